Context: an optimization exercise on an open-source flow, tuned for small area. The choices shown serve that exercise and are no tape-out recipe. Only simulation tests tie the RTL to the original design; equivalence was not proved. The runs stand in the order in which they began. Some may have run side by side, so a run need not build on the results above it, and the first need not be the original design. Some runs may be left out. An edit can pass the tests and still lose a function that they never use. The clock cells of runs 3 to 13 come from the design's own scripts or RTL, not from TritonCTS. The clock input has no modelled driver; a real chip could not lean on it and would need a root buffer or a full tree. Power and IR drop assume default switching activity.

==> flow/design.v <==
package snake_pkg;
    typedef enum logic [1:0] {
        UP    = 2'd0,
        DOWN  = 2'd1,
        LEFT  = 2'd2,
        RIGHT = 2'd3
    } dir_e;
    typedef struct packed {
        logic [3:0] x;
        logic [3:0] y;
    } coord_t;
    typedef enum logic [1:0] {
        OFF = 2'b00,
        GRN = 2'b01,
        RED = 2'b10,
        YEL = 2'b11
    } color_e;
    localparam logic [3:0] INIT_HEAD_X = 4'd8;
    localparam logic [3:0] INIT_HEAD_Y = 4'd6;
    function automatic [1:0] opposite(input [1:0] d);
        opposite = d ^ 2'b01;
    endfunction
endpackage
module snake_body_fifo
#(
    parameter int SLOTS = 64
) (
    input  logic       clk,
    input  logic       i_wr,
    input  logic [1:0] i_data,
    output logic [1:0] o_data
);
    logic [2*SLOTS-1:0] r_ring;
    always_ff @(posedge clk) begin
        r_ring <= {r_ring[2*SLOTS-3:0], i_wr ? i_data : r_ring[2*SLOTS-1:2*SLOTS-2]};
    end
    assign o_data = r_ring[2*SLOTS-1:2*SLOTS-2];
endmodule
module snake_game_ctrl
#(
    parameter int MAX_LEN  = 64,
    parameter int INIT_LEN = 3
) (
    input  logic       clk,
    input  logic       reset,
    input  logic       tick,
    input  logic       dir_valid,
    input  logic [1:0] dir,
    input  logic [3:0] apple_x,
    input  logic [3:0] apple_y,
    output logic       draw_valid,
    input  logic       draw_ready,
    output logic [3:0] draw_x,
    output logic [3:0] draw_y,
    output logic [1:0] draw_color,
    output logic [3:0] head_x,
    output logic [3:0] head_y,
    output logic [8:0] length,
    output logic [7:0] score,
    output logic       apple_eaten,
    output logic       busy,
    output logic       game_over
);
    localparam logic [2:0] S_IDLE  = 3'd0;
    localparam logic [2:0] S_ALIGN = 3'd1;
    localparam logic [2:0] S_WALK  = 3'd2;
    localparam logic [2:0] S_OVER  = 3'd3;
    localparam logic [2:0] S_DHEAD = 3'd4;
    localparam logic [2:0] S_DBODY = 3'd5;
    localparam logic [2:0] S_ERASE = 3'd6;
    localparam logic [2:0] S_INIT  = 3'd7;
    logic [2:0] r_state;
    logic       r_init;       
    logic [5:0] r_c;          
    logic [3:0] r_hx, r_hy;   
    logic [3:0] r_wx, r_wy;   
    logic [6:0] r_len;
    logic [7:0] r_score;
    logic [1:0] r_pend;
    logic [1:0] r_cur;
    logic [1:0] w_move;
    logic       w_wr;
    logic [3:0] w_nx, w_ny;
    logic       w_wall;
    logic       w_eat, w_grow, w_match, w_last;
    assign w_wr = r_init || ((r_state == S_ALIGN) && (&r_c));
    snake_body_fifo u_body (
        .clk    (clk),
        .i_wr   (w_wr),
        .i_data (r_pend),
        .o_data (w_move)
    );
    always_comb begin
        w_nx = r_hx;
        w_ny = r_hy;
        w_wall = 1'b0;
        case (r_pend)
            snake_pkg::UP:    begin w_ny = r_hy - 4'd1; w_wall = (r_hy == 4'd0);  end
            snake_pkg::DOWN:  begin w_ny = r_hy + 4'd1; w_wall = (r_hy == 4'd15); end
            snake_pkg::LEFT:  begin w_nx = r_hx - 4'd1; w_wall = (r_hx == 4'd0);  end
            default:          begin w_nx = r_hx + 4'd1; w_wall = (r_hx == 4'd15); end
        endcase
    end
    assign w_eat   = (w_nx == apple_x) && (w_ny == apple_y) && !r_init;
    assign w_grow  = w_eat && !r_len[6];
    assign w_match = (r_wx == w_nx) && (r_wy == w_ny);
    assign w_last  = (r_c == r_len[5:0]);
    always_ff @(posedge clk) begin
        if (reset) begin
            r_state <= S_INIT;
            r_init  <= 1'b1;
            r_c     <= 6'd0;
            r_hx    <= snake_pkg::INIT_HEAD_X + 4'd1;
            r_hy    <= snake_pkg::INIT_HEAD_Y;
            r_wx    <= snake_pkg::INIT_HEAD_X + 4'd2;
            r_wy    <= snake_pkg::INIT_HEAD_Y;
            r_len   <= 7'(INIT_LEN);
            r_score <= 8'd0;
            r_pend  <= snake_pkg::LEFT;
            r_cur   <= snake_pkg::LEFT;
        end else begin
            r_c <= (w_wr && !r_init) ? 6'd1 : r_c + 6'd1;
            case (r_state)
                S_INIT: r_state <= S_DHEAD;
                S_IDLE: begin
                    if (dir_valid && (dir != snake_pkg::opposite(r_cur))) r_pend <= dir;
                    if (tick) r_state <= S_ALIGN;
                end
                S_ALIGN: begin
                    r_cur <= r_pend;
                    r_wx  <= r_hx;
                    r_wy  <= r_hy;
                    if (w_wall)     r_state <= S_OVER;
                    else if (w_wr)  r_state <= S_WALK;
                end
                S_WALK: begin
                    if (w_last) begin
                        r_state <= (w_match && w_grow) ? S_OVER : S_DHEAD;
                    end else if (w_match) begin
                        r_state <= S_OVER;
                    end else begin
                        case (w_move)
                            snake_pkg::UP:    r_wy <= r_wy + 4'd1;
                            snake_pkg::DOWN:  r_wy <= r_wy - 4'd1;
                            snake_pkg::LEFT:  r_wx <= r_wx + 4'd1;
                            default:          r_wx <= r_wx - 4'd1;
                        endcase
                    end
                end
                S_DHEAD: begin
                    if (draw_ready) begin
                        r_state <= S_DBODY;
                        if (w_eat && (r_score != 8'hFF)) r_score <= r_score + 8'd1;
                    end
                end
                S_DBODY: begin
                    if (draw_ready) begin
                        if (w_grow) begin
                            r_state <= S_IDLE;
                            r_hx    <= w_nx;
                            r_hy    <= w_ny;
                            r_len   <= r_len + 7'd1;
                        end else begin
                            r_state <= S_ERASE;
                        end
                    end
                end
                S_ERASE: begin
                    if (draw_ready) begin
                        r_state <= S_IDLE;
                        r_init  <= 1'b0;
                        r_hx    <= w_nx;
                        r_hy    <= w_ny;
                    end
                end
                default: ;
            endcase
        end
    end
    assign draw_valid  = r_state[2] && (r_state != S_INIT);
    assign draw_x      = (r_state == S_DHEAD) ? w_nx : (r_state == S_DBODY) ? r_hx : r_wx;
    assign draw_y      = (r_state == S_DHEAD) ? w_ny : (r_state == S_DBODY) ? r_hy : r_wy;
    assign draw_color  = (r_state == S_DHEAD) ? snake_pkg::GRN :
                         ((r_state == S_DBODY) || r_init) ? snake_pkg::YEL : snake_pkg::OFF;
    assign head_x      = r_hx;
    assign head_y      = r_hy;
    assign length      = {2'b00, r_len};
    assign score       = r_score;
    assign apple_eaten = (r_state == S_DHEAD) && draw_ready && w_eat;
    assign busy        = (r_state != S_IDLE);
    assign game_over   = (r_state == S_OVER);
endmodule
==> flow/run.sh <==
#!/bin/bash
# synth_recipe.tcl (not shown) runs the flow's synth.tcl, then flattens the netlist and writes it again
# the make line also repeats each setting of config.mk as NAME=value (left out here)
make -C /OpenROAD-flow-scripts/flow DESIGN_CONFIG=/design/flow/config.mk WORK_HOME=/design/flow/orfs CLKGATE_MAP_FILE= SYNTH_SCRIPT=/design/flow/synth_recipe.tcl finish
==> flow/config.mk <==
export PLATFORM = sky130hd
export DESIGN_NAME = snake_game_ctrl
export DESIGN_NICKNAME = snake_game_ctrl
export VERILOG_FILES = /design/flow/design.v
export SDC_FILE = /design/flow/constraint.sdc
export NUM_CORES = 4
export LEC_CHECK = 0
export CAP_MARGIN = 20
export CORE_MARGIN = 2
export CORE_UTILIZATION = 40
export SLEW_MARGIN = 20
==> flow/constraint.sdc <==
create_clock -name core_clock -period 12.0 [get_ports {clk}]
set_input_delay 2.4000 -clock core_clock [delete_from_list [all_inputs] [get_ports {clk}]]
set_output_delay 2.4000 -clock core_clock [all_outputs]
set_load 0.01 [all_outputs]
==> results_dict.tcl, run 1 <==
set metrics [dict create \
    status "timing/DRC/antenna clean" \
    drive_gt1_frac 0.0617 \
    p_sw_w 0.000390 \
    worstPathRequired_ns 9.60 \
    setup_viol 0 \
    post_dp_cell_area_um2 6520 \
    worst_slack_ns 4.36 \
    ios 54 \
    cts_max_level 4 \
    vias 4039 \
    period_share 0.637 \
    clk_latency_ns 0.42 \
    area_growth_pct 21.2 \
    ys_ff_latch 173 \
    ir_drop_uv 127 \
    cts_num_sinks 173 \
    numCtsBuffers 17 \
    r2r_setup_slack_ns 7.14 \
    port-buffer-count 51 \
    grt_max_degree 51 \
    core_area_um2 14500 \
    cap_violations 0 \
    slowest_stage "nor4b_1" \
    nets 631 \
    netlist_instances 557 \
    initial_core_util 0.407 \
    hold_path_class "reg -> reg" \
    gp_congestion 0.842 \
    wl_per_cell_um 14.3 \
    pwr-share-seq 0.461 \
    cp.arrival_ns 5.24 \
    netlist_top_cells_area "dfxtp_1 (59%), xnor2_1 (3.6%), xor2_1 (3.3%)" \
    slew_violations 0 \
    yosys_warnings 2 \
    cts.path.max_buffers 2 \
    power_density_nw_per_um2 203 \
    crit_chain "clkdlybuf4s50_1 > xor2_1 > or4_4 > a211oi_2 > nor4b_1 > and3_1 > clkdlybuf4s50_1" \
    p_leak_nw 2.73 \
    power_frac_comb 0.145 \
    drtPass1Iterations 4 \
    worstMarginPinSlew_ns 0.812 \
    power_frac_clock 0.394 \
    cp_slowest_stage_delay_ns 0.69 \
    die-height_um 125 \
    totalWireLength_mm 11.5 \
    swShare 0.269 \
    synthFlopType "dfxtp_1" \
    drtAntennaViolNets 0 \
    die_w_um 125 \
    drc_errors 0 \
    synth_edf_count 0 \
    post-place-ws_ns 4.38 \
    grt_setup_unrepaired "false" \
    fmax_ghz 0.131 \
    synth_cell_type_count 57 \
    dp_hpwl_mm 7.72 \
    grt_usage 0.151 \
    hold_slack_ns 0.323 \
    postSynth.asyncResetShare 0 \
    cts_resized 0 \
    diodes 0 \
    path_max_fanout 3 \
    synth.avg_cell_area_um2 10.6 \
    antenna_found_initial 0 \
    cts_tree "built" \
    fin_crit_ns 7.64 \
    design.die.area_um2 15700 \
    synth_top_area_share 0.587 \
    crit_top_cell "clkdlybuf4s50_1" \
    cts.clk_slew.worst_paths_ns 0.06 \
    via_per_inst 5.05 \
    first_global_vias 3874 \
    grt_overflow 0 \
    clockRootBuffer "clkbuf_16" \
    cts_hold_buf 0 \
    intPower_w 0.00106 \
    crit_type "in -> out" \
    grt_first_pass_wirelength_mm 19.2 \
    skew_ns 0.00614 \
    netlist_area_um2 5900 \
    fillers 1323 \
    start_kind "primary input" \
    post_cts_buffers 0 \
    hold_violations 0 \
    finalSetupTns_ns 0 \
    yosysTopAreaCell "dfxtp_1" \
    rows 44 \
    first_iter_violations 237 \
    ys_seq_area_frac 0.587 \
    finalInstanceArea_um2 7150 \
    critPathCaptureType "output port" \
    max_slew_margin 0.451 \
]
[critical path: cells and delay by family]
family | cells | cell delay [ns]
buf+inv | 2 | 0.95
simple gates | 3 | 1.49
xor+xnor | 1 | 0.16
compound gates | 1 | 0.24
[power groups by stage]
| stage | Sequential [W] | Clock [W] | Combinational [W] |
|---|---|---|---|
| floorplan | 0.000653 | 0 | 0.000158 |
| global placement | 0.000679 | 0 | 0.000205 |
| global route | 0.000674 | 0.000610 | 0.000233 |
| finish | 0.000668 | 0.000571 | 0.000210 |
| CTS | 0.000668 | 0.000585 | 0.000210 |
| detailed placement | 0.000679 | 0 | 0.000209 |
[flip-flops by register name, indices dropped and copies added, names as in the netlist]
signal and cells:
r_hy 4, r_hx 4, u_body.r_ring 128, r_c 6, r_init 1, r_wx 4, r_score 8, r_pend 2
r_cur 2, r_wy 4, r_state 3, r_len 7
[cell type report]
class | count | area [um2] | area share
Multi-Input combinational cell | 339 | 2230 | 0.313
Sequential cell | 173 | 3460 | 0.484
Tap cell | 184 | 230 | 0.0322
Inverter | 20 | 75.1 | 0.0105
Clock inverter | 14 | 199 | 0.0278
Clock buffer | 18 | 429 | 0.0600
Timing Repair Buffer | 52 | 518 | 0.0725
[final timing paths]
check                                  startpoint  cells past startpoint                end
worst max-delay path                   apple_x[0]                      7        apple_eaten
worst max register to register          r_pend[1]                     11         r_score[7]
worst min register to register  u_body.r_ring[88]                      0  u_body.r_ring[90]
worst min-delay path            u_body.r_ring[88]                      0  u_body.r_ring[90]
[cells in the mapped netlist, types with 13 or more instances]
library cell    n
o21ai_0        26
dfxtp_1       173
xor2_1         22
inv_1          19
mux2i_1        13
nor2_1         32
nand2_1        39
clkbuf_1       15
nand3_1        15
a21oi_1        32
xnor2_1        24
nand2b_1       14
[through the flow]
step / util / std cells / total power, W
2_1_floorplan: - / 558 / 0.000810
3_3_place_gp: 0.450 / 768 / 0.000884
3_5_place_dp: 0.450 / 768 / 0.000888
4_1_cts: 0.494 / 800 / 0.00146
5_1_grt: 0.494 / 800 / 0.00152
6_report: 0.494 / 800 / 0.00145
[kinds of logic after synthesis]
group           share of synthesized area
mux                                0.0240
simple gates                        0.145
xor+xnor                           0.0683
fa+ha+maj                          0.0314
buf+inv                            0.0348
compound gates                      0.109
flops                               0.587
other cells                      0.000636
[layer usage]
layer  routed length (um)  GRT usage
met5                    0          0
met2                 4980      0.217
met1                 5810      0.214
met4                  196     0.0634
met3                  469     0.0402
[cells in the final DEF (no fill, tap or decap), types with 6 or more instances in the layout]
cell             synthesis  routed
inv_1                   19      19
mux2i_1                 13      13
nand3_1                 15      15
nor2b_1                  7       7
clkdlybuf4s50_1          0      51
nand2_1                 39      39
nor3_1                   9       9
nor2_1                  32      32
xnor2_1                 24      24
dfxtp_1                173     173
or4_1                   12      12
xor2_1                  22      22
and3_1                   7       7
nor4_1                   6       6
nand2b_1                14      14
clkbuf_16                0      17
or3_1                    7       7
o21ai_0                 26      26
ha_1                    10      10
a21oi_1                 32      32
o31ai_1                  7       7
==> inputs of run 2 (changes only) <==
--- a/flow/design.v
+++ b/flow/design.v
@@ -75,5 +75,4 @@
     logic [3:0] r_hx, r_hy;   
     logic [3:0] r_wx, r_wy;   
-    logic [6:0] r_len;
     logic [7:0] r_score;
     logic [1:0] r_pend;
@@ -84,4 +83,6 @@
     logic       w_wall;
     logic       w_eat, w_grow, w_match, w_last;
+    logic       w_full;
+    logic [5:0] w_len6;
     assign w_wr = r_init || ((r_state == S_ALIGN) && (&r_c));
     snake_body_fifo u_body (
@@ -103,7 +104,9 @@
     end
     assign w_eat   = (w_nx == apple_x) && (w_ny == apple_y) && !r_init;
-    assign w_grow  = w_eat && !r_len[6];
+    assign w_full  = (r_score >= 8'(MAX_LEN - INIT_LEN));
+    assign w_len6  = w_full ? 6'd0 : (r_score[5:0] + 6'(INIT_LEN));
+    assign w_grow  = w_eat && !w_full;
     assign w_match = (r_wx == w_nx) && (r_wy == w_ny);
-    assign w_last  = (r_c == r_len[5:0]);
+    assign w_last  = (r_c == w_len6);
     always_ff @(posedge clk) begin
         if (reset) begin
@@ -115,5 +118,4 @@
             r_wx    <= snake_pkg::INIT_HEAD_X + 4'd2;
             r_wy    <= snake_pkg::INIT_HEAD_Y;
-            r_len   <= 7'(INIT_LEN);
             r_score <= 8'd0;
             r_pend  <= snake_pkg::LEFT;
@@ -151,5 +153,4 @@
                     if (draw_ready) begin
                         r_state <= S_DBODY;
-                        if (w_eat && (r_score != 8'hFF)) r_score <= r_score + 8'd1;
                     end
                 end
@@ -160,5 +161,5 @@
                             r_hx    <= w_nx;
                             r_hy    <= w_ny;
-                            r_len   <= r_len + 7'd1;
+                            r_score <= r_score + 8'd1;
                         end else begin
                             r_state <= S_ERASE;
@@ -172,4 +173,5 @@
                         r_hx    <= w_nx;
                         r_hy    <= w_ny;
+                        if (w_eat && (r_score != 8'hFF)) r_score <= r_score + 8'd1;
                     end
                 end
@@ -185,5 +187,5 @@
     assign head_x      = r_hx;
     assign head_y      = r_hy;
-    assign length      = {2'b00, r_len};
+    assign length      = {2'b00, w_full, w_len6};
     assign score       = r_score;
     assign apple_eaten = (r_state == S_DHEAD) && draw_ready && w_eat;
==> flow/flow/run.sh (new file) <==
#!/bin/bash
# Own layout flow: the standard ORFS flow with three changes that only affect cell area.
#  1. Synthesis is ORFS's synth.tcl (through synth_recipe.tcl, so registers, names, flattening
#     and renaming are those of the standard synthesis) but ABC maps the combinational logic
#     with the area-oriented script flow/area.abc instead of the speed script.
#  2. Port buffers use sky130_fd_sc_hd__buf_1 instead of the default delay buffer.
#  3. CTS uses clkbuf_8 for root and sinks and no dummy loads.
# Every tool's output goes to a log file in the work folder (and ORFS's own logs under orfs/).
set -euo pipefail
W=$(pwd)
F=$W/flow

sed "s#^\s*log_cmd abc {\*}\$abc_args#  log_cmd abc {*}[lreplace \$abc_args 1 1 $F/area.abc]#" \
    "$FLOW_HOME/scripts/synth.tcl" > "$W/synth_area.tcl"
grep -q "$F/area.abc" "$W/synth_area.tcl"
{
    head -n 1 "$W/synth_recipe.tcl"
    echo "source $W/synth_area.tcl"
    tail -n +3 "$W/synth_recipe.tcl"
} > "$W/own_synth.tcl"
grep -q "^source .*synth.tcl" <(sed -n 2p "$W/synth_recipe.tcl")

sed "s#SYNTH_SCRIPT=[^ ]*#SYNTH_SCRIPT=$W/own_synth.tcl#" "$W/standard.sh" > "$W/own_standard.sh"
grep -q "SYNTH_SCRIPT=$W/own_synth.tcl" "$W/own_standard.sh"

export BUFFER_PORTS_ARGS="-buffer_cell sky130_fd_sc_hd__buf_1"
export CTS_ARGS="-sink_clustering_enable -repair_clock_nets -dont_use_dummy_load -buf_list sky130_fd_sc_hd__clkbuf_8 -root_buf sky130_fd_sc_hd__clkbuf_8"

bash "$W/own_standard.sh" finish > "$W/own_flow.log" 2>&1
==> flow/flow/area.abc (new file) <==
strash
dch
amap
topo
dnsize -c
==> flow/standard.sh (new file) <==
#!/bin/bash
# synth_recipe.tcl (not shown) runs the flow's synth.tcl, then flattens the netlist and writes it again
# the make line also repeats each setting of config.mk as NAME=value (left out here)
make -C /OpenROAD-flow-scripts/flow DESIGN_CONFIG=/design/flow/config.mk WORK_HOME=/design/flow/orfs CLKGATE_MAP_FILE= SYNTH_SCRIPT=/design/flow/synth_recipe.tcl "${@:-finish}"
removed: flow/run.sh
==> run 2 against run 1 <==
Clock-buffer cell count fell by 1. Still clean on timing, DRC and antenna. Critical endpoint unchanged. Combinational power up 55%. Area after synthesis is 12% lower. First-iteration DRC count is 5.1% higher. Clock power fell by 51%.
==> results_dict.tcl, run 2 <==
set metrics [dict create \
    status "timing/DRC/antenna clean" \
    rows 41 \
    clk_latency_ns 0.43 \
    r2r-end "r_score[7]" \
    start_kind "primary input" \
    cts.path.max_buffers 2 \
    setup_viol 0 \
    nets 600 \
    placed_cells 724 \
    diodes 0 \
    synthFlopType "dfxtp_1" \
    cts.clk_slew.worst_paths_ns 0.08 \
    netlist_instances 500 \
    hold_violations 0 \
    critPathCaptureType "output port" \
    busiest_layer "met1" \
    grt_util_met1 0.226 \
    ys_seq_area_frac 0.643 \
    synth_edf_count 0 \
    die-height_um 118 \
    worst_slack_ns 5.36 \
    p_leak_nw 2.09 \
    finalInstanceArea_um2 5810 \
    via_per_inst 5.13 \
    postSynth.asyncResetShare 0 \
    die_w_um 118 \
    design.die.area_um2 13800 \
    numCtsBuffers 17 \
    worstMarginPinSlew_ns 0.915 \
    period_share 0.553 \
    grt_overflow 0 \
    cts_resized 0 \
    grt_setup_unrepaired "false" \
    max_slew_margin 0.374 \
    synth.avg_cell_area_um2 10.3 \
    gp_congestion 0.858 \
    ios 54 \
    grt_first_pass_wirelength_mm 17.5 \
    synth_top_area_share 0.643 \
    port-buffer-count 51 \
    cts_hold_buf 0 \
    grt_usage 0.160 \
    skew_ns 0.0287 \
    fillers 1227 \
    drc_errors 0 \
    cap_violations 0 \
    worstHoldStart "u_body.r_ring[5]" \
    synth.most_common_cell "dfxtp_1" \
    path_max_fanout 3 \
    final_cell_mix "dfxtp_1 (166), clkinv_1 (67), nor2_1 (53), buf_1 (51), o22ai_1 (41)" \
    ys_ff_latch 166 \
    area_growth_pct 12.5 \
    drtAntennaViolNets 0 \
    crit_type "in -> out" \
    synth_cell_type_count 32 \
    top_register "u_body.r_ring" \
    yosys_warnings 2 \
    wl_per_cell_um 14.3 \
    yosysTopAreaCell "dfxtp_1" \
    top_regs "u_body.r_ring (128), r_score (8), r_c (6)" \
    final_common_cell "dfxtp_1" \
    grt_max_degree 20 \
    fin_util 0.461 \
    cts_max_level 4 \
    post_dp_cell_area_um2 5580 \
    gr-usage-met2 0.221 \
    first_iter_violations 249 \
    r2r_setup_slack_ns 6.89 \
    r2r_cells 20 \
    r2r_start "r_pend[1]" \
    netlist_top_cells_area "dfxtp_1 (64%), o22ai_1 (5.0%), clkinv_1 (4.9%)" \
    drive_gt1_frac 0.0351 \
    hold_depth 0 \
    cts_tree "built" \
    antenna_found_initial 0 \
    initial_core_util 0.410 \
    fmax_ghz 0.151 \
    finalSetupTns_ns 0 \
    totalWireLength_mm 10.6 \
    post-place-ws_ns 5.40 \
    cp.arrival_ns 4.24 \
    fin_crit_ns 6.64 \
    drtPass1Iterations 5 \
    cts_num_sinks 166 \
    clockRootBuffer "clkbuf_8" \
    netlist_area_um2 5170 \
    hold_path_class "reg -> reg" \
    synth_commonest_cells "dfxtp_1 (166), clkinv_1 (67), nor2_1 (53)" \
    worstPathRequired_ns 9.60 \
    met3_usage 0.0446 \
    final_cells 741 \
    largest_reg_flops 128 \
    slew_violations 0 \
    first_global_vias 3520 \
    core_area_um2 12600 \
    post_cts_buffers 0 \
    power_density_nw_per_um2 226 \
    ir_drop_uv 80.6 \
    hold_path_end "u_body.r_ring[7]" \
    dp_hpwl_mm 7.22 \
    vias 3803 \
]
==> run 2: cell count changes after synthesis, moves of 9 or more <==
cell      delta
a211oi_1     +9
clkbuf_1    -15
clkinv_1    +66
inv_1       -19
mux2i_1     -13
nand2_1     -22
nand2b_1    -14
nor2_1      +21
o22ai_1     +41
or4_1       -10
xnor2_1     -24
xor2_1      -22
==> run 2: area by class of cell <==
class	count	area, um2	area share
Clock buffer	17	234	0.0402
Inverter	67	251	0.0433
Multi-Input combinational cell	265	1580	0.271
Sequential cell	166	3320	0.572
Tap cell	172	215	0.0370
Timing Repair Buffer	54	214	0.0368
==> run 2: worst max path at each step <==
stage          slack (ns)        from          end
6_report             5.36  apple_y[0]  apple_eaten
3_5_place_dp         5.40  apple_y[0]  apple_eaten
4_1_cts              5.39  apple_y[0]  apple_eaten
3_3_place_gp         5.43  apple_y[0]  apple_eaten
2_1_floorplan        5.85  apple_y[0]  apple_eaten
5_1_grt              4.80   r_pend[1]  apple_eaten
==> run 2: power breakdown <==
group | switching [W] | leakage, nW | total (W) | internal [W]
combinational | 0.000211 | 0.609 | 0.000325 | 0.000114
clock | 0.000156 | 0.122 | 0.000281 | 0.000125
sequential | 0.0000532 | 1.36 | 0.000708 | 0.000655
total | 0.000420 | 2.09 | 0.00131 | 0.000894
==> run 2: kinds of logic (layout without fill, tap and decap cells) <==
kind of cell               count (synthesis)  in the layout  synth area share
buffers and inverters                     70            138            0.0530
AOI/OAI and AO/OA                        142            142             0.175
and+or+nand+nor                          107            107            0.0900
other                                      1              2          0.000725
DFF                                      166            166             0.643
adders and majority gates                 14             14            0.0382
==> run 2: per-layer routing <==
layer	up-vias	part of all wire
met5	-	0
met4	0	0.016
met3	15	0.065
met2	121	0.42
met1	1766	0.50
li1	1901	-
==> run 2: stage by stage <==
step                      total power (W)  hold slack (ns)
after floorplan                  0.000931            0.310
after global placement            0.00104            0.312
after detailed placement          0.00104            0.312
after CTS                         0.00133            0.313
after global routing              0.00140            0.320
final                             0.00131            0.312
==> run 2: critical path: stages <==
cell	delay (ns)
buf_1	0.08
nand2_1	0.05
o21ai_0	0.08
a2111oi_0	0.37
o21ai_0	0.27
a2111oi_0	0.36
o21ai_0	0.24
nor3_1	0.22
buf_1	0.18
==> inputs of run 3 (changes only) <==
==> flow/flow/run.sh (replaced) <==
#!/bin/bash
# Own layout flow: the standard ORFS flow (standard.sh) with changes that only affect how
# the cells are chosen and the clock is buffered:
#  1. Synthesis is ORFS's synth.tcl through synth_recipe.tcl (same registers, names, flattening
#     and renaming as the standard synthesis), without the adder pre-mapping, and with ABC
#     mapping the combinational logic with an area-oriented script. Each flow/abc*.script is
#     tried and the one giving the smallest synthesised area is used for the layout.
#  2. Port buffers use sky130_fd_sc_hd__buf_1.
#  3. The clock tree is built by flow/mcts.tcl inside ORFS's CTS step (in place of
#     clock_tree_synthesis): the clock port drives one root buffer, which drives clkbuf_8 leaf
#     buffers, one per cluster of flip-flops; leaves are added until the estimated clock-pin
#     slew is under the limit. The rest of the CTS step (legalisation, timing repair) is ORFS's.
# Every tool's output goes to log files in the work folder (and ORFS's logs under orfs*/).
set -euo pipefail
W=$(pwd)
F=$W/flow

# ORFS scripts, with the CTS step's clock_tree_synthesis call replaced
rm -rf "$W/scripts"
cp -r "$FLOW_HOME/scripts" "$W/scripts"
sed -i "s#^log_cmd clock_tree_synthesis {\*}\$cts_args#source $F/mcts.tcl\nmanual_cts_auto 9 16 sky130_fd_sc_hd__clkbuf_8 sky130_fd_sc_hd__clkbuf_8 118#" "$W/scripts/cts.tcl"
grep -q "^manual_cts_auto" "$W/scripts/cts.tcl"
export SCRIPTS_DIR=$W/scripts
export BUFFER_PORTS_ARGS="-buffer_cell sky130_fd_sc_hd__buf_1"

# synthesis script: synth_recipe.tcl, with synth.tcl's ABC call using $::env(OWN_ABC_SCRIPT)
sed "s#^\s*log_cmd abc {\*}\$abc_args#  log_cmd abc {*}[lreplace \$abc_args 1 1 \$::env(OWN_ABC_SCRIPT)]#" \
    "$W/scripts/synth.tcl" > "$W/scripts/synth_area.tcl"
grep -q "OWN_ABC_SCRIPT" "$W/scripts/synth_area.tcl"
{
    head -n 1 "$W/synth_recipe.tcl"
    echo "source $W/scripts/synth_area.tcl"
    tail -n +3 "$W/synth_recipe.tcl"
} > "$W/own_synth.tcl"
sed -n 2p "$W/synth_recipe.tcl" | grep -q "^source .*synth.tcl"

sed "s#SYNTH_SCRIPT=[^ ]*#SYNTH_SCRIPT=$W/own_synth.tcl ADDER_MAP_FILE=#" "$W/standard.sh" > "$W/own_standard.sh"
grep -q "SYNTH_SCRIPT=$W/own_synth.tcl" "$W/own_standard.sh"

# try each ABC script in a scratch ORFS folder; keep the smallest
best=""; best_area=""
for s in "$F"/abc*.script; do
    n=$(basename "$s" .script)
    sed "s#WORK_HOME=[^ ]*#WORK_HOME=$W/try_$n#" "$W/own_standard.sh" > "$W/try_$n.sh"
    if OWN_ABC_SCRIPT=$s bash "$W/try_$n.sh" synth > "$W/try_$n.log" 2>&1; then
        a=$(sed -n "s/.*Chip area for module '.snake_game_ctrl': *\([0-9.]*\).*/\1/p" \
            "$W"/try_$n/reports/*/snake_game_ctrl/base/synth_stat.txt | head -n 1)
        echo "$n $a" >> "$W/abc_choice.log"
        if [[ -n "$a" ]] && { [[ -z "$best" ]] || awk "BEGIN{exit !($a < $best_area)}"; }; then
            best=$s; best_area=$a
        fi
    fi
done
[[ -n "$best" ]]
echo "chosen $best $best_area" >> "$W/abc_choice.log"

OWN_ABC_SCRIPT=$best bash "$W/own_standard.sh" finish > "$W/own_flow.log" 2>&1
==> flow/flow/abc1.script (new file) <==
strash
refactor -N 12
rewrite
dch
amap
==> flow/flow/abc2.script (new file) <==
strash
refactor -N 12
rewrite
dch
if -K 4 -a
mfs2 -a
strash
refactor -N 12
rewrite
dch
amap
==> flow/flow/abc3.script (new file) <==
strash
dch
if -K 4 -a
mfs2 -a
strash
refactor -N 12
rewrite
dch
amap
==> flow/flow/abc4.script (new file) <==
strash
dch
amap
topo
dnsize -c
==> flow/flow/abc5.script (new file) <==
strash
dch
if -K 4 -a
mfs2 -a
strash
dch
if -K 4 -a
mfs2 -a
strash
refactor -N 12
rewrite
dch
amap
==> flow/flow/mcts.tcl (new file) <==
# Manual clock tree: the clock port drives NBUF clock buffers directly; each drives the
# flip-flops of one cluster (k-means on flip-flop locations). Sourced by a step with the
# design loaded and placed.
proc manual_cts {nbuf bufcell {rootcell ""}} {
  set block [ord::get_db_block]
  set db [ord::get_db]
  set clk_net [$block findNet clk]
  set master [$db findMaster $bufcell]
  set sinks {}
  foreach it [$clk_net getITerms] {
    set inst [$it getInst]
    set b [$inst getBBox]
    lappend sinks [list $it [expr {([$b xMin] + [$b xMax]) / 2.0}] [expr {([$b yMin] + [$b yMax]) / 2.0}]]
  }
  set n [llength $sinks]
  # initial centres: spread along the sinks sorted by x then y
  set sorted [lsort -real -index 1 $sinks]
  set cx {}; set cy {}
  for {set k 0} {$k < $nbuf} {incr k} {
    set s [lindex $sorted [expr {int(($k + 0.5) * $n / $nbuf)}]]
    lappend cx [lindex $s 1]; lappend cy [lindex $s 2]
  }
  set cap [expr {int(ceil(double($n) / $nbuf)) + 2}]
  for {set iter 0} {$iter < 30} {incr iter} {
    # balanced assignment: each sink to its nearest centre with room, farthest-first
    set cand {}
    foreach s $sinks {
      set best 1e30
      for {set k 0} {$k < $nbuf} {incr k} {
        set d [expr {abs([lindex $s 1] - [lindex $cx $k]) + abs([lindex $s 2] - [lindex $cy $k])}]
        if {$d < $best} { set best $d }
      }
      lappend cand [list $s $best]
    }
    set cand [lsort -real -decreasing -index 1 $cand]
    set count [lrepeat $nbuf 0]
    set assign {}
    foreach c $cand {
      set s [lindex $c 0]
      set order {}
      for {set k 0} {$k < $nbuf} {incr k} {
        lappend order [list $k [expr {abs([lindex $s 1] - [lindex $cx $k]) + abs([lindex $s 2] - [lindex $cy $k])}]]
      }
      foreach o [lsort -real -index 1 $order] {
        set k [lindex $o 0]
        if {[lindex $count $k] < $cap} { break }
      }
      lset count $k [expr {[lindex $count $k] + 1}]
      lappend assign [list $s $k]
    }
    set sx [lrepeat $nbuf 0.0]; set sy [lrepeat $nbuf 0.0]
    foreach a $assign {
      set k [lindex $a 1]; set s [lindex $a 0]
      lset sx $k [expr {[lindex $sx $k] + [lindex $s 1]}]
      lset sy $k [expr {[lindex $sy $k] + [lindex $s 2]}]
    }
    for {set k 0} {$k < $nbuf} {incr k} {
      if {[lindex $count $k] > 0} {
        lset cx $k [expr {[lindex $sx $k] / [lindex $count $k]}]
        lset cy $k [expr {[lindex $sy $k] / [lindex $count $k]}]
      }
    }
  }
  if {$rootcell ne ""} {
    set rmaster [$db findMaster $rootcell]
    set root [odb::dbInst_create $block $rmaster "clkbuf_man_root"]
    set rootnet [odb::dbNet_create $block "clknet_man_root"]
    $rootnet setSigType CLOCK
    [$root findITerm A] connect $clk_net
    [$root findITerm X] connect $rootnet
    set ax 0.0; set ay 0.0
    for {set k 0} {$k < $nbuf} {incr k} { set ax [expr {$ax + [lindex $cx $k]}]; set ay [expr {$ay + [lindex $cy $k]}] }
    $root setLocation [expr {int($ax / $nbuf)}] [expr {int($ay / $nbuf)}]
    $root setPlacementStatus PLACED
  }
  for {set k 0} {$k < $nbuf} {incr k} {
    set buf [odb::dbInst_create $block $master "clkbuf_man_$k"]
    set net [odb::dbNet_create $block "clknet_man_$k"]
    $net setSigType CLOCK
    if {$rootcell ne ""} { [$buf findITerm A] connect $rootnet } else { [$buf findITerm A] connect $clk_net }
    [$buf findITerm X] connect $net
    set w [[$buf getMaster] getWidth]; set h [[$buf getMaster] getHeight]
    $buf setLocation [expr {int([lindex $cx $k] - $w / 2)}] [expr {int([lindex $cy $k] - $h / 2)}]
    $buf setPlacementStatus PLACED
    set nets($k) $net
  }
  foreach a $assign {
    set it [lindex [lindex $a 0] 0]
    $it disconnect
    $it connect $nets([lindex $a 1])
  }
  set_propagated_clock [all_clocks]
  puts "manual_cts: $n sinks on $nbuf x $bufcell, counts $count"
}

# Worst slew (ps) at the flip-flops' clock pins, from placement parasitics.
proc clk_pin_slew_est {} {
  estimate_parasitics -placement
  set worst 0.0
  foreach pin [all_registers -clock_pins -edge_triggered] {
    foreach edge {rise fall} {
      foreach a {min max} {
        set s [get_property $pin slew_${a}_$edge]
        set ps [expr {[sta::time_ui_sta $s] * 1e12}]
        if {$ps > $worst} { set worst $ps }
      }
    }
  }
  return $worst
}

# Undo manual_cts: every sink back on the clock net, the added buffers and nets removed.
proc manual_cts_undo {} {
  set block [ord::get_db_block]
  set clk_net [$block findNet clk]
  foreach inst [$block getInsts] {
    if {![string match clkbuf_man_* [$inst getName]]} { continue }
    set out [[$inst findITerm X] getNet]
    foreach it [$out getITerms] {
      if {[$it getInst] eq $inst} { continue }
      $it disconnect
      $it connect $clk_net
    }
    odb::dbInst_destroy $inst
    odb::dbNet_destroy $out
  }
}

# Build the tree with nbuf leaves, adding leaves until the estimated clock-pin slew is at most
# limit_ps.
proc manual_cts_auto {nbuf maxbuf bufcell rootcell limit_ps} {
  while {1} {
    manual_cts $nbuf $bufcell $rootcell
    set s [clk_pin_slew_est]
    puts "manual_cts_auto: $nbuf leaves, estimated clock-pin slew $s ps"
    if {$s <= $limit_ps || $nbuf >= $maxbuf} { break }
    manual_cts_undo
    incr nbuf
  }
}
removed: flow/flow/area.abc
==> run 3 against run 2 <==
Still clean on timing, DRC and antenna. Die area shrank 5.1%. Clock skew is 0.0058 ns lower. Combinational power is 6.2% lower. Sequential power is essentially flat. Global-route usage down 1.3 points. Power down 5.3%. Critical path depth grew 1. First-iteration DRC count down 7.2%. Hold slack improved by 0.013 ns. Core utilization decreased by 0.56 points. Wire length decreased by 6.9%.
==> results_dict.tcl, run 3 <==
set metrics [dict create \
    synth_commonest_cells "dfxtp_1 (166), nor2_1 (65), clkinv_1 (54)" \
    slew_violations 0 \
    hold_slack_ns 0.325 \
    synthFlopType "dfxtp_1" \
    r2r_setup_slack_ns 7.81 \
    grt_max_degree 21 \
    synth.avg_cell_area_um2 10.3 \
    diodes 0 \
    yosysTopAreaCell "dfxtp_1" \
    startpoint "apple_x[0]" \
    die_w_um 115 \
    cap_violations 0 \
    first_iter_violations 231 \
    netlist_area_um2 4900 \
    die-height_um 115 \
    hold_violations 0 \
    postSynth.asyncResetShare 0 \
    final_cell_mix "dfxtp_1 (166), nor2_1 (65), clkinv_1 (54), buf_1 (51), o22ai_1 (33)" \
    synth_comb_area_leader "compound AO/OA/AOI/OAI gates" \
    muxShareOfSynthArea 0 \
    synthSimpleGateAreaFrac 0.102 \
    met3_usage 0.0201 \
    status "timing/DRC/antenna clean" \
    fmax_ghz 0.154 \
    setup_viol 0 \
    cts_hold_buf 0 \
    critPathCaptureType "output port" \
    totalWireLength_mm 9.83 \
    hold_path_class "reg -> reg" \
    top_regs "u_body.r_ring (128), r_score (8), r_c (6)" \
    ir_drop_uv 161 \
    via_per_inst 5.14 \
    wl_per_cell_um 14.3 \
    grt_usage 0.148 \
    netlist_top_cells_area "dfxtp_1 (68%), nor2_1 (5.0%), o22ai_1 (4.2%)" \
    grt_overflow 0 \
    core_area_um2 12000 \
    rows 40 \
    synth.most_common_cell "dfxtp_1" \
    netlist_instances 477 \
    first_global_vias 3296 \
    top_register "u_body.r_ring" \
    initial_core_util 0.410 \
    crit_end "apple_eaten" \
    synth_cell_type_count 28 \
    dp_hpwl_mm 6.81 \
    grt_setup_unrepaired "false" \
    gp_congestion 0.897 \
    synth_top_area_share 0.678 \
    nets 559 \
    start_kind "primary input" \
    period_share 0.540 \
    fin_crit_ns 6.48 \
    drive_gt1_frac 0.0295 \
    drtPass1Iterations 5 \
    r2r_cells 18 \
    antenna_found_initial 0 \
    gr-usage-met2 0.234 \
    final_common_cell "dfxtp_1" \
    busiest_layer "met2" \
    design.die.area_um2 13100 \
    port-buffer-count 51 \
    ys_ff_latch 166 \
    cp.arrival_ns 4.08 \
    drc_errors 0 \
    worstPathRequired_ns 9.60 \
    p_leak_nw 1.97 \
    post_cts_buffers 0 \
    synth_xor_area_frac 0 \
    clk_latency_ns 0.40 \
    skew_ns 0.0229 \
    finalSetupTns_ns 0 \
    grt_util_met1 0.214 \
    worstMarginPinSlew_ns 0.772 \
    r2r-end "r_score[6]" \
    synth_edf_count 0 \
    grt_first_pass_wirelength_mm 16.1 \
    cts.clk_slew.worst_paths_ns 0.10 \
    ys_seq_area_frac 0.678 \
    area_growth_pct 11.1 \
    r2r_start "r_pend[1]" \
    path_max_fanout 3 \
    drtAntennaViolNets 0 \
    synthAdderAreaFrac 0 \
    cts_resized 0 \
    ios 54 \
    power_density_nw_per_um2 229 \
    vias 3544 \
    max_slew_margin 0.472 \
    yosys_warnings 2 \
    synth_compound_area_frac 0.173 \
    largest_reg_flops 128 \
    crit_type "in -> out" \
]
[run 3: changes by cell type after synthesis, moves of 3 or more]
cell      previous run  this run
o22ai_1             41        33
nand3_1              9         4
a221oi_1             8         5
ha_1                11         0
clkinv_1            67        54
a21oi_1             27        32
nand2_1             17        22
fa_1                 3         0
nor2_1              53        65
o21ai_0             29        32
[run 3: layer usage]
| layer | routed length, um | vias to the layer above |
|---|---|---|
| met2 | 4450 | 95 |
| met4 | 108 | 0 |
| met3 | 585 | 8 |
| met1 | 4690 | 1642 |
| met5 | 0 | - |
| li1 | - | 1799 |
[run 3: final cells by class]
type	instances	area, um2
Inverter	54	203
Tap cell	147	184
Multi-Input combinational cell	255	1350
Buffer	11	151
Timing Repair Buffer	56	229
Sequential cell	166	3320
Fill cell	1165	6520
[run 3: critical path, cell delays in order]
cell and delay, ns:
buf_1 0.10, nor2_1 0.05, a21oi_1 0.14, o2111ai_1 0.13, a21oi_1 0.13, o21ai_0 0.09, a2111oi_0 0.28, o2111ai_1 0.32
nor3_1 0.25, buf_1 0.18
[run 3: how the worst min path moves through the flow]
stage / startpoint / end / slack (ns) / depth (start not counted)
final: u_body.r_ring[96] / u_body.r_ring[98] / 0.32 / 0
after detailed placement: u_body.r_ring[74] / u_body.r_ring[76] / 0.31 / 0
after global routing: u_body.r_ring[96] / u_body.r_ring[98] / 0.32 / 0
after CTS: u_body.r_ring[96] / u_body.r_ring[98] / 0.32 / 0
after floorplan: u_body.r_ring[98] / u_body.r_ring[100] / 0.31 / 0
after global placement: u_body.r_ring[123] / u_body.r_ring[125] / 0.31 / 0
[run 3: cell families (layout without fill, tap and decap cells)]
kind of cell,Yosys count,in the layout
compound gates,136,136
other cells,1,2
simple gates,117,117
flops,166,166
buf+inv,57,121
[run 3: through the flow]
stage                     utilization  setup slack [ns]  cells  cell area (um2)  power [W]
after floorplan                     -              6.03    478             4900   0.000913
after detailed placement        0.442              5.52    678             5290    0.00102
final                           0.455              5.52    689             5440    0.00124
after global placement          0.442              5.57    678             5290    0.00102
after CTS                       0.455              5.50    689             5440    0.00126
after global routing            0.455              5.32    689             5440    0.00133
[run 3: power by group]
group | switching, W | internal, W
combinational | 0.000200 | 0.000105
clock | 0.000149 | 0.0000828
sequential | 0.0000541 | 0.000654
==> inputs of run 4 (changes only) <==
--- a/flow/config.mk
+++ b/flow/config.mk
@@ -8,4 +8,4 @@
 export CAP_MARGIN = 20
 export CORE_MARGIN = 2
-export CORE_UTILIZATION = 40
+export CORE_UTILIZATION = 60
 export SLEW_MARGIN = 20
==> run 4 against run 3 <==
Via count is 1.9% higher. Maximum frequency is 1.1% lower. Sequential power hardly changed. Critical endpoint unchanged. Clock skew is 0.0095 ns higher. Power is 0.60% lower. Flip-flop and latch count stayed put. Still clean. Largest power group unchanged. First-iteration DRC count is 4.3% lower. Combinational power hardly changed.
==> results_dict.tcl, run 4 <==
set metrics [dict create \
    first_iter_violations 221 \
    synth_top_area_share 0.678 \
    final_common_cell "dfxtp_1" \
    netlist_area_um2 4900 \
    die_w_um 94.4 \
    post_cts_buffers 0 \
    synth_commonest_cells "dfxtp_1 (166), nor2_1 (65), clkinv_1 (54)" \
    vias 3612 \
    cap_violations 0 \
    crit_chain "buf_1 > nor2_1 > a21oi_1 > o2111ai_1 > a21oi_1 > o21ai_0 > a2111oi_0 > o2111ai_1 > nor3_1 > buf_1" \
    totalWireLength_mm 9.84 \
    cp.arrival_ns 4.16 \
    hold_path_end "u_body.r_ring[86]" \
    placed_cells 633 \
    cp_slowest_stage_delay_ns 0.34 \
    slew_violations 0 \
    final_cell_mix "dfxtp_1 (166), nor2_1 (65), clkinv_1 (54), buf_1 (51), o22ai_1 (33)" \
    setup_viol 0 \
    path_max_fanout 3 \
    antenna_found_initial 0 \
    yosys_warnings 2 \
    synth.avg_cell_area_um2 10.3 \
    netlist_instances 477 \
    post-place-ws_ns 5.48 \
    pwr-share-seq 0.573 \
    top_register "u_body.r_ring" \
    swShare 0.325 \
    finalInstanceArea_um2 5370 \
    via_per_inst 5.62 \
    yosysTopAreaCell "dfxtp_1" \
    p_leak_nw 1.96 \
    grt_first_pass_wirelength_mm 15.9 \
    worstMarginPinSlew_ns 0.793 \
    ios 54 \
    power_frac_comb 0.247 \
    ir_drop_uv 165 \
    cts_resized 0 \
    drc_errors 0 \
    fmax_ghz 0.153 \
    top_regs "u_body.r_ring (128), r_score (8), r_c (6)" \
    design.die.area_um2 8900 \
    hold_depth 0 \
    skew_ns 0.0324 \
    rows 32 \
    power_frac_clock 0.179 \
    synthFlopType "dfxtp_1" \
    r2r_setup_slack_ns 7.52 \
    nets 558 \
    synth.most_common_cell "dfxtp_1" \
    status "timing/DRC/antenna clean" \
    grt_max_degree 22 \
    grt_usage 0.221 \
    finalSetupTns_ns 0 \
    initial_core_util 0.627 \
    grt_overflow 0 \
    fin_crit_ns 6.56 \
    wl_per_cell_um 15.3 \
    crit_type "in -> out" \
    slowest_stage "o2111ai_1" \
    r2r_start "r_pend[1]" \
    hold_slack_ns 0.311 \
    final_cells 643 \
    ys_ff_latch 166 \
    netlist_top_cells_area "dfxtp_1 (68%), nor2_1 (5.0%), o22ai_1 (4.2%)" \
    first_global_vias 3286 \
    die-height_um 94.4 \
    largest_reg_flops 128 \
    hold_violations 0 \
    multi_input_area_um2 1350 \
    intPower_w 0.000835 \
    power_density_nw_per_um2 230 \
    r2r-end "r_score[6]" \
    hold_path_class "reg -> reg" \
    drtPass1Iterations 5 \
    grt_setup_unrepaired "false" \
    regArea_um2 3320 \
    diodes 0 \
    area_growth_pct 9.71 \
    worstHoldStart "u_body.r_ring[84]" \
    max_slew_margin 0.458 \
    fillers 616 \
    postSynth.asyncResetShare 0 \
    critPathCaptureType "output port" \
    port-buffer-count 51 \
    r2r_cells 19 \
    clk_latency_ns 0.41 \
    p_sw_w 0.000402 \
    start_kind "primary input" \
    cts_hold_buf 0 \
    drtAntennaViolNets 0 \
    synth_cell_type_count 28 \
    drive_gt1_frac 0.0277 \
    worstPathRequired_ns 9.60 \
    cts.clk_slew.worst_paths_ns 0.11 \
    core_area_um2 7810 \
    worst_slack_ns 5.44 \
    ys_seq_area_frac 0.678 \
    synth_edf_count 0 \
    gp_congestion 0.953 \
    post_dp_cell_area_um2 5240 \
    dp_hpwl_mm 6.81 \
    period_share 0.546 \
]
run 4: worst max-delay path: cells and delay by family:
family	cells	cell delay, ns
buffers and inverters	2	0.28
AND/OR/NAND/NOR	2	0.33
AO/OA/AOI/OAI	6	1.15
run 4: layer usage:
| layer | share of wire | GRT usage | vias up |
|---|---|---|---|
| li1 | - | - | 1795 |
| met1 | 0.47 | 0.326 | 1654 |
| met2 | 0.43 | 0.351 | 143 |
| met3 | 0.073 | 0.0279 | 20 |
| met4 | 0.022 | 0.0483 | 0 |
| met5 | 0 | 0 | - |
run 4: layout make-up:
cell class              count  share of cell area
repair buffers             56              0.0426
multi-input cells         255               0.252
plain buffers              10              0.0256
flip-flops and latches    166               0.618
well taps                 102              0.0237
inverters                  54              0.0377
run 4: power groups by stage:
stage / Clock [W] / Sequential (W) / Combinational (W)
4_1_cts: 0.000227 / 0.000709 / 0.000301
3_3_place_gp: 0 / 0.000717 / 0.000294
5_1_grt: 0.000247 / 0.000720 / 0.000340
6_report: 0.000222 / 0.000709 / 0.000306
2_1_floorplan: 0 / 0.000707 / 0.000207
3_5_place_dp: 0 / 0.000719 / 0.000300
run 4: worst max path at each step:
stage	endpoint	slack, ns	startpoint
2_1_floorplan	apple_eaten	6.03	apple_x[0]
3_5_place_dp	apple_eaten	5.48	apple_x[0]
4_1_cts	apple_eaten	5.47	apple_x[0]
5_1_grt	apple_eaten	5.19	apple_x[0]
3_3_place_gp	apple_eaten	5.58	apple_x[0]
6_report	apple_eaten	5.44	apple_x[0]
run 4: kinds of logic (layout without fill, tap and decap cells):
| logic type | after synthesis | in the layout | synth area share |
|---|---|---|---|
| DFF | 166 | 166 | 0.678 |
| AOI/OAI and AO/OA | 136 | 136 | 0.173 |
| and+or+nand+nor | 117 | 117 | 0.102 |
| other | 1 | 2 | 0.000766 |
| buffers and inverters | 57 | 120 | 0.0460 |
run 4: metrics by stage:
step	total power, W	utilization
2_1_floorplan	0.000913	-
3_3_place_gp	0.00101	0.671
3_5_place_dp	0.00102	0.671
4_1_cts	0.00124	0.688
5_1_grt	0.00131	0.688
6_report	0.00124	0.688
==> inputs of run 5 (changes only) <==
--- a/flow/config.mk
+++ b/flow/config.mk
@@ -9,3 +9,4 @@
 export CORE_MARGIN = 2
 export CORE_UTILIZATION = 60
+export GPL_TIMING_DRIVEN = 0
 export SLEW_MARGIN = 20
==> run 5 against run 4 <==
Flip-flop and latch count stayed put. Sequential share of layout area is 0.10 points lower. Register-to-register slack got worse by 0.25 ns. Wire length grew 1.5%. Area after synthesis unchanged. Still clean on timing, DRC and antenna. Largest cell class unchanged. Clock skew increased by 0.00089 ns. Die area stayed put. Power about the same. Global-route usage is 0.73 points higher. Core utilization rose by 0.11 points. Highest routed layer unchanged.
==> results_dict.tcl, run 5 <==
set metrics [dict create \
    post_cts_buffers 0 \
    cap_violations 0 \
    netlist_instances 477 \
    skew_ns 0.0333 \
    r2r_setup_slack_ns 7.27 \
    yosys_warnings 2 \
    vias 3568 \
    hold_violations 0 \
    drc_errors 0 \
    muxShareOfSynthArea 0 \
    fillers 608 \
    drtAntennaViolNets 0 \
    wl_per_cell_um 15.6 \
    yosysTopAreaCell "dfxtp_1" \
    grt_setup_unrepaired "false" \
    cts_resized 0 \
    synth_cell_type_count 28 \
    synth.most_common_cell "dfxtp_1" \
    synth.avg_cell_area_um2 10.3 \
    antenna_found_initial 0 \
    synth_edf_count 0 \
    ir_drop_uv 160 \
    synth_commonest_cells "dfxtp_1 (166), nor2_1 (65), clkinv_1 (54)" \
    worstMarginPinSlew_ns 1.10 \
    final_common_cell "dfxtp_1" \
    synth_comb_area_leader "compound AO/OA/AOI/OAI gates" \
    fin_crit_ns 6.67 \
    first_iter_violations 234 \
    critPathCaptureType "output port" \
    worst_slack_ns 5.33 \
    cp.arrival_ns 4.27 \
    drtPass1Iterations 7 \
    drive_gt1_frac 0.0315 \
    nets 557 \
    max_slew_margin 0.261 \
    final_cell_mix "dfxtp_1 (166), nor2_1 (65), clkinv_1 (54), buf_1 (51), o22ai_1 (33)" \
    regArea_um2 3320 \
    rows 32 \
    largest_reg_flops 128 \
    synthSimpleGateAreaFrac 0.102 \
    p_leak_nw 1.96 \
    ios 54 \
    synthFlopType "dfxtp_1" \
    postSynth.asyncResetShare 0 \
    synth_top_area_share 0.678 \
    grt_overflow 0 \
    diodes 0 \
    die_w_um 94.4 \
    netlist_area_um2 4900 \
    crit_chain "buf_1 > nor2_1 > a21oi_1 > o2111ai_1 > a21oi_1 > o21ai_0 > a2111oi_0 > o2111ai_1 > nor3_1 > buf_1" \
    r2r_start "r_pend[0]" \
    synth_xor_area_frac 0 \
    worstHoldStart "u_body.r_ring[7]" \
    core_area_um2 7810 \
    totalWireLength_mm 9.99 \
    dp_hpwl_mm 7.03 \
    initial_core_util 0.627 \
    worstPathRequired_ns 9.60 \
    port-buffer-count 51 \
    hold_depth 0 \
    setup_viol 0 \
    via_per_inst 5.56 \
    cts_hold_buf 0 \
    netlist_top_cells_area "dfxtp_1 (68%), nor2_1 (5.0%), o22ai_1 (4.2%)" \
    grt_first_pass_wirelength_mm 16.3 \
    slowest_stage "a2111oi_0" \
    ys_seq_area_frac 0.678 \
    period_share 0.556 \
    clk_latency_ns 0.41 \
    first_global_vias 3366 \
    area_growth_pct 9.89 \
    die-height_um 94.4 \
    synthAdderAreaFrac 0 \
    synth_compound_area_frac 0.173 \
    fmax_ghz 0.150 \
    crit_type "in -> out" \
    design.die.area_um2 8900 \
    multi_input_area_um2 1370 \
    cp_slowest_stage_delay_ns 0.38 \
    hold_path_end "u_body.r_ring[9]" \
    gp_congestion 0.932 \
    cts.clk_slew.worst_paths_ns 0.10 \
    slew_violations 0 \
    hold_path_class "reg -> reg" \
    power_density_nw_per_um2 230 \
    start_kind "primary input" \
    r2r_cells 18 \
    top_register "u_body.r_ring" \
    path_max_fanout 3 \
    grt_usage 0.228 \
    ys_ff_latch 166 \
    grt_max_degree 22 \
    r2r-end "r_score[6]" \
    status "timing/DRC/antenna clean" \
    top_regs "u_body.r_ring (128), r_score (8), r_c (6)" \
    post-place-ws_ns 5.33 \
    finalSetupTns_ns 0 \
]
run 5: area by class of cell:
type | count | share of cell area
plain buffers | 13 | 0.0298
flip-flops and latches | 166 | 0.617
inverters | 54 | 0.0377
well taps | 102 | 0.0237
repair buffers | 52 | 0.0370
multi-input cells | 255 | 0.255
run 5: how the worst max path moves through the flow:
stage                          start     endpoint  slack, ns  cells after the start
final                     apple_x[0]  apple_eaten       5.33                     10
after global routing      apple_x[0]  apple_eaten       5.11                     10
after CTS                 apple_x[0]  apple_eaten       5.31                     10
after detailed placement  apple_x[0]  apple_eaten       5.33                     10
after global placement    apple_x[0]   r_score[6]       4.91                     17
after floorplan           apple_x[0]  apple_eaten       6.03                      8
run 5: routing by layer:
metal  up-vias  part of all wire  track usage
li1       1796                 -            -
met1      1630              0.46        0.329
met2       126              0.44        0.370
met3        16             0.077       0.0335
met4         0             0.021       0.0471
met5         -                 0            0
run 5: cell families (layout without fill, tap and decap cells):
| family | count (synthesis) | after routing |
|---|---|---|
| AOI/OAI and AO/OA | 136 | 136 |
| buffers and inverters | 57 | 119 |
| and+or+nand+nor | 117 | 117 |
| other | 1 | 2 |
| DFF | 166 | 166 |
run 5: stage by stage:
step           total power, W  hold WS [ns]  std cells  instance area [um2]  utilization
5_1_grt               0.00131         0.320        642                 5380        0.689
6_report              0.00124         0.326        642                 5380        0.689
4_1_cts               0.00124         0.323        642                 5380        0.689
3_3_place_gp          0.00100         0.312        631                 5220        0.669
2_1_floorplan        0.000913         0.310        478                 4900            -
3_5_place_dp          0.00102         0.312        632                 5250        0.672
run 5: critical path: cells and delay by family:
kind | cells | cell delay, ns
AOI/OAI and AO/OA | 6 | 1.28
and+or+nand+nor | 2 | 0.30
buffers and inverters | 2 | 0.27
run 5: report_power, final:
group          leakage, nW  internal [W]  total [W]  switching, W
clock               0.0719     0.0000756   0.000222      0.000146
sequential            1.36      0.000654   0.000710     0.0000559
combinational        0.529      0.000103   0.000306      0.000203
total                 1.96      0.000833    0.00124      0.000405
==> inputs of run 6 (changes only) <==
--- a/flow/flow/run.sh
+++ b/flow/flow/run.sh
@@ -8,7 +8,8 @@
 #  2. Port buffers use sky130_fd_sc_hd__buf_1.
 #  3. The clock tree is built by flow/mcts.tcl inside ORFS's CTS step (in place of
-#     clock_tree_synthesis): the clock port drives one root buffer, which drives clkbuf_8 leaf
-#     buffers, one per cluster of flip-flops; leaves are added until the estimated clock-pin
-#     slew is under the limit. The rest of the CTS step (legalisation, timing repair) is ORFS's.
+#     clock_tree_synthesis): the clock port drives one root inverter (inv_12), which drives
+#     inv_8 leaf inverters, one per cluster of flip-flops (two inversions, so the flip-flops see
+#     the clock's own polarity); leaves are added until the estimated clock-pin slew is under
+#     the limit. The rest of the CTS step (legalisation, timing repair) is ORFS's.
 # Every tool's output goes to log files in the work folder (and ORFS's logs under orfs*/).
 set -euo pipefail
@@ -19,5 +20,5 @@
 rm -rf "$W/scripts"
 cp -r "$FLOW_HOME/scripts" "$W/scripts"
-sed -i "s#^log_cmd clock_tree_synthesis {\*}\$cts_args#source $F/mcts.tcl\nmanual_cts_auto 9 16 sky130_fd_sc_hd__clkbuf_8 sky130_fd_sc_hd__clkbuf_8 118#" "$W/scripts/cts.tcl"
+sed -i "s#^log_cmd clock_tree_synthesis {\*}\$cts_args#source $F/mcts.tcl\nmanual_cts_auto 8 16 sky130_fd_sc_hd__inv_8 sky130_fd_sc_hd__inv_12 118#" "$W/scripts/cts.tcl"
 grep -q "^manual_cts_auto" "$W/scripts/cts.tcl"
 export SCRIPTS_DIR=$W/scripts
==> flow/flow/abc6.script (new file) <==
strash
refactor -N 12
rewrite
dch
if -K 4 -a
mfs2 -a
strash
refactor -N 12
rewrite
dch
if -K 4 -a
mfs2 -a
strash
refactor -N 12
rewrite
dch
if -K 4 -a
mfs2 -a
strash
refactor -N 12
rewrite
dch
amap
==> flow/flow/abc7.script (new file) <==
strash
refactor -N 12
rewrite
dch
if -K 4 -a
mfs2 -a
strash
refactor -N 12
rewrite
dch
if -K 4 -a
mfs2 -a
strash
refactor -N 12
rewrite
dch
amap
==> flow/flow/abc8.script (new file) <==
strash
refactor -N 12
rewrite
dch
if -K 4 -a
mfs2 -a
strash
dc2
dch
amap
--- a/flow/flow/mcts.tcl
+++ b/flow/flow/mcts.tcl
@@ -1,2 +1,10 @@
+# The output pin of a one-output cell (X of a buffer, Y of an inverter).
+proc out_iterm {inst} {
+  foreach it [$inst getITerms] {
+    if {[$it isOutputSignal]} { return $it }
+  }
+  error "no output on [$inst getName]"
+}
+
 # Manual clock tree: the clock port drives NBUF clock buffers directly; each drives the
 # flip-flops of one cluster (k-means on flip-flop locations). Sourced by a step with the
@@ -68,5 +76,5 @@
     $rootnet setSigType CLOCK
     [$root findITerm A] connect $clk_net
-    [$root findITerm X] connect $rootnet
+    [out_iterm $root] connect $rootnet
     set ax 0.0; set ay 0.0
     for {set k 0} {$k < $nbuf} {incr k} { set ax [expr {$ax + [lindex $cx $k]}]; set ay [expr {$ay + [lindex $cy $k]}] }
@@ -79,5 +87,5 @@
     $net setSigType CLOCK
     if {$rootcell ne ""} { [$buf findITerm A] connect $rootnet } else { [$buf findITerm A] connect $clk_net }
-    [$buf findITerm X] connect $net
+    [out_iterm $buf] connect $net
     set w [[$buf getMaster] getWidth]; set h [[$buf getMaster] getHeight]
     $buf setLocation [expr {int([lindex $cx $k] - $w / 2)}] [expr {int([lindex $cy $k] - $h / 2)}]
@@ -116,5 +124,5 @@
   foreach inst [$block getInsts] {
     if {![string match clkbuf_man_* [$inst getName]]} { continue }
-    set out [[$inst findITerm X] getNet]
+    set out [[out_iterm $inst] getNet]
     foreach it [$out getITerms] {
       if {[$it getInst] eq $inst} { continue }
--- a/flow/config.mk
+++ b/flow/config.mk
@@ -8,5 +8,4 @@
 export CAP_MARGIN = 20
 export CORE_MARGIN = 2
-export CORE_UTILIZATION = 60
-export GPL_TIMING_DRIVEN = 0
+export CORE_UTILIZATION = 75
 export SLEW_MARGIN = 20
==> run 6 against run 5 <==
Critical path depth decreased by 1. Power is 0.42% higher. Final area is 1.6% lower. Die area fell by 19%. Final cell count shrank 5.5%. Via count is 12% higher. First-iteration DRC count increased by 96%. Clock skew down 0.0018 ns. Area after synthesis fell by 0.31%. Sequential share of layout area increased by 1.0 points. Still clean. Register-to-register slack worse by 0.17 ns.
==> results_dict.tcl, run 6 <==
set metrics [dict create \
    slew_violations 0 \
    r2r_setup_slack_ns 7.10 \
    yosysTopAreaCell "dfxtp_1" \
    netlist_instances 469 \
    worstPathRequired_ns 9.60 \
    first_iter_violations 458 \
    crit_type "in -> out" \
    clk_latency_ns 0.19 \
    die-height_um 84.7 \
    totalWireLength_mm 11.9 \
    first_global_vias 3794 \
    synth_cell_type_count 31 \
    worstHoldStart "u_body.r_ring[73]" \
    vias 4011 \
    grt_first_pass_wirelength_mm 18.5 \
    status "timing/DRC/antenna clean" \
    fin_crit_ns 6.65 \
    netlist_area_um2 4880 \
    max_slew_margin 0.448 \
    regArea_um2 3320 \
    diodes 0 \
    top_register "u_body.r_ring" \
    cap_violations 0 \
    netlist_top_cells_area "dfxtp_1 (68%), nor2_1 (4.5%), o22ai_1 (4.0%)" \
    grt_usage 0.319 \
    design.die.area_um2 7170 \
    p_leak_nw 1.91 \
    initial_core_util 0.773 \
    post-place-ws_ns 5.40 \
    die_w_um 84.7 \
    grt_setup_unrepaired "false" \
    fmax_ghz 0.150 \
    via_per_inst 6.61 \
    final_cell_mix "dfxtp_1 (166), nor2_1 (58), buf_1 (51), clkinv_1 (50), o21ai_0 (34)" \
    synth_commonest_cells "dfxtp_1 (166), nor2_1 (58), clkinv_1 (50)" \
    yosys_warnings 2 \
    setup_viol 0 \
    final_common_cell "dfxtp_1" \
    grt_overflow 0 \
    largest_reg_flops 128 \
    core_area_um2 6310 \
    drtAntennaViolNets 0 \
    worstMarginPinSlew_ns 0.820 \
    top_regs "u_body.r_ring (128), r_score (8), r_c (6)" \
    power_w 0.00124 \
    multi_input_area_um2 1370 \
    hold_depth 0 \
    gp_congestion 0.956 \
    fillers 341 \
    r2r_cells 16 \
    grt_max_degree 24 \
    worst_slack_ns 5.35 \
    crit_buf_inv 2 \
    power_density_nw_per_um2 235 \
    hold_slack_ns 0.320 \
    cp_slowest_stage_delay_ns 0.56 \
    r2r_start "r_pend[1]" \
    skew_ns 0.0315 \
    cts.clk_slew.worst_paths_ns 0.10 \
    port-buffer-count 51 \
    cts_resized 0 \
    ys_ff_latch 166 \
    start_kind "primary input" \
    cts_hold_buf 0 \
    finalSetupTns_ns 0 \
    rows 29 \
    cp_num_cells 9 \
    ios 54 \
    synth.most_common_cell "dfxtp_1" \
    synth.avg_cell_area_um2 10.4 \
    drive_gt1_frac 0.0283 \
    drtPass1Iterations 6 \
    slowest_stage "or4_1" \
    cp_top_family "compound AO/OA/AOI/OAI gates" \
    wl_per_cell_um 19.6 \
    critPathCaptureType "output port" \
    antenna_found_initial 0 \
    ys_seq_area_frac 0.681 \
    post_cts_buffers 0 \
    dp_hpwl_mm 8.49 \
    synth_top_area_share 0.681 \
    crit_chain "buf_1 > nand2_1 > o21ai_0 > a211oi_1 > o221ai_1 > or4_1 > a2111o_1 > nor3_1 > buf_1" \
    crit_top_cell "buf_1" \
    synthFlopType "dfxtp_1" \
    r2r-end "r_score[6]" \
    synth_edf_count 0 \
    path_max_fanout 4 \
    period_share 0.554 \
    cp.arrival_ns 4.25 \
    area_growth_pct 8.46 \
    postSynth.asyncResetShare 0 \
    hold_violations 0 \
    hold_path_class "reg -> reg" \
    hold_path_end "u_body.r_ring[75]" \
    ir_drop_uv 175 \
    nets 547 \
    drc_errors 0 \
]
run 6: cell count changes after synthesis, moves of 3 or more:
cell,change
clkinv_1,-4
nand3_1,+3
nor2_1,-7
a21oi_1,-3
a31oi_1,+3
run 6: per-layer routing:
metal | vias up | GRT usage | routed length, um
met5 | - | 0 | 0
li1 | 1772 | - | -
met4 | 0 | 0.150 | 768
met2 | 330 | 0.564 | 5720
met1 | 1812 | 0.383 | 4290
met3 | 97 | 0.0472 | 1140
run 6: worst max path at each step:
stage | from | to | slack, ns
floorplan | apple_x[0] | apple_eaten | 5.70
global placement | apple_x[0] | apple_eaten | 5.40
detailed placement | apple_x[0] | apple_eaten | 5.40
CTS | apple_x[0] | apple_eaten | 5.40
global route | apple_x[0] | apple_eaten | 5.26
finish | apple_x[0] | apple_eaten | 5.35
run 6: kinds of logic (layout without fill, tap and decap cells):
family                    Yosys count  after routing  synth area share
DFF                               166            166             0.681
other                               1              2          0.000768
and+or+nand+nor                   109            109            0.0938
buffers and inverters              53            113            0.0430
AOI/OAI and AO/OA                 139            139             0.180
xor gates and xnor gates            1              1           0.00179
run 6: power breakdown:
part	switching, W	total [W]	leakage, nW	internal, W
Combinational	0.000216	0.000325	0.496	0.000109
Clock	0.000177	0.000207	0.0557	0.0000295
Sequential	0.0000609	0.000712	1.36	0.000651
Total	0.000454	0.00124	1.91	0.000789
run 6: worst reg2reg max path, stage by stage (launching register included):
cell      delay (ns)
dfxtp_1         0.48
clkinv_1        0.28
a21oi_1         0.22
o21ai_0         0.13
o21ai_0         0.67
a21oi_1         0.20
or4_1           0.59
a2111o_1        0.37
nor2_1          0.11
nor2_1          0.08
a211oi_1        0.27
o21ai_0         0.28
nor2_1          0.29
nand2_1         0.16
nor2_1          0.22
nand2_1         0.13
a211oi_1        0.32
run 6: through the flow:
stage / utilization / instance area, um2 / cells
detailed placement: 0.820 / 5170 / 598
floorplan: - / 4890 / 470
CTS: 0.837 / 5280 / 607
global placement: 0.820 / 5170 / 598
global route: 0.839 / 5300 / 607
finish: 0.839 / 5300 / 607
run 6: cell type report:
type,instances,share of cell area
multi-input combinational,251,0.258
timing repair buffer,54,0.0404
inverter,59,0.0555
sequential,166,0.627
tap,77,0.0182
==> inputs of run 7 (changes only) <==
--- a/flow/config.mk
+++ b/flow/config.mk
@@ -6,6 +6,6 @@
 export NUM_CORES = 4
 export LEC_CHECK = 0
-export CAP_MARGIN = 20
+export CAP_MARGIN = 0
 export CORE_MARGIN = 2
-export CORE_UTILIZATION = 75
-export SLEW_MARGIN = 20
+export CORE_UTILIZATION = 60
+export SLEW_MARGIN = 0
==> run 7 against run 6 <==
Flip-flop and latch count unchanged. Critical path depth unchanged. Die area increased by 24%. Hold slack worse by 0.00073 ns. Global-route usage is 10 points lower. Setup slack gained 0.031 ns. Final area rose by 0.73%. Area after synthesis stayed put. Wire length is 19% lower. Core utilization down 16 points. Sequential share of layout area down 0.46 points. Highest routed layer unchanged.
==> results_dict.tcl, run 7 <==
set metrics [dict create \
    status "timing/DRC/antenna clean" \
    grt_first_pass_wirelength_mm 15.8 \
    postSynth.asyncResetShare 0 \
    cts.clk_slew.worst_paths_ns 0.11 \
    totalWireLength_mm 9.70 \
    met3_usage 0.0209 \
    start_kind "primary input" \
    netlist_top_cells_area "dfxtp_1 (68%), nor2_1 (4.5%), o22ai_1 (4.0%)" \
    final_cell_mix "dfxtp_1 (166), nor2_1 (58), buf_1 (51), clkinv_1 (50), o21ai_0 (34)" \
    synth.most_common_cell "dfxtp_1" \
    r2r_cells 18 \
    final_common_cell "dfxtp_1" \
    grt_usage 0.220 \
    fmax_ghz 0.151 \
    power_density_nw_per_um2 229 \
    clk_latency_ns 0.19 \
    ys_ff_latch 166 \
    dp_hpwl_mm 6.71 \
    gp_congestion 0.951 \
    rows 32 \
    busiest_layer "met2" \
    grt_util_met1 0.321 \
    ys_seq_area_frac 0.681 \
    grt_overflow 0 \
    drc_errors 0 \
    ir_drop_uv 142 \
    die_w_um 94.2 \
    yosys_warnings 2 \
    drtPass1Iterations 5 \
    diodes 0 \
    netlist_area_um2 4880 \
    finalSetupTns_ns 0 \
    cts_hold_buf 0 \
    ios 54 \
    critPathCaptureType "output port" \
    cp.arrival_ns 4.22 \
    max_slew_margin 0.278 \
    first_iter_violations 188 \
    period_share 0.552 \
    crit_type "in -> out" \
    first_global_vias 3291 \
    die-height_um 94.2 \
    wl_per_cell_um 15.3 \
    core_area_um2 7810 \
    worstPathRequired_ns 9.60 \
    cts_resized 0 \
    cap_violations 0 \
    r2r_start "r_pend[1]" \
    r2r-end "r_score[6]" \
    largest_reg_flops 128 \
    antenna_found_initial 0 \
    area_growth_pct 9.25 \
    synth_cell_type_count 31 \
    drtAntennaViolNets 0 \
    worstMarginPinSlew_ns 1.08 \
    gr-usage-met2 0.354 \
    top_register "u_body.r_ring" \
    port-buffer-count 51 \
    setup_viol 0 \
    vias 3594 \
    post_cts_buffers 0 \
    slew_violations 0 \
    synth.avg_cell_area_um2 10.4 \
    hold_path_end "u_body.r_ring[4]" \
    synth_commonest_cells "dfxtp_1 (166), nor2_1 (58), clkinv_1 (50)" \
    netlist_instances 469 \
    p_leak_nw 1.92 \
    yosysTopAreaCell "dfxtp_1" \
    grt_setup_unrepaired "false" \
    synthFlopType "dfxtp_1" \
    hold_depth 0 \
    drive_gt1_frac 0.0281 \
    initial_core_util 0.625 \
    r2r_setup_slack_ns 7.36 \
    design.die.area_um2 8880 \
    worstHoldStart "u_body.r_ring[2]" \
    power_w 0.00122 \
    fin_crit_ns 6.62 \
    hold_path_class "reg -> reg" \
    grt_max_degree 24 \
    skew_ns 0.0255 \
    nets 550 \
    top_regs "u_body.r_ring (128), r_score (8), r_c (6)" \
    synth_top_area_share 0.681 \
    path_max_fanout 4 \
    synth_edf_count 0 \
    hold_violations 0 \
    via_per_inst 5.66 \
]
==> run 7: cells by family after synthesis <==
family / count (synthesis) / synth area share
buffers and inverters: 53 / 0.0430
other: 1 / 0.000768
flip-flops: 166 / 0.681
AND/OR/NAND/NOR: 109 / 0.0938
XOR/XNOR: 1 / 0.00179
AO/OA/AOI/OAI: 139 / 0.180
==> run 7: through the flow <==
step	area (um2)	std cells	setup WS, ns	util	hold slack [ns]
detailed placement	5230	626	5.41	0.670	0.312
global route	5340	635	5.19	0.683	0.331
global placement	5230	626	5.49	0.670	0.312
finish	5340	635	5.38	0.683	0.319
CTS	5340	635	5.42	0.683	0.324
floorplan	4890	470	5.70	-	0.310
==> run 7: cell type report <==
class / count / area, um2
fill: 626 / 2470
multi-input combinational: 251 / 1350
timing repair buffer: 57 / 236
tap: 102 / 128
inverter: 59 / 294
sequential: 166 / 3320
==> run 7: power by group <==
group	internal, W	switching [W]	leakage (nW)
clock network	0.0000294	0.000179	0.0557
logic	0.000113	0.000200	0.510
registers	0.000650	0.0000524	1.36
total	0.000792	0.000431	1.92
==> run 7: how the worst max path moves through the flow <==
stage / from / endpoint / slack (ns) / cells past startpoint
after floorplan: apple_x[0] / apple_eaten / 5.70 / 7
after global placement: apple_x[0] / apple_eaten / 5.49 / 9
after detailed placement: apple_x[0] / apple_eaten / 5.41 / 9
after CTS: apple_x[0] / apple_eaten / 5.42 / 9
after global routing: apple_x[0] / apple_eaten / 5.19 / 9
final: apple_x[0] / apple_eaten / 5.38 / 9
==> run 7: routing by layer <==
layer | wire length (um) | part of all wire
met1 | 4540 | 0.47
met2 | 4270 | 0.44
met3 | 622 | 0.064
met4 | 260 | 0.027
met5 | 0 | 0
==> run 7: critical path, cell delays in order <==
cell	delay, ns
buf_1	0.08
nand2_1	0.05
o21ai_0	0.08
a211oi_1	0.20
o221ai_1	0.15
or4_1	0.52
a2111o_1	0.38
nor3_1	0.18
buf_1	0.18
==> inputs of run 8 (changes only) <==
--- a/flow/config.mk
+++ b/flow/config.mk
@@ -6,6 +6,6 @@
 export NUM_CORES = 4
 export LEC_CHECK = 0
-export CAP_MARGIN = 0
+export CAP_MARGIN = 20
 export CORE_MARGIN = 2
 export CORE_UTILIZATION = 60
-export SLEW_MARGIN = 0
+export SLEW_MARGIN = 20
==> run 8 against run 7 <==
Still clean on timing, DRC and antenna. Die area is the same. Flip-flop and latch count unchanged. Register-to-register slack is essentially flat. Clock skew stayed put. Sequential power about the same. Final cell count unchanged. Maximum frequency did not move. Hold slack unchanged. Critical path type unchanged. Critical endpoint unchanged. Largest cell class unchanged.
==> results_dict.tcl, run 8 <==
set metrics [dict create \
    final_common_cell "dfxtp_1" \
    antenna_found_initial 0 \
    crit_chain "buf_1 > nand2_1 > o21ai_0 > a211oi_1 > o221ai_1 > or4_1 > a2111o_1 > nor3_1 > buf_1" \
    p_sw_w 0.000431 \
    critPathCaptureType "output port" \
    skew_ns 0.0255 \
    nets 550 \
    grt_usage 0.220 \
    path_max_fanout 4 \
    postSynth.asyncResetShare 0 \
    largest_reg_flops 128 \
    hold_path_class "reg -> reg" \
    cp_slowest_stage_delay_ns 0.52 \
    rows 32 \
    r2r_cells 18 \
    grt_first_pass_wirelength_mm 15.8 \
    top_regs "u_body.r_ring (128), r_score (8), r_c (6)" \
    final_cells 635 \
    placed_cells 626 \
    cp_top_family "compound AO/OA/AOI/OAI gates" \
    via_per_inst 5.66 \
    grt_overflow 0 \
    start_kind "primary input" \
    first_global_vias 3291 \
    synthFlopType "dfxtp_1" \
    vias 3594 \
    synth_top_area_share 0.681 \
    setup_viol 0 \
    netlist_top_cells_area "dfxtp_1 (68%), nor2_1 (4.5%), o22ai_1 (4.0%)" \
    power_density_nw_per_um2 229 \
    drtAntennaViolNets 0 \
    max_slew_margin 0.278 \
    grt_max_degree 24 \
    period_share 0.552 \
    swShare 0.353 \
    p_leak_nw 1.92 \
    worstMarginPinSlew_ns 1.08 \
    final_cell_mix "dfxtp_1 (166), nor2_1 (58), buf_1 (51), clkinv_1 (50), o21ai_0 (34)" \
    slew_violations 0 \
    ios 54 \
    top_register "u_body.r_ring" \
    power_w 0.00122 \
    drive_gt1_frac 0.0281 \
    cp_num_cells 9 \
    fillers 626 \
    cp.arrival_ns 4.22 \
    r2r_setup_slack_ns 7.36 \
    ys_ff_latch 166 \
    ys_seq_area_frac 0.681 \
    drc_errors 0 \
    status "timing/DRC/antenna clean" \
    cap_violations 0 \
    clk_latency_ns 0.19 \
    cts_resized 0 \
    synth_cell_type_count 31 \
    synth.avg_cell_area_um2 10.4 \
    crit_buf_inv 2 \
    area_growth_pct 9.25 \
    synth.most_common_cell "dfxtp_1" \
    slowest_stage "or4_1" \
    worstPathRequired_ns 9.60 \
    finalSetupTns_ns 0 \
    crit_top_cell "buf_1" \
    r2r-end "r_score[6]" \
    post_cts_buffers 0 \
    netlist_area_um2 4880 \
    diodes 0 \
    wl_per_cell_um 15.3 \
    first_iter_violations 188 \
    r2r_start "r_pend[1]" \
    fin_crit_ns 6.62 \
    crit_type "in -> out" \
    cts.clk_slew.worst_paths_ns 0.11 \
    synth_edf_count 0 \
    intPower_w 0.000792 \
    initial_core_util 0.625 \
    synth_commonest_cells "dfxtp_1 (166), nor2_1 (58), clkinv_1 (50)" \
    startpoint "apple_x[0]" \
    worstHoldStart "u_body.r_ring[2]" \
    grt_setup_unrepaired "false" \
    crit_end "apple_eaten" \
    cts_hold_buf 0 \
    die-height_um 94.2 \
    dp_hpwl_mm 6.71 \
    core_area_um2 7810 \
    design.die.area_um2 8880 \
    yosysTopAreaCell "dfxtp_1" \
    ir_drop_uv 142 \
    hold_violations 0 \
    yosys_warnings 2 \
    die_w_um 94.2 \
    power_frac_comb 0.256 \
    drtPass1Iterations 5 \
    netlist_instances 469 \
    gp_congestion 0.951 \
    hold_slack_ns 0.319 \
    totalWireLength_mm 9.70 \
    port-buffer-count 51 \
    pwr-share-seq 0.574 \
    fmax_ghz 0.151 \
    power_frac_clock 0.170 \
]
[run 8: per-layer routing]
metal  vias up  global-route usage  part of all wire
li1       1789                   -                 -
met1      1636               0.321              0.47
met2       140               0.354              0.44
met3        29              0.0209             0.064
met4         0              0.0556             0.027
met5         -                   0                 0
[run 8: final cells by class]
cell class	instances	area (um2)	area share
Multi-Input combinational cell	251	1350	0.254
Inverter	59	294	0.0551
Sequential cell	166	3320	0.623
Tap cell	102	128	0.0239
Timing Repair Buffer	57	236	0.0443
[run 8: worst min-delay path by stage]
stage,end,cells past startpoint
after detailed placement,u_body.r_ring[91],0
after global placement,u_body.r_ring[105],0
after floorplan,u_body.r_ring[100],0
after CTS,u_body.r_ring[4],0
after global routing,u_body.r_ring[118],0
final,u_body.r_ring[4],0
[run 8: kinds of logic after synthesis]
group | share of synthesized area
simple gates | 0.0938
other cells | 0.000768
xor+xnor | 0.00179
buf+inv | 0.0430
compound gates | 0.180
flops | 0.681
[run 8: stage by stage]
stage                     worst slack [ns]  cell area (um2)   util
after floorplan                       5.70             4890      -
after global placement                5.49             5230  0.670
after detailed placement              5.41             5230  0.670
after CTS                             5.42             5340  0.683
after global routing                  5.19             5340  0.683
final                                 5.38             5340  0.683
[run 8: power groups by stage]
stage               Sequential [W]  Combinational (W)  Clock [W]
finish                    0.000703           0.000313   0.000208
global route              0.000714           0.000343   0.000233
CTS                       0.000703           0.000307   0.000214
detailed placement        0.000713           0.000306          0
global placement          0.000712           0.000300          0
floorplan                 0.000701           0.000213          0
==> inputs of run 9 (changes only) <==
--- a/flow/flow/run.sh
+++ b/flow/flow/run.sh
@@ -6,5 +6,4 @@
 #     mapping the combinational logic with an area-oriented script. Each flow/abc*.script is
 #     tried and the one giving the smallest synthesised area is used for the layout.
-#  2. Port buffers use sky130_fd_sc_hd__buf_1.
 #  3. The clock tree is built by flow/mcts.tcl inside ORFS's CTS step (in place of
 #     clock_tree_synthesis): the clock port drives one root inverter (inv_12), which drives
@@ -22,4 +21,7 @@
 sed -i "s#^log_cmd clock_tree_synthesis {\*}\$cts_args#source $F/mcts.tcl\nmanual_cts_auto 8 16 sky130_fd_sc_hd__inv_8 sky130_fd_sc_hd__inv_12 118#" "$W/scripts/cts.tcl"
 grep -q "^manual_cts_auto" "$W/scripts/cts.tcl"
+# global placement: remove synthesis buffers even without timing-driven placement
+sed -i '0,/^if { \$::env(GPL_TIMING_DRIVEN) } {$/s//if { 1 } {/' "$W/scripts/global_place.tcl"
+grep -A1 "^if { 1 } {" "$W/scripts/global_place.tcl" | grep -q remove_buffers
 export SCRIPTS_DIR=$W/scripts
 export BUFFER_PORTS_ARGS="-buffer_cell sky130_fd_sc_hd__buf_1"
==> flow/flow/abc10.script (new file) <==
strash
refactor -N 12
rewrite
&get -n
&deepsyn -T 60
&put
dch
if -K 4 -a
mfs2 -a
strash
refactor -N 12
rewrite
dch
amap
==> flow/flow/abc9.script (new file) <==
strash
refactor -N 12
rewrite
&get -n
&deepsyn -T 20
&put
dch
if -K 4 -a
mfs2 -a
strash
refactor -N 12
rewrite
dch
amap
--- a/flow/config.mk
+++ b/flow/config.mk
@@ -6,6 +6,7 @@
 export NUM_CORES = 4
 export LEC_CHECK = 0
-export CAP_MARGIN = 20
+export CAP_MARGIN = 0
 export CORE_MARGIN = 2
 export CORE_UTILIZATION = 60
-export SLEW_MARGIN = 20
+export GPL_TIMING_DRIVEN = 0
+export SLEW_MARGIN = 0
==> run 9 against run 8 <==
Hold slack better by 0.0078 ns. Final cell count decreased by 0.79%. Flip-flop and latch count unchanged.
==> results_dict.tcl, run 9 <==
set metrics [dict create \
    totalWireLength_mm 9.18 \
    grt_first_pass_wirelength_mm 15.1 \
    crit_buf_inv 2 \
    ios 54 \
    wl_per_cell_um 14.6 \
    top_register "u_body.r_ring" \
    skew_ns 0.0288 \
    yosysTopAreaCell "dfxtp_1" \
    netlist_instances 470 \
    cts_resized 0 \
    grt_overflow 0 \
    netlist_area_um2 4850 \
    final_common_cell "dfxtp_1" \
    top_regs "u_body.r_ring (128), r_score (8), r_c (6)" \
    status "timing/DRC/antenna clean" \
    ys_seq_area_frac 0.685 \
    critPathCaptureType "output port" \
    crit_end "apple_eaten" \
    synth_edf_count 0 \
    grt_max_degree 24 \
    grt_usage 0.212 \
    final_cell_mix "dfxtp_1 (166), nor2_1 (72), clkinv_1 (53), buf_1 (51), nand2_1 (36)" \
    cp_num_cells 11 \
    largest_reg_flops 128 \
    p_leak_nw 1.98 \
    die_w_um 93.9 \
    swShare 0.310 \
    slowest_stage "nor4_1" \
    synth_commonest_cells "dfxtp_1 (166), nor2_1 (72), clkinv_1 (53)" \
    startpoint "apple_y[0]" \
    yosys_warnings 2 \
    diodes 0 \
    r2r_start "r_pend[1]" \
    port-buffer-count 51 \
    fillers 634 \
    top_layer "met4" \
    setup_viol 0 \
    cp_top_family "compound AO/OA/AOI/OAI gates" \
    area_growth_pct 8.38 \
    postSynth.asyncResetShare 0 \
    start_kind "primary input" \
    grt_setup_unrepaired "false" \
    die-height_um 93.9 \
    detailroute.wirelength.met2_mm 4.11 \
    r2r_cells 20 \
    hold_slack_ns 0.327 \
    r2r_setup_slack_ns 7.04 \
    synth_cell_type_count 32 \
    power_frac_clock 0.189 \
    cts_hold_buf 0 \
    netlist_top_cells_area "dfxtp_1 (68%), nor2_1 (5.6%), clkinv_1 (4.1%)" \
    fmax_ghz 0.154 \
    post_cts_buffers 0 \
    finalInstanceArea_um2 5260 \
    drtAntennaViolNets 0 \
    ir_drop_uv 154 \
    synth_top_area_share 0.685 \
    cap_violations 0 \
    crit_type "in -> out" \
    wl_met3_um 561 \
    power_density_nw_per_um2 205 \
    r2r-end "r_score[7]" \
    cp.arrival_ns 4.07 \
    nets 545 \
    clk_latency_ns 0.19 \
    first_global_vias 3143 \
    post_dp_cell_area_um2 5150 \
    gp_congestion 0.889 \
    max_slew_margin 0.391 \
    crit_chain "buf_1 > nor2_1 > a21oi_1 > nor3_1 > a31oi_1 > nor2_1 > o2111ai_1 > a211oi_1 > o2111ai_1 > nor4_1 > buf_1" \
    synth.most_common_cell "dfxtp_1" \
    p_sw_w 0.000334 \
    design.die.area_um2 8820 \
    worstMarginPinSlew_ns 0.914 \
    intPower_w 0.000743 \
    hold_path_class "reg -> reg" \
    fin_crit_ns 6.47 \
    slew_violations 0 \
    ys_ff_latch 166 \
    path_max_fanout 3 \
    drtPass1Iterations 5 \
    pwr-share-seq 0.650 \
    worstPathRequired_ns 9.60 \
    power_frac_comb 0.161 \
    first_iter_violations 290 \
    core_area_um2 7770 \
    hold_depth 0 \
    drc_errors 0 \
    rows 32 \
    initial_core_util 0.625 \
    synth.avg_cell_area_um2 10.3 \
    cts.clk_slew.worst_paths_ns 0.10 \
    wl_met1_mm 4.35 \
    synthFlopType "dfxtp_1" \
    finalSetupTns_ns 0 \
    vias 3446 \
    drive_gt1_frac 0.0170 \
    power_w 0.00108 \
    cp_slowest_stage_delay_ns 0.26 \
    hold_violations 0 \
    antenna_found_initial 0 \
    period_share 0.540 \
    dp_hpwl_mm 6.52 \
    via_per_inst 5.47 \
]
==> run 9: changes by cell type after synthesis, moves of 7 or more <==
cell	delta
a21oi_1	-7
o21ai_0	-10
o22ai_1	-12
nand2_1	+13
nor2_1	+14
==> run 9: worst min path at each step <==
stage,startpoint,to
2_1_floorplan,u_body.r_ring[98],u_body.r_ring[100]
6_report,u_body.r_ring[102],u_body.r_ring[104]
5_1_grt,u_body.r_ring[12],u_body.r_ring[14]
3_3_place_gp,u_body.r_ring[122],u_body.r_ring[124]
4_1_cts,u_body.r_ring[12],u_body.r_ring[14]
3_5_place_dp,u_body.r_ring[55],u_body.r_ring[57]
==> run 9: layout make-up <==
class                           instances  area [um2]  share of cell area
Sequential cell                       166        3320               0.632
Multi-Input combinational cell        249        1310               0.250
Inverter                               62         305              0.0580
Timing Repair Buffer                   51         191              0.0364
Tap cell                              102         128              0.0243
==> run 9: logic make-up (layout without fill, tap and decap cells) <==
| family | after synthesis | in the layout | share of synthesized area |
|---|---|---|---|
| and+or+nand+nor | 134 | 134 | 0.113 |
| xor gates and xnor gates | 1 | 1 | 0.00180 |
| buffers and inverters | 56 | 113 | 0.0456 |
| AOI/OAI and AO/OA | 112 | 112 | 0.154 |
| DFF | 166 | 166 | 0.685 |
| other | 1 | 2 | 0.000773 |
==> run 9: metal layers <==
metal,vias to the layer above,global-route usage
li1,1735,-
met1,1586,0.313
met2,111,0.341
met3,14,0.0177
met4,0,0.0483
met5,-,0
==> run 9: per-stage QoR <==
| step | cells | setup WS [ns] | util |
|---|---|---|---|
| 2_1_floorplan | 471 | 5.96 | - |
| 3_3_place_gp | 621 | 5.57 | 0.663 |
| 3_5_place_dp | 621 | 5.54 | 0.663 |
| 4_1_cts | 630 | 5.54 | 0.677 |
| 5_1_grt | 630 | 5.28 | 0.677 |
| 6_report | 630 | 5.53 | 0.677 |
==> run 9: power by group through the flow <==
stage	clock network [W]	logic, W	registers [W]
4_1_cts	0.000213	0.000172	0.000701
3_3_place_gp	0	0.000169	0.000709
6_report	0.000203	0.000174	0.000700
2_1_floorplan	0	0.000119	0.000696
3_5_place_dp	0	0.000171	0.000711
5_1_grt	0.000233	0.000195	0.000712
==> run 9: worst reg2reg max path, cell delays in order (launching register included) <==
cell and delay, ns:
dfxtp_1 0.53, clkinv_1 0.34, nor4_1 0.51, nor2_1 0.12, o21ai_0 0.32, clkinv_1 0.20
a211oi_1 0.26, o2111ai_1 0.25, nor2_1 0.21, nor2_1 0.07, or4_1 0.51, nor2_1 0.18
and2_0 0.18, o41ai_1 0.13, nor3_1 0.33, nand2_1 0.15, nor2_1 0.18, nand2_1 0.11
nor2_1 0.15, nor2_1 0.07, nor2_1 0.10
==> inputs of run 10 (changes only) <==
--- a/flow/flow/run.sh
+++ b/flow/flow/run.sh
@@ -19,5 +19,5 @@
 rm -rf "$W/scripts"
 cp -r "$FLOW_HOME/scripts" "$W/scripts"
-sed -i "s#^log_cmd clock_tree_synthesis {\*}\$cts_args#source $F/mcts.tcl\nmanual_cts_auto 8 16 sky130_fd_sc_hd__inv_8 sky130_fd_sc_hd__inv_12 118#" "$W/scripts/cts.tcl"
+sed -i "s#^log_cmd clock_tree_synthesis {\*}\$cts_args#source $F/mcts.tcl\nmanual_cts_auto 6 16 sky130_fd_sc_hd__inv_8 sky130_fd_sc_hd__inv_12 118#" "$W/scripts/cts.tcl"
 grep -q "^manual_cts_auto" "$W/scripts/cts.tcl"
 # global placement: remove synthesis buffers even without timing-driven placement
--- a/flow/config.mk
+++ b/flow/config.mk
@@ -10,3 +10,4 @@
 export CORE_UTILIZATION = 60
 export GPL_TIMING_DRIVEN = 0
+export PLACE_DENSITY = 0.85
 export SLEW_MARGIN = 0
==> run 10 against run 9 <==
Synthesized cell count did not move. Core utilization unchanged. Critical endpoint unchanged. Combinational power about the same. Via count shrank 0.32%. Critical path type unchanged.
==> results_dict.tcl, run 10 <==
set metrics [dict create \
    met3_usage 0.0297 \
    vias 3435 \
    synth.most_common_cell "dfxtp_1" \
    ir_drop_uv 142 \
    r2r-end "r_score[6]" \
    hold_slack_ns 0.328 \
    synth_commonest_cells "dfxtp_1 (166), nor2_1 (72), clkinv_1 (53)" \
    grt_usage 0.202 \
    grt_first_pass_wirelength_mm 14.5 \
    fmax_ghz 0.155 \
    fillers 599 \
    r2r_start "r_pend[1]" \
    drive_gt1_frac 0.0170 \
    synthFlopType "dfxtp_1" \
    post_cts_buffers 0 \
    rows 32 \
    netlist_instances 470 \
    busiest_layer "met2" \
    grt_util_met1 0.297 \
    cap_violations 0 \
    drtAntennaViolNets 0 \
    ys_seq_area_frac 0.685 \
    startpoint "apple_y[0]" \
    clk_latency_ns 0.18 \
    r2r_setup_slack_ns 7.12 \
    port-buffer-count 51 \
    core_area_um2 7770 \
    nets 545 \
    multi_input_area_um2 1310 \
    drtPass1Iterations 5 \
    postSynth.asyncResetShare 0 \
    gp_congestion 0.927 \
    power_density_nw_per_um2 205 \
    initial_core_util 0.625 \
    fin_util 0.677 \
    hold_violations 0 \
    wl_per_cell_um 14.1 \
    gr-usage-met2 0.318 \
    yosys_warnings 2 \
    synth.avg_cell_area_um2 10.3 \
    final_common_cell "dfxtp_1" \
    antenna_found_initial 0 \
    top_regs "u_body.r_ring (128), r_score (8), r_c (6)" \
    status "timing/DRC/antenna clean" \
    ys_ff_latch 166 \
    slew_violations 0 \
    p_leak_nw 1.98 \
    synth_edf_count 0 \
    die_w_um 93.9 \
    ios 54 \
    setup_viol 0 \
    regArea_um2 3320 \
    grt_overflow 0 \
    die-height_um 93.9 \
    area_growth_pct 8.38 \
    cts_resized 0 \
    top_register "u_body.r_ring" \
    synth_cell_type_count 32 \
    crit_end "apple_eaten" \
    dp_hpwl_mm 6.21 \
    drc_errors 0 \
    start_kind "primary input" \
    max_slew_margin 0.435 \
    cp.arrival_ns 4.05 \
    grt_max_degree 24 \
    period_share 0.537 \
    path_max_fanout 3 \
    totalWireLength_mm 8.89 \
    cts_hold_buf 0 \
    skew_ns 0.0396 \
    finalSetupTns_ns 0 \
    via_per_inst 5.45 \
    cts.clk_slew.worst_paths_ns 0.10 \
    grt_setup_unrepaired "false" \
    critPathCaptureType "output port" \
    crit_type "in -> out" \
    final_cell_mix "dfxtp_1 (166), nor2_1 (72), clkinv_1 (53), buf_1 (51), nand2_1 (36)" \
    first_iter_violations 223 \
    largest_reg_flops 128 \
    hold_path_class "reg -> reg" \
    diodes 0 \
    fin_crit_ns 6.45 \
    worstMarginPinSlew_ns 0.845 \
    worstPathRequired_ns 9.60 \
    design.die.area_um2 8820 \
    netlist_area_um2 4850 \
    yosysTopAreaCell "dfxtp_1" \
    synth_top_area_share 0.685 \
    netlist_top_cells_area "dfxtp_1 (68%), nor2_1 (5.6%), clkinv_1 (4.1%)" \
    first_global_vias 3139 \
    r2r_cells 19 \
]
[run 10: cell counts in the layout (fill, tap and decap cells not counted)]
Identical to the previous run, type by type.
[run 10: cell families (layout without fill, tap and decap cells)]
kind of cell	count (synthesis)	after routing	synth area share
AO/OA/AOI/OAI	112	112	0.154
buffers and inverters	56	113	0.0456
flip-flops	166	166	0.685
AND/OR/NAND/NOR	134	134	0.113
other	1	2	0.000773
XOR/XNOR	1	1	0.00180
[run 10: cell type report]
| class | count | area share |
|---|---|---|
| multi-input cells | 249 | 0.250 |
| flip-flops and latches | 166 | 0.632 |
| inverters | 62 | 0.0580 |
| well taps | 102 | 0.0243 |
| repair buffers | 51 | 0.0364 |
[run 10: power by group]
group | total [W] | internal [W] | leakage [nW] | switching, W
logic | 0.000177 | 0.0000552 | 0.565 | 0.000121
registers | 0.000701 | 0.000658 | 1.36 | 0.0000432
clock network | 0.000202 | 0.0000294 | 0.0557 | 0.000173
total | 0.00108 | 0.000743 | 1.98 | 0.000337
[run 10: per-layer routing]
metal,vias up,share of wire
li1,1727,-
met1,1533,0.47
met3,24,0.080
met4,0,0.020
met2,151,0.43
met5,-,0
[run 10: worst min-delay path by stage]
stage,slack [ns],cells after the start,end,start
floorplan,0.31,0,u_body.r_ring[100],u_body.r_ring[98]
detailed placement,0.31,0,u_body.r_ring[19],u_body.r_ring[17]
finish,0.33,0,u_body.r_ring[82],u_body.r_ring[80]
global route,0.34,0,u_body.r_ring[51],u_body.r_ring[49]
CTS,0.33,0,u_body.r_ring[51],u_body.r_ring[49]
global placement,0.31,0,u_body.r_ring[75],u_body.r_ring[73]
[run 10: per-stage QoR]
| stage | cells | setup WS (ns) | instance area, um2 | power [W] |
|---|---|---|---|---|
| after floorplan | 471 | 5.96 | 4860 | 0.000815 |
| after global placement | 621 | 5.65 | 5150 | 0.000873 |
| after detailed placement | 621 | 5.57 | 5150 | 0.000882 |
| after CTS | 630 | 5.56 | 5260 | 0.00108 |
| after global routing | 630 | 5.29 | 5260 | 0.00113 |
| final | 630 | 5.55 | 5260 | 0.00108 |
[run 10: critical path, cell delays in order]
cell	delay, ns
buf_1	0.09
nor2_1	0.09
a21oi_1	0.06
nor3_1	0.18
a31oi_1	0.06
nor2_1	0.15
o2111ai_1	0.12
a211oi_1	0.19
o2111ai_1	0.25
nor4_1	0.26
buf_1	0.19
==> inputs of run 11 (changes only) <==
--- a/flow/design.v
+++ b/flow/design.v
@@ -77,5 +77,4 @@
     logic [7:0] r_score;
     logic [1:0] r_pend;
-    logic [1:0] r_cur;
     logic [1:0] w_move;
     logic       w_wr;
@@ -120,5 +119,4 @@
             r_score <= 8'd0;
             r_pend  <= snake_pkg::LEFT;
-            r_cur   <= snake_pkg::LEFT;
         end else begin
             r_c <= (w_wr && !r_init) ? 6'd1 : r_c + 6'd1;
@@ -126,9 +124,8 @@
                 S_INIT: r_state <= S_DHEAD;
                 S_IDLE: begin
-                    if (dir_valid && (dir != snake_pkg::opposite(r_cur))) r_pend <= dir;
+                    if (dir_valid && (dir != snake_pkg::opposite(r_wy[1:0]))) r_pend <= dir;
                     if (tick) r_state <= S_ALIGN;
                 end
                 S_ALIGN: begin
-                    r_cur <= r_pend;
                     r_wx  <= r_hx;
                     r_wy  <= r_hy;
@@ -161,4 +158,5 @@
                             r_hx    <= w_nx;
                             r_hy    <= w_ny;
+                            r_wy[1:0] <= r_pend;
                             r_score <= r_score + 8'd1;
                         end else begin
@@ -173,4 +171,5 @@
                         r_hx    <= w_nx;
                         r_hy    <= w_ny;
+                        r_wy[1:0] <= r_pend;
                         if (w_eat && (r_score != 8'hFF)) r_score <= r_score + 8'd1;
                     end
--- a/flow/flow/run.sh
+++ b/flow/flow/run.sh
@@ -19,5 +19,5 @@
 rm -rf "$W/scripts"
 cp -r "$FLOW_HOME/scripts" "$W/scripts"
-sed -i "s#^log_cmd clock_tree_synthesis {\*}\$cts_args#source $F/mcts.tcl\nmanual_cts_auto 6 16 sky130_fd_sc_hd__inv_8 sky130_fd_sc_hd__inv_12 118#" "$W/scripts/cts.tcl"
+sed -i "s#^log_cmd clock_tree_synthesis {\*}\$cts_args#source $F/mcts.tcl\nmanual_cts_auto 8 16 sky130_fd_sc_hd__inv_8 sky130_fd_sc_hd__inv_12 118#" "$W/scripts/cts.tcl"
 grep -q "^manual_cts_auto" "$W/scripts/cts.tcl"
 # global placement: remove synthesis buffers even without timing-driven placement
--- a/flow/config.mk
+++ b/flow/config.mk
@@ -10,4 +10,3 @@
 export CORE_UTILIZATION = 60
 export GPL_TIMING_DRIVEN = 0
-export PLACE_DENSITY = 0.85
 export SLEW_MARGIN = 0
==> run 11 against run 10 <==
Wire length grew 2.2%. Largest cell class unchanged. Die area shrank 0.43%. Still clean on timing, DRC and antenna. Power shrank 18%. Global-route usage grew 1.2 points. Combinational power shrank 48%.
==> results_dict.tcl, run 11 <==
set metrics [dict create \
    power_frac_comb 0.104 \
    skew_ns 0.0183 \
    largest_reg_flops 128 \
    synthFlopType "dfxtp_1" \
    ys_ff_latch 164 \
    p_leak_nw 1.92 \
    wl_per_cell_um 14.3 \
    crit_end "apple_eaten" \
    cts.clk_slew.worst_paths_ns 0.10 \
    die-height_um 93.7 \
    slowest_stage "nor4_1" \
    final_common_cell "dfxtp_1" \
    fmax_ghz 0.152 \
    grt_overflow 0 \
    rows 32 \
    cts_resized 0 \
    netlist_area_um2 4830 \
    swShare 0.284 \
    nets 549 \
    grt_setup_unrepaired "false" \
    status "timing/DRC/antenna clean" \
    initial_core_util 0.622 \
    postSynth.asyncResetShare 0 \
    worstMarginPinSlew_ns 1.28 \
    start_kind "primary input" \
    dp_hpwl_mm 6.24 \
    hold_violations 0 \
    finalSetupTns_ns 0 \
    cp.arrival_ns 4.17 \
    yosysTopAreaCell "dfxtp_1" \
    vias 3486 \
    port-buffer-count 51 \
    final_cell_mix "dfxtp_1 (164), nor2_1 (67), buf_1 (51), clkinv_1 (49), o21ai_0 (36)" \
    worstPathRequired_ns 9.60 \
    critPathCaptureType "output port" \
    drive_gt1_frac 0.0169 \
    synth_top_area_share 0.679 \
    antenna_found_initial 0 \
    power_density_nw_per_um2 168 \
    r2r_cells 18 \
    synth_edf_count 0 \
    netlist_instances 474 \
    post_dp_cell_area_um2 5130 \
    drtAntennaViolNets 0 \
    crit_type "in -> out" \
    first_global_vias 3211 \
    ir_drop_uv 164 \
    hold_path_class "reg -> reg" \
    cap_violations 0 \
    diodes 0 \
    clk_latency_ns 0.18 \
    post_cts_buffers 0 \
    pwr-share-seq 0.671 \
    totalWireLength_mm 9.09 \
    synth.avg_cell_area_um2 10.2 \
    slew_violations 0 \
    fillers 623 \
    ios 54 \
    cp_slowest_stage_delay_ns 0.26 \
    ys_seq_area_frac 0.679 \
    finalInstanceArea_um2 5240 \
    gp_congestion 0.954 \
    synth.most_common_cell "dfxtp_1" \
    area_growth_pct 8.42 \
    grt_first_pass_wirelength_mm 15.2 \
    power_w 0.000883 \
    die_w_um 93.7 \
    grt_max_degree 26 \
    first_iter_violations 334 \
    max_slew_margin 0.148 \
    r2r_start "r_pend[1]" \
    r2r-end "r_score[6]" \
    synth_commonest_cells "dfxtp_1 (164), nor2_1 (67), clkinv_1 (49)" \
    drtPass1Iterations 5 \
    drc_errors 0 \
    core_area_um2 7770 \
    via_per_inst 5.50 \
    fin_crit_ns 6.57 \
    power_frac_clock 0.226 \
    intPower_w 0.000632 \
    multi_input_area_um2 1350 \
    yosys_warnings 2 \
    cts_hold_buf 0 \
    hold_slack_ns 0.328 \
    netlist_top_cells_area "dfxtp_1 (68%), nor2_1 (5.2%), clkinv_1 (3.8%)" \
    synth_cell_type_count 30 \
    p_sw_w 0.000251 \
    period_share 0.547 \
    top_regs "u_body.r_ring (128), r_score (8), r_c (6)" \
    design.die.area_um2 8790 \
    crit_chain "buf_1 > nor2_1 > a21oi_1 > clkinv_1 > a221oi_1 > o2111ai_1 > a211oi_1 > o2111ai_1 > nor4_1 > buf_1" \
    regArea_um2 3280 \
    top_register "u_body.r_ring" \
    startpoint "apple_y[0]" \
    r2r_setup_slack_ns 6.84 \
    path_max_fanout 4 \
    grt_usage 0.214 \
    setup_viol 0 \
]
## run 11: cell count changes in the layout (fill, tap and decap cells not counted), sizes merged, moves of 5 or more
cell,delta
nor2,-5
nand2,-5
o22a,-5
a21oi,+6
nor3,+6
o32ai,-5
o21ai,+12
## run 11: power by group through the flow
stage | clock, W | combinational (W) | sequential, W
2_1_floorplan | 0 | 0.0000617 | 0.000598
3_3_place_gp | 0 | 0.0000873 | 0.000603
3_5_place_dp | 0 | 0.0000892 | 0.000604
4_1_cts | 0.000208 | 0.0000895 | 0.000592
5_1_grt | 0.000231 | 0.000103 | 0.000595
6_report | 0.000199 | 0.0000914 | 0.000592
## run 11: per-stage QoR
stage          std cells   util  worst slack [ns]
5_1_grt              634  0.674              5.29
3_5_place_dp         625  0.661              5.45
4_1_cts              634  0.674              5.45
3_3_place_gp         625  0.661              5.46
6_report             634  0.674              5.43
2_1_floorplan        475      -              5.83
## run 11: kinds of logic after synthesis
| group | after synthesis | synth area share |
|---|---|---|
| other | 1 | 0.000776 |
| AND/OR/NAND/NOR | 130 | 0.113 |
| AO/OA/AOI/OAI | 126 | 0.162 |
| flip-flops | 164 | 0.679 |
| buffers and inverters | 52 | 0.0427 |
| XOR/XNOR | 1 | 0.00181 |
## run 11: metal layers
metal  vias up  part of all wire  GRT usage
li1       1767                 -          -
met1      1573              0.46      0.314
met2       126              0.43      0.336
met3        20             0.084     0.0313
met4         0             0.021     0.0507
met5         -                 0          0
## run 11: worst min path at each step
| stage | start | to | slack (ns) | cells after the start |
|---|---|---|---|---|
| 2_1_floorplan | u_body.r_ring[98] | u_body.r_ring[100] | 0.31 | 0 |
| 3_3_place_gp | u_body.r_ring[74] | u_body.r_ring[76] | 0.31 | 0 |
| 3_5_place_dp | u_body.r_ring[24] | u_body.r_ring[26] | 0.31 | 0 |
| 4_1_cts | u_body.r_ring[101] | u_body.r_ring[103] | 0.33 | 0 |
| 5_1_grt | u_body.r_ring[3] | u_body.r_ring[5] | 0.34 | 0 |
| 6_report | u_body.r_ring[101] | u_body.r_ring[103] | 0.33 | 0 |
## run 11: worst max-delay path, delay by kind of cell
kind	cells	cell delay (ns)
AOI/OAI and AO/OA	5	1.09
buffers and inverters	3	0.38
and+or+nand+nor	2	0.30
## run 11: area by class of cell
cell class,instances,area share
tap,102,0.0244
multi-input combinational,259,0.257
sequential,164,0.627
inverter,58,0.0554
timing repair buffer,51,0.0365
==> inputs of run 12 (changes only) <==
--- a/flow/flow/run.sh
+++ b/flow/flow/run.sh
@@ -7,5 +7,5 @@
 #     tried and the one giving the smallest synthesised area is used for the layout.
 #  3. The clock tree is built by flow/mcts.tcl inside ORFS's CTS step (in place of
-#     clock_tree_synthesis): the clock port drives one root inverter (inv_12), which drives
+#     clock_tree_synthesis): the clock port drives one root inverter (inv_16), which drives
 #     inv_8 leaf inverters, one per cluster of flip-flops (two inversions, so the flip-flops see
 #     the clock's own polarity); leaves are added until the estimated clock-pin slew is under
@@ -19,5 +19,5 @@
 rm -rf "$W/scripts"
 cp -r "$FLOW_HOME/scripts" "$W/scripts"
-sed -i "s#^log_cmd clock_tree_synthesis {\*}\$cts_args#source $F/mcts.tcl\nmanual_cts_auto 8 16 sky130_fd_sc_hd__inv_8 sky130_fd_sc_hd__inv_12 118#" "$W/scripts/cts.tcl"
+sed -i "s#^log_cmd clock_tree_synthesis {\*}\$cts_args#source $F/mcts.tcl\nmanual_cts_auto 7 16 sky130_fd_sc_hd__inv_8 sky130_fd_sc_hd__inv_16 125#" "$W/scripts/cts.tcl"
 grep -q "^manual_cts_auto" "$W/scripts/cts.tcl"
 # global placement: remove synthesis buffers even without timing-driven placement
==> run 12 against run 11 <==
Still clean on timing, DRC and antenna. First-iteration DRC count is 4.5% higher. Via count is 1.2% lower. Setup slack worse by 0.17 ns. Hold slack worse by 0.0017 ns.
==> results_dict.tcl, run 12 <==
set metrics [dict create \
    top_register "u_body.r_ring" \
    critPathCaptureType "output port" \
    ys_ff_latch 164 \
    fillers 624 \
    hold_path_class "reg -> reg" \
    final_cell_mix "dfxtp_1 (164), nor2_1 (70), buf_1 (51), clkinv_1 (49), nand2_1 (27)" \
    ir_drop_uv 176 \
    final_common_cell "dfxtp_1" \
    setup_viol 0 \
    dp_hpwl_mm 6.64 \
    grt_overflow 0 \
    initial_core_util 0.620 \
    synth_top_area_share 0.681 \
    cts_resized 0 \
    synthFlopType "dfxtp_1" \
    fmax_ghz 0.148 \
    core_area_um2 7770 \
    synth.avg_cell_area_um2 10.4 \
    worstPathRequired_ns 9.60 \
    diodes 0 \
    postSynth.asyncResetShare 0 \
    first_iter_violations 349 \
    start_kind "primary input" \
    power_density_nw_per_um2 195 \
    die-height_um 93.6 \
    synth.most_common_cell "dfxtp_1" \
    cp.arrival_ns 4.34 \
    yosysTopAreaCell "dfxtp_1" \
    netlist_area_um2 4820 \
    clk_latency_ns 0.17 \
    grt_usage 0.219 \
    drtAntennaViolNets 0 \
    wl_per_cell_um 15.1 \
    synth_commonest_cells "dfxtp_1 (164), nor2_1 (70), clkinv_1 (49)" \
    netlist_top_cells_area "dfxtp_1 (68%), nor2_1 (5.5%), clkinv_1 (3.8%)" \
    drc_errors 0 \
    vias 3444 \
    hold_violations 0 \
    skew_ns 0.0167 \
    crit_type "in -> out" \
    worstMarginPinSlew_ns 1.07 \
    max_slew_margin 0.281 \
    path_max_fanout 3 \
    first_global_vias 3203 \
    yosys_warnings 2 \
    top_regs "u_body.r_ring (128), r_score (8), r_c (6)" \
    period_share 0.562 \
    nets 536 \
    post_cts_buffers 0 \
    antenna_found_initial 0 \
    power_w 0.00102 \
    gp_congestion 0.953 \
    die_w_um 93.6 \
    slew_violations 0 \
    netlist_instances 462 \
    multi_input_area_um2 1330 \
    totalWireLength_mm 9.39 \
    finalSetupTns_ns 0 \
    port-buffer-count 51 \
    area_growth_pct 8.28 \
    synth_edf_count 0 \
    grt_first_pass_wirelength_mm 15.4 \
    design.die.area_um2 8760 \
    synth_cell_type_count 35 \
    drtPass1Iterations 5 \
    largest_reg_flops 128 \
    drive_gt1_frac 0.0154 \
    cap_violations 0 \
    grt_setup_unrepaired "false" \
    regArea_um2 3280 \
    status "timing/DRC/antenna clean" \
    via_per_inst 5.55 \
    cts.clk_slew.worst_paths_ns 0.11 \
    ys_seq_area_frac 0.681 \
    cts_hold_buf 0 \
    rows 32 \
    p_leak_nw 1.93 \
    fin_crit_ns 6.74 \
    grt_max_degree 27 \
    ios 54 \
]
[run 12: cell types whose count changed after synthesis, sizes merged, moves of 3 or more]
cell | previous run | this run
o21ai | 36 | 26
o22ai | 20 | 14
a21oi | 28 | 23
o221ai | 7 | 12
a22oi | 7 | 3
nand2 | 31 | 27
nor4 | 7 | 3
a221oi | 6 | 9
nor2 | 67 | 70
o211a | 0 | 3
[run 12: layout make-up]
type,instances,share of cell area
tap,102,0.0245
inverter,57,0.0542
sequential,164,0.629
multi-input combinational,247,0.255
timing repair buffer,51,0.0367
[run 12: metrics by stage]
stage	worst slack (ns)	std cells	area [um2]	utilization	hold WS, ns
after floorplan	5.66	463	4820	-	0.310
after global placement	5.36	613	5120	0.659	0.313
after detailed placement	5.29	613	5120	0.659	0.312
after CTS	5.28	621	5220	0.672	0.328
after global routing	5.03	621	5220	0.672	0.332
final	5.26	621	5220	0.672	0.326
[run 12: metal layers]
layer  up-vias  global-route usage  share of wire
met3        12              0.0338          0.073
met4         0              0.0374          0.018
met1      1578               0.321           0.46
li1       1717                   -              -
met2       137               0.353           0.45
met5         -                   0              0
[run 12: power by group]
group,switching [W],internal (W),total (W)
Clock,0.000166,0.0000285,0.000194
Sequential,0.0000343,0.000627,0.000661
Combinational,0.000110,0.0000528,0.000163
Total,0.000310,0.000709,0.00102
[run 12: critical path, cell delays in order]
cell	delay (ns)
buf_1	0.09
nor2_1	0.09
a21oi_1	0.07
nor3_1	0.20
a31oi_1	0.11
a211oi_1	0.21
o221ai_1	0.14
or4_1	0.64
nor3b_1	0.22
buf_1	0.17
[run 12: path summary, 6_finish.rpt]
check / startpoint / end / slack (ns) / cells after the start
hold reg to reg: u_body.r_ring[88] / u_body.r_ring[90] / 0.33 / 0
setup / recovery: apple_y[0] / apple_eaten / 5.26 / 10
hold / removal: u_body.r_ring[88] / u_body.r_ring[90] / 0.33 / 0
setup reg to reg: r_pend[1] / r_score[6] / 6.81 / 20
[run 12: cell families after synthesis]
| logic type | count (synthesis) | share of synthesized area |
|---|---|---|
| flops | 164 | 0.681 |
| xor+xnor | 1 | 0.00182 |
| other cells | 1 | 0.000778 |
| buf+inv | 52 | 0.0428 |
| compound gates | 119 | 0.165 |
| simple gates | 125 | 0.108 |
==> inputs of run 13 (changes only) <==
--- a/flow/flow/run.sh
+++ b/flow/flow/run.sh
@@ -19,5 +19,5 @@
 rm -rf "$W/scripts"
 cp -r "$FLOW_HOME/scripts" "$W/scripts"
-sed -i "s#^log_cmd clock_tree_synthesis {\*}\$cts_args#source $F/mcts.tcl\nmanual_cts_auto 7 16 sky130_fd_sc_hd__inv_8 sky130_fd_sc_hd__inv_16 125#" "$W/scripts/cts.tcl"
+sed -i "s#^log_cmd clock_tree_synthesis {\*}\$cts_args#source $F/mcts.tcl\nmanual_cts_auto 6 16 sky130_fd_sc_hd__inv_8 sky130_fd_sc_hd__inv_16 122#" "$W/scripts/cts.tcl"
 grep -q "^manual_cts_auto" "$W/scripts/cts.tcl"
 # global placement: remove synthesis buffers even without timing-driven placement
--- a/flow/config.mk
+++ b/flow/config.mk
@@ -8,5 +8,5 @@
 export CAP_MARGIN = 0
 export CORE_MARGIN = 2
-export CORE_UTILIZATION = 60
+export CORE_UTILIZATION = 70
 export GPL_TIMING_DRIVEN = 0
 export SLEW_MARGIN = 0
==> run 13 against run 12 <==
Still clean. Die area shrank 13%. Via count grew 3.8%. Hold slack gained 0.0058 ns. Power shrank 13%. Maximum frequency grew 1.9%. Critical path depth is the same. Area after synthesis grew 0.29%. Setup slack gained 0.13 ns. Largest cell class unchanged. Largest power group unchanged. Highest routed layer unchanged.
==> results_dict.tcl, run 13 <==
set metrics [dict create \
    r2r_setup_slack_ns 6.67 \
    setup_viol 0 \
    drtPass1Iterations 5 \
    status "timing/DRC/antenna clean" \
    final_common_cell "dfxtp_1" \
    antenna_found_initial 0 \
    synth_commonest_cells "dfxtp_1 (164), nor2_1 (67), clkinv_1 (49)" \
    hold_path_end "u_body.r_ring[14]" \
    synth.avg_cell_area_um2 10.2 \
    diodes 0 \
    rows 30 \
    path_max_fanout 4 \
    start_kind "primary input" \
    yosysTopAreaCell "dfxtp_1" \
    ios 54 \
    crit_buf_inv 3 \
    r2r_cells 18 \
    cp_top_family "compound AO/OA/AOI/OAI gates" \
    design.die.area_um2 7580 \
    synth_top_area_share 0.679 \
    fin_crit_ns 6.61 \
    worstHoldStart "u_body.r_ring[12]" \
    ys_ff_latch 164 \
    first_global_vias 3310 \
    final_cell_mix "dfxtp_1 (164), nor2_1 (67), buf_1 (51), clkinv_1 (49), o21ai_0 (36)" \
    hold_depth 0 \
    drive_gt1_frac 0.0151 \
    yosys_warnings 2 \
    grt_overflow 0 \
    dp_hpwl_mm 6.78 \
    worst_slack_ns 5.39 \
    worstMarginPinSlew_ns 1.20 \
    ir_drop_uv 141 \
    post-place-ws_ns 5.38 \
    pwr-share-seq 0.671 \
    top_regs "u_body.r_ring (128), r_score (8), r_c (6)" \
    nets 548 \
    largest_reg_flops 128 \
    crit_type "in -> out" \
    grt_usage 0.257 \
    synth_cell_type_count 30 \
    cap_violations 0 \
    hold_path_class "reg -> reg" \
    r2r_start "r_pend[1]" \
    clk_latency_ns 0.17 \
    worstPathRequired_ns 9.60 \
    first_iter_violations 346 \
    p_leak_nw 1.92 \
    fmax_ghz 0.151 \
    power_density_nw_per_um2 170 \
    critPathCaptureType "output port" \
    netlist_area_um2 4830 \
    drc_errors 0 \
    hold_violations 0 \
    core_area_um2 6720 \
    p_sw_w 0.000252 \
    die_w_um 87.1 \
    r2r-end "r_score[6]" \
    synth.most_common_cell "dfxtp_1" \
    initial_core_util 0.719 \
    via_per_inst 5.85 \
    skew_ns 0.0233 \
    cp_slowest_stage_delay_ns 0.28 \
    slowest_stage "o2111ai_1" \
    die-height_um 87.1 \
    cp.arrival_ns 4.21 \
    max_slew_margin 0.199 \
    wl_per_cell_um 16.0 \
    post_cts_buffers 0 \
    totalWireLength_mm 9.79 \
    synth_edf_count 0 \
    top_register "u_body.r_ring" \
    intPower_w 0.000631 \
    vias 3576 \
    power_w 0.000883 \
    finalSetupTns_ns 0 \
    grt_max_degree 27 \
    ys_seq_area_frac 0.679 \
    netlist_top_cells_area "dfxtp_1 (68%), nor2_1 (5.2%), clkinv_1 (3.8%)" \
    power_frac_clock 0.225 \
    netlist_instances 474 \
    drtAntennaViolNets 0 \
    synthFlopType "dfxtp_1" \
    cts.clk_slew.worst_paths_ns 0.11 \
    cts_hold_buf 0 \
    postSynth.asyncResetShare 0 \
    port-buffer-count 51 \
    period_share 0.551 \
    area_growth_pct 7.69 \
    gp_congestion 0.979 \
    slew_violations 0 \
    grt_setup_unrepaired "false" \
    power_frac_comb 0.104 \
    grt_first_pass_wirelength_mm 15.5 \
    swShare 0.285 \
    cts_resized 0 \
    crit_chain "buf_1 > nor2_1 > a21oi_1 > clkinv_1 > a221oi_1 > o2111ai_1 > a211oi_1 > o2111ai_1 > nor4_1 > buf_1" \
]
-- run 13: cell types whose count changed in the layout (fill, tap and decap cells not counted), sizes merged, moves of 4 or more --
cell | before | now
a21oi | 23 | 28
a22oi | 3 | 7
o21ai | 26 | 36
nor4 | 3 | 7
o221ai | 12 | 7
o22ai | 14 | 20
nand2 | 27 | 31
-- run 13: layout make-up --
| class | count | area [um2] |
|---|---|---|
| fillers | 467 | 1520 |
| inverters | 57 | 283 |
| multi-input cells | 259 | 1350 |
| flip-flops and latches | 164 | 3280 |
| well taps | 80 | 100 |
| repair buffers | 51 | 191 |
-- run 13: cell families after synthesis --
kind of cell           synth area share
other                          0.000776
flip-flops                        0.679
XOR/XNOR                        0.00181
buffers and inverters            0.0427
AO/OA/AOI/OAI                     0.162
AND/OR/NAND/NOR                   0.113
-- run 13: through the flow --
stage | cells | cell area (um2) | hold WS [ns] | utilization
floorplan | 475 | 4840 | 0.310 | -
global placement | 603 | 5100 | 0.311 | 0.760
detailed placement | 603 | 5100 | 0.312 | 0.760
CTS | 611 | 5200 | 0.322 | 0.774
global route | 611 | 5200 | 0.311 | 0.774
finish | 611 | 5200 | 0.332 | 0.774
-- run 13: worst max-delay path by stage --
stage                from          end  slack (ns)  cells after the start
4_1_cts        apple_y[0]  apple_eaten        5.38                     10
6_report       apple_y[0]  apple_eaten        5.39                     10
5_1_grt        apple_y[0]  apple_eaten        5.17                     10
3_3_place_gp   apple_y[0]  apple_eaten        5.47                     10
2_1_floorplan  apple_y[0]  apple_eaten        5.83                      8
3_5_place_dp   apple_y[0]  apple_eaten        5.38                     10
-- run 13: metal layers --
metal,share of wire,GRT usage,vias to the layer above
met1,0.43,0.356,1617
met4,0.030,0.101,0
met3,0.073,0.0256,29
li1,-,-,1766
met2,0.47,0.418,164
met5,0,0,-
-- run 13: power groups by stage --
stage | Sequential, W | Clock (W) | Combinational (W)
floorplan | 0.000598 | 0 | 0.0000617
global placement | 0.000603 | 0 | 0.0000862
detailed placement | 0.000604 | 0 | 0.0000891
CTS | 0.000593 | 0.000204 | 0.0000895
global route | 0.000596 | 0.000222 | 0.000102
finish | 0.000593 | 0.000199 | 0.0000918

what the ideal ports hide:
Ports are ideal in the flow. The routed layouts listed here were re-timed in OpenROAD.
Step 1, drivers: a clkbuf_16 drives clk and a buf_2 each remaining input, both assumed.
Step 2 moves the port delays by t, midway between the first and last clock arrival at a register: inputs arrive t later, outputs are due t later. That takes back most of the time a late clock gives input paths.
Slacks: no drivers / after step 1 / after step 2; pairs: no drivers / after step 1.
run	shift t [ns]	slack for setup (ns)	worst slew at a driven data input, ns
run 1	0.458	4.355 / 4.332 / 4.332	0.03
run 2	0.445	5.362 / 5.334 / 5.334	0.05
run 3	0.414	5.515 / 5.493 / 5.493	0.05
run 4	0.422	5.445 / 5.421 / 5.421	0.04
run 5	0.419	5.330 / 5.307 / 5.307	0.05
run 6	0.232	5.349 / 5.327 / 5.327	0.04
run 7	0.231	5.380 / 5.354 / 5.354	0.04
run 8	0.231	5.380 / 5.354 / 5.354	0.04
run 9	0.228	5.525 / 5.489 / 5.489	0.05
run 10	0.217	5.553 / 5.533 / 5.533	0.03
run 11	0.232	5.432 / 5.408 / 5.408	0.03
run 12	0.230	5.262 / 5.241 / 5.241	0.04
run 13	0.229	5.390 / 5.363 / 5.363	0.03
After both steps every run listed still meets setup and hold. For run 9, which loses most, drivers alone change the setup slack by -0.036 ns; drivers and shift together by -0.036 ns.
